This design comes from an exercise in tuning for small area, a short achievable clock period and few clock cycles on the open sky130 flow, not from production work.
At most, simulation tests tie the RTL to the original design; equivalence was not proved.
Order is by start time. A run may have started before the one above it ended, and the first run may already hold edits.
The series may have gaps, and a smaller design here may also do less where the tests do not look.
Function not checked in runs 2 to 4: the RTL went through the layout flow alone.

**flow/design.v**
```verilog
module npu_ctrl #(
    parameter int unsigned N     = 4,
    parameter int unsigned KTAPS = 3
) (
    input  logic        clk,
    input  logic        rst_n,
    input  logic        npu_start_matrix_mul,
    input  logic        npu_start_conv,
    output logic        npu_done,
    output logic        busy,
    input  logic [63:0] a_base,
    input  logic [63:0] b_base,
    input  logic [63:0] c_base,
    output logic        mem_req,
    output logic        mem_we,
    output logic [63:0] mem_addr,
    output logic [63:0] mem_wdata,
    input  logic        mem_ready,
    input  logic        mem_rvalid,
    input  logic [63:0] mem_rdata
);
    localparam int unsigned DW   = 64;
    localparam int unsigned MAXD = (N > KTAPS) ? N : KTAPS;
    localparam int unsigned IW   = $clog2(MAXD + 1);
    typedef enum logic [2:0] {
        S_IDLE, S_RD_A, S_WT_A, S_RD_B, S_WT_B, S_WR, S_DONE
    } state_e;
    typedef enum logic {OP_MM, OP_CONV} op_e;
    state_e          state_q, state_d;
    op_e             op_q, op_d;
    logic [IW-1:0]   i_q, i_d, j_q, j_d, k_q, k_d;
    logic [DW-1:0]   acc_q, acc_d, a_reg_q, a_reg_d;
    logic [DW-1:0]   a_base_q, a_base_d, b_base_q, b_base_d, c_base_q, c_base_d;
    logic            req_q, req_d, we_q, we_d, done_q, done_d;
    logic [DW-1:0]   addr_q, addr_d, wdata_q, wdata_d;
    logic [IW-1:0]   k_last, i_adv, j_adv;
    logic [DW-1:0]   a_off, b_off, c_off;
    always_comb begin
        state_d  = state_q;
        op_d     = op_q;
        i_d      = i_q;
        j_d      = j_q;
        k_d      = k_q;
        acc_d    = acc_q;
        a_reg_d  = a_reg_q;
        a_base_d = a_base_q;
        b_base_d = b_base_q;
        c_base_d = c_base_q;
        addr_d   = addr_q;
        wdata_d  = wdata_q;
        i_adv    = i_q;
        j_adv    = j_q;
        k_last   = (op_q == OP_CONV) ? IW'(KTAPS - 1) : IW'(N - 1);
        unique case (state_q)
            S_IDLE: begin
                if (npu_start_matrix_mul || npu_start_conv) begin
                    a_base_d = a_base;
                    b_base_d = b_base;
                    c_base_d = c_base;
                    i_d      = '0;
                    j_d      = '0;
                    k_d      = '0;
                    acc_d    = '0;
                    state_d  = S_RD_A;
                    op_d     = npu_start_matrix_mul ? OP_MM : OP_CONV;
                end
            end
            S_RD_A: if (mem_ready) state_d = S_WT_A;
            S_WT_A: begin
                if (mem_rvalid) begin
                    a_reg_d = mem_rdata;
                    state_d = S_RD_B;
                end
            end
            S_RD_B: if (mem_ready) state_d = S_WT_B;
            S_WT_B: begin
                if (mem_rvalid) begin
                    acc_d = acc_q + DW'(a_reg_q * mem_rdata);
                    if (k_q == k_last) begin
                        state_d = S_WR;
                    end else begin
                        k_d     = k_q + IW'(1);
                        state_d = S_RD_A;
                    end
                end
            end
            S_WR: begin
                if (mem_ready) begin
                    if (op_q == OP_CONV) begin
                        i_adv = i_q + IW'(1);
                    end else if (j_q == IW'(N - 1)) begin
                        j_adv = '0;
                        i_adv = i_q + IW'(1);
                    end else begin
                        j_adv = j_q + IW'(1);
                    end
                    i_d     = i_adv;
                    j_d     = j_adv;
                    k_d     = '0;
                    acc_d   = '0;
                    state_d = (i_adv == IW'(N)) ? S_DONE : S_RD_A;
                end
            end
            S_DONE:  state_d = S_IDLE;
            default: state_d = S_IDLE;
        endcase
        a_off = DW'(i_d) * DW'(N) + DW'(k_d);
        b_off = DW'(k_d) * DW'(N) + DW'(j_d);
        c_off = DW'(i_d) * DW'(N) + DW'(j_d);
        if (op_d == OP_CONV) begin
            a_off = DW'(i_d) + DW'(k_d);
            b_off = DW'(k_d);
            c_off = DW'(i_d);
        end
        req_d  = (state_d == S_RD_A) || (state_d == S_RD_B) || (state_d == S_WR);
        we_d   = (state_d == S_WR);
        done_d = (state_d == S_DONE);
        unique case (state_d)
            S_RD_A:  addr_d = a_base_d + (a_off << 3);
            S_RD_B:  addr_d = b_base_d + (b_off << 3);
            S_WR:    addr_d = c_base_d + (c_off << 3);
            default: addr_d = addr_q;
        endcase
        if (state_d == S_WR) wdata_d = acc_d;
    end
    always_ff @(posedge clk or negedge rst_n) begin
        if (!rst_n) begin
            state_q  <= S_IDLE;
            op_q     <= OP_MM;
            i_q      <= '0;
            j_q      <= '0;
            k_q      <= '0;
            acc_q    <= '0;
            a_reg_q  <= '0;
            a_base_q <= '0;
            b_base_q <= '0;
            c_base_q <= '0;
            req_q    <= 1'b0;
            we_q     <= 1'b0;
            done_q   <= 1'b0;
            addr_q   <= '0;
            wdata_q  <= '0;
        end else begin
            state_q  <= state_d;
            op_q     <= op_d;
            i_q      <= i_d;
            j_q      <= j_d;
            k_q      <= k_d;
            acc_q    <= acc_d;
            a_reg_q  <= a_reg_d;
            a_base_q <= a_base_d;
            b_base_q <= b_base_d;
            c_base_q <= c_base_d;
            req_q    <= req_d;
            we_q     <= we_d;
            done_q   <= done_d;
            addr_q   <= addr_d;
            wdata_q  <= wdata_d;
        end
    end
    assign npu_done  = done_q;
    assign busy      = (state_q != S_IDLE);
    assign mem_req   = req_q;
    assign mem_we    = we_q;
    assign mem_addr  = addr_q;
    assign mem_wdata = wdata_q;
endmodule
```
**flow/constraint.sdc**
```tcl
create_clock -name core_clock -period 11.0 [get_ports {clk}]
set_input_delay 2.2000 -clock core_clock [delete_from_list [all_inputs] [get_ports {clk}]]
set_output_delay 2.2000 -clock core_clock [all_outputs]
set_load 0.01 [all_outputs]
```
**flow/run.sh**
```bash
#!/bin/bash
# synth_recipe.tcl (not shown) runs the flow's synth.tcl, then flattens the netlist and writes it again
# the make line also repeats each setting of config.mk as NAME=value (left out here)
make -C /OpenROAD-flow-scripts/flow DESIGN_CONFIG=/design/flow/config.mk WORK_HOME=/design/flow/orfs CLKGATE_MAP_FILE= SYNTH_SCRIPT=/design/flow/synth_recipe.tcl finish
```
**flow/config.mk**
```make
export PLATFORM = sky130hd
export DESIGN_NAME = npu_ctrl
export DESIGN_NICKNAME = npu_ctrl
export VERILOG_FILES = /design/flow/design.v
export SDC_FILE = /design/flow/constraint.sdc
export NUM_CORES = 4
export LEC_CHECK = 0
export CAP_MARGIN = 20
export CORE_MARGIN = 2
export CORE_UTILIZATION = 40
export SLEW_MARGIN = 20
```
==> reports/metrics.yaml, run 1 <==
min_period_ns: 10.54
cts_tree: "built"
cts_max_level: 2
synth_simple_gate_area_share_pct: 18.1
synth_top_area_cell: "fa_1"
worstMarginPinSlew_ns: 1.11
synth-seq-cells: 464
syn-num-nets: 12100
viasPerCell: 5.24
netlist-cell-type-count: 78
drv_slew: 0
synth.most_common_cell: "fa_1"
holdBufCountCts: 0
required_ns: 11.54
relSlewSlack_pct: 25.5
synthAdderAreaFrac_pct: 48.5
ctsResizeCount: 0
worstSetupPathType: "input pin to flip-flop"
grt_pass1_wl_mm: 462
synth-edff-count: 0
fin_nets: 12300
critical_path.max_stage_delay_ns: 0.60
gp_congestion: 0.952
async_flop_share_pct: 100
rows: 171
syn_area_sq_mm: 0.0873
postCtsSetupRepairBufs: 0
drive_gt1_share_pct: 6.81
ys.flop_type: "dfrtp_1"
netlist_instances: 9556
hpwl_mm: 248
die_w_um: 471
end_kind: "flip-flop"
root_buffer: "clkbuf_16"
avgSynthCellArea_sq_um: 9.14
finalSetupTns_ns: 0
finalCritPeriodShare_pct: 95.8
start_util_pct: 40.2
core-area_sq_mm: 0.217
drc: 0
cp_common_cell: "fa_1"
grt_use_total_pct: 27.6
startpoint_type: "input pin"
antenna_found_initial: 47
clock_latency_ns: 0.73
rsz0062_at_grt: "no"
synth_compound_area_share_pct: 4.18
syn_to_final_growth_pct: 12.6
wirelength_mm: 300
synth_top_area_share_pct: 43.5
cts_buffers: 59
r2r_cells: 29
clkTransAtPathRegs_ns: 0.06
pin_count: 394
firstDrtPassIters: 7
postRouteAntennaNets: 0
clock.fmax_ghz: 0.0949
routedWlPerCell_um: 23.5
grt_start_max_net_pins: 134
cts.sinks: 464
drt_iter0_markers: 5168
synth_mux_area_share_pct: 1.90
yosys_warnings: 1
setup_viol: 0
die_y_um: 471
synthXorXnorAreaFrac_pct: 3.57
dieArea_sq_mm: 0.222
ys_seq_area_share_pct: 13.3
min_path_cells: 2
critical-path-slowest-cell: "fa_1"
clock_skew_ns: 0.0389
maxCapViolations: 0
hp-class: "flip-flop to flip-flop"
cp.arrival_ns: 11.08
grt_pass1_vias: 72600
crit_fanout: 17
port_buffers: 393
ys_top_cells_by_area: "fa_1, dfrtp_1, inv_1"
finalHoldViolations: 0
vias: 66800
synth_common_cells: "fa_1, inv_1, nand2_1"
clk_path_buf_depth: 3
status: "finished clean"
grt-ovfl-total: 0
synth_comb_area_leader: "adder cells"
[stage by stage]
stage	worst slack, ns	util, %	cells	hold WS [ns]	area, sq um
after global placement	-0.214	44.3	12600	0.455	96100
after floorplan	0.279	-	9556	0.441	87300
after detailed placement	-0.170	44.3	12600	0.463	96100
after global routing	0.110	45.2	12700	0.498	98200
final	0.460	45.3	12800	0.475	98300
after CTS	0.513	45.2	12700	0.480	98200
[cell usage in the layout (no fill, tap or decap), types with 12 or more instances in the layout]
cell             synthesis  final
buf_12                   0     42
dfrtp_2                  0     15
inv_1                 1827   1827
a31oi_1                 34     34
nor3_1                  37     37
dfrtp_1                464    447
mux2i_1                 57     57
and3_1                  27     27
nor2_1                 213    211
diode_2                  0     21
nand2b_1                23     23
xnor2_1                260    260
buf_4                    1    359
and2_1                1034   1033
a21oi_1                178    177
ha_1                   351    351
nand2_1               1785   1782
nand3_1                104    104
o21bai_1                15     14
clkbuf_8                 0     14
o21ai_0                136    135
nor2b_1                 14     13
clkdlybuf4s50_1          0    369
a221oi_1                18     18
a22o_1                  22     22
a21o_1                  51     51
xor2_1                  96     96
a22oi_1                 13     13
o22ai_1                 29     29
fa_1                  1897   1897
buf_2                   20     23
nand4_1                 57     57
clkbuf_16                0     60
mux2_2                  95     95
or3_1                   12     12
[final timing paths]
path	slack, ns	to	from
max in group asynchronous	7.24	acc_q[23]	rst_n
max reg2reg	1.40	wdata_q[62]	a_reg_q[25]
min	0.47	wdata_q[32]	wdata_q[32]
max	0.46	wdata_q[62]	mem_rdata[4]
min reg2reg	0.47	wdata_q[32]	wdata_q[32]
min in group asynchronous	1.52	a_base_q[55]	rst_n
[per-layer routing]
| layer | vias up | global-route usage, % | share of wire (%) |
|---|---|---|---|
| li1 | 28700 | - | - |
| met1 | 34700 | 37.5 | 42 |
| met2 | 2802 | 43.0 | 45 |
| met3 | 515 | 7.14 | 9.7 |
| met4 | 40 | 8.93 | 3.7 |
| met5 | - | 0 | 0.084 |
[registers in the layout, indices dropped and copies added (netlist names)]
name / count
a_base_q: 64
a_reg_q: 64
acc_q: 64
addr_q: 64
b_base_q: 64
c_base_q: 64
wdata_q: 64
i_q: 3
j_q: 3
k_q: 3
state_q: 3
done_q: 1
op_q: 1
req_q: 1
we_q: 1
[logic make-up after synthesis]
kind of cell | after synthesis
muxes | 153
DFF | 464
buffers and inverters | 2409
and+or+nand+nor | 3343
adders and majority gates | 2248
xor gates and xnor gates | 356
AOI/OAI and AO/OA | 583
[critical path, delay by kind of cell]
| family | cells | cell delay [ns] |
|---|---|---|
| buffers and inverters | 10 | 0.95 |
| adders and majority gates | 11 | 5.38 |
| xor gates and xnor gates | 1 | 0.18 |
| AOI/OAI and AO/OA | 6 | 1.38 |
| and+or+nand+nor | 5 | 0.93 |
[cell type report]
class	count	area, sq um
Clock buffer	80	1720
Clock inverter	29	389
Inverter	1831	6880
Fill cell	20900	119000
Multi-Input combinational cell	6683	66700
Timing Repair Buffer	794	7360
Antenna cell	21	52.6
Tap cell	2854	3570
Sequential cell	464	11600
Testbench counts, summed over its fixed seeds: cycles 20,772.
Power of run 1 is left out: the tool's default activity adds up to more than one toggle a clock period on the data nets, which glitch-free logic cannot reach.
--- run 2: outline of the changes from run 1 ---
flow/design.v: 167 -> 4244 lines; modules unchanged: 0
  npu_ctrl: edited, 167 -> 4244 lines, shown in part
==> module npu_ctrl, changes in run 2, first 42 of 4350 lines <==
@@ -20,145 +20,4222 @@
     input  logic [63:0] mem_rdata
 );
-    localparam int unsigned DW   = 64;
-    localparam int unsigned MAXD = (N > KTAPS) ? N : KTAPS;
-    localparam int unsigned IW   = $clog2(MAXD + 1);
-    typedef enum logic [2:0] {
-        S_IDLE, S_RD_A, S_WT_A, S_RD_B, S_WT_B, S_WR, S_DONE
-    } state_e;
-    typedef enum logic {OP_MM, OP_CONV} op_e;
-    state_e          state_q, state_d;
-    op_e             op_q, op_d;
-    logic [IW-1:0]   i_q, i_d, j_q, j_d, k_q, k_d;
-    logic [DW-1:0]   acc_q, acc_d, a_reg_q, a_reg_d;
-    logic [DW-1:0]   a_base_q, a_base_d, b_base_q, b_base_d, c_base_q, c_base_d;
-    logic            req_q, req_d, we_q, we_d, done_q, done_d;
-    logic [DW-1:0]   addr_q, addr_d, wdata_q, wdata_d;
-    logic [IW-1:0]   k_last, i_adv, j_adv;
-    logic [DW-1:0]   a_off, b_off, c_off;
+    logic        run_q, done_q;       
+    logic        conv_q;              
+    logic [63:0] ab_q, bb_q, cb_q;    
+    logic start;
+    assign start = npu_start_matrix_mul || npu_start_conv;
+    logic        req_q, we_q;
+    logic [63:0] addr_q;
+    logic        ipre_q;              
+    logic        ifin_q;              
+    logic        iend_q;              
+    logic [3:0]  ie_q;                
+    logic [2:0]  is_q;                
+    logic        wvalid_q;
+    logic [63:0] wdata_q;
+    logic        accf_q;              
+    logic        xfer;
+    function automatic logic [2:0] lastrd(input logic conv, input logic [3:0] e);
+        lastrd = conv ? 3'd2 : (e[1:0] == 2'd3 && e[3:2] != 2'd3) ? 3'd7 : 3'd3;
+    endfunction
+    function automatic logic reload(input logic conv, input logic [3:0] e);
+        reload = !conv && e[1:0] == 2'd3 && e[3:2] != 2'd3;
+    endfunction
+    logic        iwr_q;               
==> reports/metrics.yaml, run 2 <==
root_buffer: "clkbuf_16"
grt_pass1_wl_mm: 439
hold_ws_ns: 0.345
relSlewSlack_pct: 13.4
cp_common_cell: "a21oi_1"
status: "finished clean"
regArea_sq_mm: 0.0298
synth-edff-count: 576
die_y_um: 469
clkTransAtPathRegs_ns: 0.06
end_kind: "flip-flop"
grt_use_total_pct: 26.7
grt_start_max_net_pins: 85
fin_nets: 9396
drt_iter0_markers: 8157
startpoint_type: "flip-flop"
critical_path.max_stage_delay_ns: 0.72
clock_skew_ns: 0.0562
core-area_sq_mm: 0.215
drv_slew: 0
cts_max_level: 4
critical-path-slowest-cell: "or4b_1"
pin_count: 394
yosys_warnings: 1
multi_input_area_sq_mm: 0.0506
maxCapViolations: 0
synth.most_common_cell: "a22oi_1"
cts_buffers: 136
port_buffers: 393
syn-num-nets: 9432
met3_usage_pct: 9.41
firstDrtPassIters: 7
grt_pass1_vias: 66500
cp_cell_sequence: "buf_4, inv_2, buf_4, o21ai_0, a221o_1, nor2_1, a21oi_1, ha_1, a21o_1, a21o_1, a21oi_1, or4b_1, nor4_4, nand3_2, nor4b_1, xor2_1, a21oi_1"
ctsResizeCount: 0
top_register: "cut_q"
finalCritPeriodShare_pct: 55.4
vias: 63600
finalSetupTns_ns: 0
avgSynthCellArea_sq_um: 10.8
netlist_instances: 8016
gp_congestion: 0.887
grt-ovfl-total: 0
clk_path_buf_depth: 3
async_flop_share_pct: 2.70
ys_top_cells_by_area: "fa_1, edfxtp_1, dfxtp_1"
clock.fmax_ghz: 0.164
mostFrequentLayoutCell: "a22oi_1"
cts.sinks: 1186
place_inst: 10700
setup_viol: 0
worstMarginPinSlew_ns: 1.30
gr-usage-met1_pct: 35.2
synth_top_area_share_pct: 23.4
viasPerCell: 5.81
ys.flop_type: "dfxtp_1"
routedWlPerCell_um: 27.4
final_cell_mix: "a22oi_1, fa_1, inv_1"
clock_latency_ns: 0.83
required_ns: 11.55
finalHoldViolations: 0
final_cells: 10900
cp.arrival_ns: 6.64
syn_area_sq_mm: 0.0866
rsz0062_at_grt: "no"
die_w_um: 469
synth_top_area_cell: "fa_1"
wirelength_mm: 299
largest_reg_flops: 355
holdBufCountCts: 0
synth_common_cells: "a22oi_1, fa_1, inv_1"
ys_seq_area_share_pct: 34.2
top_usage_layer: "met2"
cts_tree: "built"
hp-class: "flip-flop to flip-flop"
crit_fanout: 76
antenna_found_initial: 16
drc: 0
netlist-cell-type-count: 87
start_util_pct: 40.3
dieArea_sq_mm: 0.220
rows: 170
postRouteAntennaNets: 0
syn_to_final_growth_pct: 12.4
min_period_ns: 6.09
nFillCells: 19800
postCtsSetupRepairBufs: 0
worstSetupPathType: "flip-flop to flip-flop"
fin_ws_ns: 4.91
place_ws_ns: 4.95
hpwl_mm: 196
drive_gt1_share_pct: 6.50
synth-seq-cells: 1186
grt_util_met2_pct: 39.1
-- run 2: cell types whose count changed after synthesis, sizes merged, moves of 208 or more --
| cell | change |
|---|---|
| and2 | -995 |
| nand2 | -1589 |
| inv | -830 |
| a22oi | +1012 |
| nor2 | +227 |
| fa | -886 |
| xor2 | +585 |
| dfrtp | -432 |
| dfxtp | +578 |
| edfxtp | +576 |
| ha | -208 |
| xnor2 | +326 |
-- run 2: cell type report --
cell class              instances  share of cell area [%]
inverters                    1002                    3.86
clock buffers                 175                    3.82
clock inverters                74                    1.07
well taps                    2838                    3.65
flip-flops and latches       1186                    30.6
multi-input cells            5127                    51.9
diodes                          7                  0.0180
repair buffers                527                    5.08
-- run 2: worst max-delay path, delay by kind of cell, from the launching register on --
family,cells,cell delay [ns]
flops,1,0.42
compound gates,7,1.15
xor+xnor,1,0.18
buf+inv,3,1.26
simple gates,5,2.30
fa+ha+maj,1,0.32
-- run 2: final timing paths --
path                       slack [ns]    endpoint        from  cells past startpoint
max in group asynchronous        8.94  p2_first_q       rst_n                      1
max                              4.91  addr_q[60]      conv_q                     17
min in group asynchronous        1.44       run_q       rst_n                      1
min reg2reg                      0.35  p2_first_q  p1_first_q                      0
min                              0.35  p2_first_q  p1_first_q                      0
max reg2reg                      4.91  addr_q[60]      conv_q                     17
-- run 2: kinds of logic (layout without fill, tap and decap cells) --
family	after synthesis	after routing	share of synthesized area, %
muxes	114	114	1.43
other	0	7	0
xor gates and xnor gates	1267	1267	12.8
adders and majority gates	1154	1154	25.4
and+or+nand+nor	1043	1043	5.81
AOI/OAI and AO/OA	1549	1549	12.8
buffers and inverters	1703	1778	7.44
DFF	1186	1186	34.2
-- run 2: stage by stage --
step	utilization, %	cell area (sq um)
6_report	45.3	97400
5_1_grt	45.3	97400
3_3_place_gp	43.1	92600
4_1_cts	45.3	97300
3_5_place_dp	43.1	92600
2_1_floorplan	-	86600
-- run 2: metal layers --
metal  up-vias  wire [um]
li1      26400          -
met4        14      16400
met2      4342     127000
met5         -        217
met3       967      38000
met1     31900     118000
Power of run 2 is not shown: the default activity estimate is doubtful for this run.
==> run 3: changes to the inputs <==
--- a/flow/design.v
+++ b/flow/design.v
@@ -20,20 +20,9 @@
     input  logic [63:0] mem_rdata
 );
-    logic        run_q, done_q;       
+    logic        run_q, done_q, busy_q;
     logic        conv_q;              
     logic [63:0] ab_q, bb_q, cb_q;    
     logic start;
     assign start = npu_start_matrix_mul || npu_start_conv;
-    logic        req_q, we_q;
-    logic [63:0] addr_q;
-    logic        ipre_q;              
-    logic        ifin_q;              
-    logic        iend_q;              
-    logic [3:0]  ie_q;                
-    logic [2:0]  is_q;                
-    logic        wvalid_q;
-    logic [63:0] wdata_q;
-    logic        accf_q;              
-    logic        xfer;
     function automatic logic [2:0] lastrd(input logic conv, input logic [3:0] e);
         lastrd = conv ? 3'd2 : (e[1:0] == 2'd3 && e[3:2] != 2'd3) ? 3'd7 : 3'd3;
@@ -42,94 +31,107 @@
         reload = !conv && e[1:0] == 2'd3 && e[3:2] != 2'd3;
     endfunction
-    logic        iwr_q;               
-    logic        i_rd, i_wr, have_next, can_load, load;
-    logic [1:0]  i_base;              
-    logic [3:0]  i_off;
-    logic [63:0] i_basev, i_addr;
+    logic        req_q, we_q;
+    logic [63:0] addr_q;
+    logic        ipre_q, ifin_q, iwr_q, iend_q;
+    logic [3:0]  ie_q;
+    logic [2:0]  is_q;
+    logic        d_rd_q, d_wr_q;
+    logic [1:0]  d_base_q;            
+    logic [3:0]  d_off_q;
+    logic        wvalid_q;
+    logic [63:0] wdata_q;
+    logic        accf_q;              
+    logic        xfer;
+    logic        n_pre, n_fin, n_wr, n_end;
+    logic [3:0]  n_e;
+    logic [2:0]  n_s;
     always_comb begin
-        i_rd   = 1'b0;
-        i_wr   = 1'b0;
-        i_base = 2'd0;
-        i_off  = 4'd0;
+        n_pre = ipre_q;
+        n_fin = ifin_q;
+        n_wr  = iwr_q;
+        n_end = iend_q;
+        n_e   = ie_q;
+        n_s   = is_q;
         if (ipre_q) begin
-            i_rd   = 1'b1;
-            i_base = conv_q ? 2'd1 : 2'd0;
-            i_off  = {1'b0, is_q};
+            n_s = is_q + 3'd1;
+            if (is_q == (conv_q ? 3'd2 : 3'd3)) begin
+                n_pre = 1'b0;
+                n_s   = 3'd0;
+            end
         end else if (ifin_q) begin
-            i_wr   = 1'b1;
-            i_base = 2'd2;
-            i_off  = conv_q ? 4'd3 : 4'd15;
+            n_fin = 1'b0;
+            n_end = 1'b1;
         end else if (iwr_q) begin
-            i_wr   = 1'b1;
-            i_base = 2'd2;
-            i_off  = ie_q - 4'd1;
+            n_wr = 1'b0;
+            if (conv_q ? (ie_q == 4'd3) : (ie_q == 4'd15)) n_fin = 1'b1;
+            else                                            n_e   = ie_q + 4'd1;
         end else if (!iend_q) begin
-            i_rd = 1'b1;
-            if (conv_q) begin
-                i_base = 2'd0;
-                i_off  = ie_q + {1'b0, is_q};
-            end else if (reload(conv_q, ie_q)) begin
-                if (!is_q[0]) begin
-                    i_base = 2'd1;
-                    i_off  = {is_q[2:1], 2'd3};
-                end else begin
-                    i_base = 2'd0;
-                    i_off  = {ie_q[3:2] + 2'd1, is_q[2:1]};
-                end
-            end else begin
-                i_base = 2'd1;
-                i_off  = {is_q[1:0], ie_q[1:0]};
+            n_s = is_q + 3'd1;
+            if (is_q == lastrd(conv_q, ie_q)) begin
+                n_s = 3'd0;
+                if (ie_q == 4'd0) n_e  = 4'd1;    
+                else              n_wr = 1'b1;
             end
         end
-        unique case (i_base)
-            2'd0:    i_basev = ab_q;
-            2'd1:    i_basev = bb_q;
-            default: i_basev = cb_q;
-        endcase
-        i_addr    = i_basev + {57'd0, i_off, 3'd0};
-        have_next = i_rd || (i_wr && ((wvalid_q && !(req_q && we_q)) || xfer));
-        can_load  = !req_q || mem_ready;
-        load      = run_q && can_load && have_next;
     end
-    logic       ipre_d, ifin_d, iend_d, iwr_d;
-    logic [3:0] ie_d;
-    logic [2:0] is_d;
+    logic        n_rd, n_wrq;
+    logic [1:0]  n_base;
+    logic [3:0]  n_off;
     always_comb begin
-        ipre_d = ipre_q;
-        ifin_d = ifin_q;
-        iend_d = iend_q;
-        iwr_d  = iwr_q;
-        ie_d   = ie_q;
-        is_d   = is_q;
-        if (load) begin
-            if (ipre_q) begin
-                is_d = is_q + 3'd1;
-                if (is_q == (conv_q ? 3'd2 : 3'd3)) begin
-                    ipre_d = 1'b0;
-                    is_d   = 3'd0;
+        n_rd   = 1'b0;
+        n_wrq  = 1'b0;
+        n_base = 2'd0;
+        n_off  = 4'd0;
+        if (n_pre) begin
+            n_rd   = 1'b1;
+            n_base = conv_q ? 2'd1 : 2'd0;
+            n_off  = {1'b0, n_s};
+        end else if (n_fin) begin
+            n_wrq  = 1'b1;
+            n_base = 2'd2;
+            n_off  = conv_q ? 4'd3 : 4'd15;
+        end else if (n_wr) begin
+            n_wrq  = 1'b1;
+            n_base = 2'd2;
+            n_off  = n_e - 4'd1;
+        end else if (!n_end) begin
+            n_rd = 1'b1;
+            if (conv_q) begin
+                n_base = 2'd0;
+                n_off  = n_e + {1'b0, n_s};
+            end else if (reload(conv_q, n_e)) begin
+                if (!n_s[0]) begin
+                    n_base = 2'd1;
+                    n_off  = {n_s[2:1], 2'd3};
+                end else begin
+                    n_base = 2'd0;
+                    n_off  = {n_e[3:2] + 2'd1, n_s[2:1]};
                 end
-            end else if (ifin_q) begin
-                ifin_d = 1'b0;
-                iend_d = 1'b1;
-            end else if (iwr_q) begin
-                iwr_d = 1'b0;
-                if (conv_q ? (ie_q == 4'd3) : (ie_q == 4'd15)) ifin_d = 1'b1;
-                else                                            ie_d   = ie_q + 4'd1;
             end else begin
-                is_d = is_q + 3'd1;
-                if (is_q == lastrd(conv_q, ie_q)) begin
-                    is_d = 3'd0;
-                    if (ie_q == 4'd0) ie_d  = 4'd1;    
-                    else              iwr_d = 1'b1;
-                end
+                n_base = 2'd1;
+                n_off  = {n_s[1:0], n_e[1:0]};
             end
         end
     end
-    logic       rpre_q;
-    logic [3:0] re_q;
-    logic [2:0] rs_q;
-    logic       rv, r_stream, r_rep, r_pre, r_first, r_last;
+    logic        have_next, load;
+    logic [63:0] d_basev, d_addr;
     always_comb begin
-        rv       = run_q && mem_rvalid;
+        unique case (d_base_q)
+            2'd0:    d_basev = ab_q;
+            2'd1:    d_basev = bb_q;
+            default: d_basev = cb_q;
+        endcase
+        d_addr    = d_basev + {57'd0, d_off_q, 3'd0};
+        have_next = d_rd_q || (d_wr_q && ((wvalid_q && !(req_q && we_q)) || xfer));
+        load      = run_q && (!req_q || mem_ready) && have_next;
+    end
+    logic        rv_q;
+    logic [63:0] rd_q;
+    logic        rpre_q;
+    logic [3:0]  re_q;
+    logic [2:0]  rs_q;
+    logic        rv, r_stream, r_rep, r_pre, r_first, r_last;
+    always_comb begin
+        rv       = run_q && rv_q;
         r_pre    = rv && rpre_q;
         r_stream = 1'b0;
@@ -156,6 +158,7 @@
     logic [63:0] tailin;
     assign shift  = p1_q || r_pre;
-    assign tailin = (r_pre || r_rep) ? mem_rdata : r0;
+    assign tailin = (r_pre || r_rep) ? rd_q : r0;
     always_ff @(posedge clk) begin
+        rd_q <= mem_rdata;
         if (shift) begin
             r0 <= r1;
@@ -167,11 +170,11 @@
     logic [31:0] bd_one, bd_two, bd_neg;
     logic [63:0] rd_lo;
-    assign rd_lo = {mem_rdata[62:0], 1'b0};
+    assign rd_lo = {rd_q[62:0], 1'b0};
     always_ff @(posedge clk) begin
         for (int r = 0; r < 32; r++) begin
-            bd_one[r] <= r_stream && (mem_rdata[2*r] ^ rd_lo[2*r]);
-            bd_two[r] <= r_stream && ((mem_rdata[2*r+1] && !mem_rdata[2*r] && !rd_lo[2*r]) ||
-                                      (!mem_rdata[2*r+1] && mem_rdata[2*r] && rd_lo[2*r]));
-            bd_neg[r] <= r_stream && mem_rdata[2*r+1];
+            bd_one[r] <= r_stream && (rd_q[2*r] ^ rd_lo[2*r]);
+            bd_two[r] <= r_stream && ((rd_q[2*r+1] && !rd_q[2*r] && !rd_lo[2*r]) ||
+                                      (!rd_q[2*r+1] && rd_q[2*r] && rd_lo[2*r]));
+            bd_neg[r] <= r_stream && rd_q[2*r+1];
         end
     end
@@ -4142,4 +4145,5 @@
             run_q      <= 1'b0;
             done_q     <= 1'b0;
+            busy_q     <= 1'b0;
             conv_q     <= 1'b0;
             req_q      <= 1'b0;
@@ -4147,8 +4151,13 @@
             ipre_q     <= 1'b0;
             ifin_q     <= 1'b0;
-            iend_q     <= 1'b0;
             iwr_q      <= 1'b0;
+            iend_q     <= 1'b0;
             ie_q       <= 4'd0;
             is_q       <= 3'd0;
+            d_rd_q     <= 1'b0;
+            d_wr_q     <= 1'b0;
+            d_base_q   <= 2'd0;
+            d_off_q    <= 4'd0;
+            rv_q       <= 1'b0;
             rpre_q     <= 1'b0;
             re_q       <= 4'd0;
@@ -4164,32 +4173,45 @@
         end else begin
             done_q <= 1'b0;
+            rv_q   <= mem_rvalid;
             if (!run_q) begin
+                busy_q <= 1'b0;
                 if (!done_q && start) begin
-                    run_q  <= 1'b1;
-                    conv_q <= !npu_start_matrix_mul;
-                    req_q  <= 1'b1;
-                    we_q   <= 1'b0;
-                    ipre_q <= 1'b1;
-                    ifin_q <= 1'b0;
-                    iend_q <= 1'b0;
-                    iwr_q  <= 1'b0;
-                    ie_q   <= 4'd0;
-                    is_q   <= 3'd1;
-                    rpre_q <= 1'b1;
-                    re_q   <= 4'd0;
-                    rs_q   <= 3'd0;
+                    run_q    <= 1'b1;
+                    busy_q   <= 1'b1;
+                    conv_q   <= !npu_start_matrix_mul;
+                    req_q    <= 1'b1;
+                    we_q     <= 1'b0;
+                    ipre_q   <= 1'b1;
+                    ifin_q   <= 1'b0;
+                    iwr_q    <= 1'b0;
+                    iend_q   <= 1'b0;
+                    ie_q     <= 4'd0;
+                    is_q     <= 3'd1;
+                    d_rd_q   <= 1'b1;
+                    d_wr_q   <= 1'b0;
+                    d_base_q <= npu_start_matrix_mul ? 2'd0 : 2'd1;
+                    d_off_q  <= 4'd1;
+                    rpre_q   <= 1'b1;
+                    re_q     <= 4'd0;
+                    rs_q     <= 3'd0;
                 end
             end else begin
-                if (can_load) begin
+                if (!req_q || mem_ready) begin
                     req_q <= have_next;
-                    we_q  <= i_wr;
+                    we_q  <= d_wr_q;
+                end
+                if (load) begin
+                    ipre_q   <= n_pre;
+                    ifin_q   <= n_fin;
+                    iwr_q    <= n_wr;
+                    iend_q   <= n_end;
+                    ie_q     <= n_e;
+                    is_q     <= n_s;
+                    d_rd_q   <= n_rd;
+                    d_wr_q   <= n_wrq;
+                    d_base_q <= n_base;
+                    d_off_q  <= n_off;
                 end
-                ipre_q <= ipre_d;
-                ifin_q <= ifin_d;
-                iend_q <= iend_d;
-                iwr_q  <= iwr_d;
-                ie_q   <= ie_d;
-                is_q   <= is_d;
-                if (iend_q && req_q && mem_ready) begin
+                if (!d_rd_q && !d_wr_q && req_q && mem_ready) begin
                     run_q  <= 1'b0;
                     done_q <= 1'b1;
@@ -4226,16 +4248,14 @@
     always_ff @(posedge clk) begin
         if (!run_q) begin
-            if (start) begin
-                ab_q   <= a_base;
-                bb_q   <= b_base;
-                cb_q   <= c_base;
-                addr_q <= npu_start_matrix_mul ? a_base : b_base;
-            end
+            ab_q   <= a_base;
+            bb_q   <= b_base;
+            cb_q   <= c_base;
+            addr_q <= npu_start_matrix_mul ? a_base : b_base;
         end else if (load) begin
-            addr_q <= i_addr;
+            addr_q <= d_addr;
         end
     end
     assign npu_done  = done_q;
-    assign busy      = run_q || done_q;
+    assign busy      = busy_q;
     assign mem_req   = req_q;
     assign mem_we    = we_q;
==> reports/metrics.yaml, run 3 <==
status: "finished clean"
mostFrequentLayoutCell: "a22oi_1"
min_path_cells: 0
cts.sinks: 1259
worstMarginPinSlew_ns: 1.34
finalSetupTns_ns: 0
finalHoldViolations: 0
grt_pass1_vias: 66700
synth_top_area_share_pct: 22.9
dieArea_sq_mm: 0.225
hp-class: "flip-flop to flip-flop"
final_util_pct: 45.3
min_from: "p1_first_q"
cts_tree: "built"
async_flop_share_pct: 3.26
ys_seq_area_share_pct: 35.3
synth_common_cells: "a22oi_1, fa_1, inv_1"
holdBufCountCts: 0
fin_nets: 9339
postRouteAntennaNets: 0
min_period_ns: 4.43
core-area_sq_mm: 0.220
worstSetupPathType: "flip-flop to flip-flop"
firstDrtPassIters: 10
required_ns: 11.57
pin_count: 394
synth.most_common_cell: "a22oi_1"
clock_latency_ns: 0.85
r2r_slack_ns: 6.57
drt_iter0_markers: 7695
top_usage_layer: "met2"
final_cell_mix: "a22oi_1, fa_1, inv_1"
root_buffer: "clkbuf_16"
maxCapViolations: 0
clk_path_buf_depth: 3
largest_reg_flops: 355
worstHoldEndpoint: "p2_first_q"
setup_viol: 0
wirelength_mm: 304
viasPerCell: 5.77
cts_max_level: 4
hold_ws_ns: 0.348
relSlewSlack_pct: 10.8
die_w_um: 474
yosys_warnings: 1
grt_use_total_pct: 26.9
hpwl_mm: 197
syn_area_sq_mm: 0.0884
clock.fmax_ghz: 0.226
syn_to_final_growth_pct: 12.7
ys.flop_type: "dfxtp_1"
rsz0062_at_grt: "no"
nFillCells: 20300
cts_buffers: 143
startpoint_type: "flip-flop"
drive_gt1_share_pct: 7.73
dpl-instance-area_sq_mm: 0.0945
multi_input_area_sq_mm: 0.0509
cp_cell_sequence: "ha_1, a21o_1, a31o_2, a31oi_1, o31a_1, o31ai_2, o21bai_1, a21oi_1, nand3b_1, a41o_1, xnor2_1"
avgSynthCellArea_sq_um: 11.1
clock_skew_ns: 0.0572
postCtsSetupRepairBufs: 0
r2r_cells: 11
gr-usage-met1_pct: 34.6
end_kind: "flip-flop"
netlist-cell-type-count: 93
synth_top_area_cell: "fa_1"
ys_top_cells_by_area: "fa_1, edfxtp_1, dfxtp_1"
grt_pass1_wl_mm: 447
grt_util_met2_pct: 40.0
gp_congestion: 0.885
drc: 0
fin_area_sq_mm: 0.0996
regArea_sq_mm: 0.0313
rows: 172
grt_start_max_net_pins: 173
ctsResizeCount: 0
synth-edff-count: 576
start_util_pct: 40.2
syn-num-nets: 9352
vias: 63500
critical-path-slowest-cell: "a21oi_1"
clkTransAtPathRegs_ns: 0.06
crit_fanout: 6
finalCritPeriodShare_pct: 40.3
drv_slew: 0
cp.arrival_ns: 5.01
antenna_found_initial: 35
grt-ovfl-total: 0
routedWlPerCell_um: 27.6
top_register: "cut_q"
synth-seq-cells: 1259
r2r_end: "wdata_q[62]"
port_buffers: 393
crit_start: "acc_c_q[5]"
r2r-start: "acc_c_q[5]"
die_y_um: 474
critical_path.max_stage_delay_ns: 0.88
met3_usage_pct: 9.62
netlist_instances: 7938
[run 3: cell types whose count changed after synthesis, sizes merged, moves of 20 or more]
cell	before	now
mux2	77	162
clkbuf	542	504
dfxtp	578	642
nor2	441	224
nand2	197	243
o22ai	26	2
mux2i	37	127
nor2b	151	131
o21ai	95	144
[run 3: kinds of logic after synthesis]
group           Yosys count  synth area share, %
compound gates         1475                 11.7
xor+xnor               1275                 12.7
fa+ha+maj              1153                 24.9
buf+inv                1668                 7.20
flops                  1259                 35.3
mux                     289                 3.56
simple gates            819                 4.66
[run 3: worst max-delay path by stage]
stage / end / slack (ns) / depth (start not counted)
finish: wdata_q[62] / 6.57 / 11
global route: wdata_q[62] / 6.31 / 11
CTS: wdata_q[62] / 6.44 / 11
detailed placement: re_q[3] / 6.32 / 9
global placement: re_q[3] / 6.35 / 9
floorplan: is_q[1] / 4.96 / 6
[run 3: cell type report]
cell class | instances | share of cell area (%)
diodes | 8 | 0.0201
clock buffers | 200 | 4.18
clock inverters | 66 | 0.933
inverters | 988 | 3.73
multi-input cells | 5011 | 51.1
flip-flops and latches | 1259 | 31.4
well taps | 2958 | 3.72
repair buffers | 522 | 4.93
[run 3: layer usage]
| metal | vias to the layer above | wire length [um] |
|---|---|---|
| met5 | - | 283 |
| met4 | 36 | 17100 |
| met3 | 1050 | 37800 |
| met2 | 4369 | 131000 |
| met1 | 31900 | 118000 |
| li1 | 26200 | - |
[run 3: metrics by stage]
stage | cells | worst slack, ns
global route | 11000 | 6.31
CTS | 11000 | 6.44
global placement | 10700 | 6.35
detailed placement | 10700 | 6.32
floorplan | 7938 | 4.96
finish | 11000 | 6.57
[run 3: worst max-delay path: cells and delay by family (launching register included)]
kind / cells / cell delay [ns]
AOI/OAI and AO/OA: 8 / 3.03
xor gates and xnor gates: 1 / 0.12
adders and majority gates: 1 / 0.37
DFF: 1 / 0.31
and+or+nand+nor: 1 / 0.33
Power of run 3 is left out: the tool's default activity adds up to more than one toggle a clock period on the data nets, which glitch-free logic cannot reach.
==> run 4: changes to the inputs <==
==> flow/flow/run.sh (new file) <==
#!/bin/bash
bash standard.sh SETUP_SLACK_MARGIN=7.5 finish > standard.log 2>&1
==> flow/standard.sh (new file) <==
#!/bin/bash
# synth_recipe.tcl (not shown) runs the flow's synth.tcl, then flattens the netlist and writes it again
# the make line also repeats each setting of config.mk as NAME=value (left out here)
make -C /OpenROAD-flow-scripts/flow DESIGN_CONFIG=/design/flow/config.mk WORK_HOME=/design/flow/orfs CLKGATE_MAP_FILE= SYNTH_SCRIPT=/design/flow/synth_recipe.tcl "${@:-finish}"
removed: flow/run.sh
==> reports/metrics.yaml, run 4 <==
rows: 172
required_ns: 8.80
synth.most_common_cell: "a22oi_1"
relSlewSlack_pct: 19.2
die_y_um: 474
async_flop_share_pct: 3.26
worstMarginPinSlew_ns: 1.21
startpoint_type: "flip-flop"
netlist_instances: 7938
pin_count: 394
wl_met1_mm: 119
clock.fmax_ghz: 0.266
finalCritPeriodShare_pct: 34.1
cts.sinks: 1259
grt_pass1_wl_mm: 449
rsz0062_at_grt: "yes"
vias: 64100
min_period_ns: 3.75
avgSynthCellArea_sq_um: 11.1
status: "finished clean"
hold_ws_ns: 0.355
routedWlPerCell_um: 27.7
synth_common_cells: "a22oi_1, fa_1, inv_1"
synth_top_area_share_pct: 22.9
crit_buf_inv: 1
fin_nets: 9419
drt_iter0_markers: 7619
crit_fanout: 1
top_layer: "met5"
grt_pass1_vias: 67100
path_delay_family: "flip-flops"
clock_latency_ns: 0.86
viasPerCell: 5.78
wl_met3_mm: 37.7
cp.arrival_ns: 1.55
postRouteAntennaNets: 0
critical_path.max_stage_delay_ns: 0.51
wl_met2_mm: 133
cp_cell_sequence: "buf_2"
cts_tree: "built"
clk_path_buf_depth: 3
maxCapViolations: 0
ys.flop_type: "dfxtp_1"
hp-class: "flip-flop to flip-flop"
grt_start_max_net_pins: 165
start_util_pct: 40.2
drive_gt1_share_pct: 11.3
drv_slew: 0
grt_use_total_pct: 27.0
clkTransAtPathRegs_ns: 0.06
die_w_um: 474
syn-num-nets: 9352
top_register: "cut_q"
netlist-cell-type-count: 93
root_buffer: "clkbuf_16"
core-area_sq_mm: 0.220
final_cell_mix: "a22oi_1, fa_1, inv_1"
synth-edff-count: 576
end_kind: "output port"
cts_max_level: 4
ys_seq_area_share_pct: 35.3
port_buffers: 393
dieArea_sq_mm: 0.225
drc: 0
yosys_warnings: 1
wirelength_mm: 307
antenna_found_initial: 40
nFillCells: 20100
grt-ovfl-total: 0
firstDrtPassIters: 7
synth_top_area_cell: "fa_1"
cts_buffers: 144
critical-path-slowest-cell: "edfxtp_1"
finalSetupTns_ns: 0
syn_to_final_growth_pct: 14.0
finalHoldViolations: 0
mostFrequentLayoutCell: "a22oi_1"
hpwl_mm: 196
clock_skew_ns: 0.0653
gp_congestion: 0.914
synth-seq-cells: 1259
ys_top_cells_by_area: "fa_1, edfxtp_1, dfxtp_1"
worstSetupPathType: "flip-flop to output port"
syn_area_sq_mm: 0.0884
setup_viol: 0
largest_reg_flops: 355
==> run 4: final timing paths <==
check / end / slack (ns) / depth (start not counted) / startpoint
worst max-delay path: mem_addr[42] / 7.25 / 1 / addr_q[42]
worst min-delay path: p2_last_q / 0.36 / 0 / p1_last_q
worst max register to register: cut_q[137] / 7.49 / 8 / bd_neg[2]
worst min register to register: p2_last_q / 0.36 / 0 / p1_last_q
max in group asynchronous: p2_first_q / 8.77 / 1 / rst_n
min in group asynchronous: d_base_q[0] / 1.50 / 1 / rst_n
==> run 4: repair_timing <==
| item | in CTS | in global routing |
|---|---|---|
| setup endpoints to repair | 620 | 290 |
| resized for setup | 634 | 116 |
| hold buffers | 0 | 0 |
| setup buffers | 37 | 35 |
| pin swaps | 24 | 44 |
| gates cloned | 1 | 3 |
==> run 4: metal layers <==
metal  vias to the layer above  global-route usage [%]
met3                      1174                    8.73
met2                      4380                    40.1
met4                        20                    13.1
met5                         -                       0
met1                     32200                    35.3
li1                      26400                       -
==> run 4: kinds of logic (layout without fill, tap and decap cells) <==
kind of cell | count (synthesis) | count (layout) | synth area share, %
AO/OA/AOI/OAI | 1475 | 1475 | 11.7
XOR/XNOR | 1275 | 1275 | 12.7
adder cells (fa/ha/maj) | 1153 | 1153 | 24.9
buffers and inverters | 1668 | 1854 | 7.20
flip-flops | 1259 | 1259 | 35.3
multiplexers | 289 | 289 | 3.56
other | 0 | 22 | 0
AND/OR/NAND/NOR | 819 | 819 | 4.66
==> run 4: layout make-up <==
| class | count | area, sq um | area share (%) |
|---|---|---|---|
| Multi-Input combinational cell | 5011 | 51500 | 51.1 |
| Sequential cell | 1259 | 31300 | 31.1 |
| Timing Repair Buffer | 601 | 5520 | 5.48 |
| Clock buffer | 191 | 4090 | 4.06 |
| Inverter | 988 | 3730 | 3.70 |
| Tap cell | 2958 | 3700 | 3.67 |
| Clock inverter | 74 | 831 | 0.825 |
| Antenna cell | 22 | 55.1 | 0.0546 |
==> run 4: per-stage QoR <==
| stage | cells | instance area, sq um | util (%) | setup WS (ns) |
|---|---|---|---|---|
| after floorplan | 7938 | 88600 | - | 7.14 |
| after global placement | 10700 | 94600 | 43.1 | 6.35 |
| after detailed placement | 10700 | 94600 | 43.1 | 6.25 |
| after CTS | 11000 | 99700 | 45.4 | 7.15 |
| after global routing | 11100 | 101000 | 45.8 | 7.18 |
| final | 11100 | 101000 | 45.9 | 7.25 |
Power of run 4 is left out for the same reason.
## Run 5: large edit since run 4, in outline
flow/design.v: 4264 -> 4160 lines; modules unchanged: 0
  npu_ctrl: edited, 4264 -> 4160 lines, shown in part
==> module npu_ctrl, changes in run 5, first 45 of 1908 lines <==
@@ -126,6 +126,4 @@
         load      = run_q && (!req_q || mem_ready) && have_next;
     end
-    logic        rv_q;
-    logic [63:0] rd_q;
     logic        rpre_q;
     logic [3:0]  re_q;
@@ -133,5 +131,5 @@
     logic        rv, r_stream, r_rep, r_pre, r_first, r_last;
     always_comb begin
-        rv       = run_q && rv_q;
+        rv       = run_q && mem_rvalid;
         r_pre    = rv && rpre_q;
         r_stream = 1'b0;
@@ -158,7 +156,6 @@
     logic [63:0] tailin;
     assign shift  = p1_q || r_pre;
-    assign tailin = (r_pre || r_rep) ? rd_q : r0;
+    assign tailin = (r_pre || r_rep) ? mem_rdata : r0;
     always_ff @(posedge clk) begin
-        rd_q <= mem_rdata;
         if (shift) begin
             r0 <= r1;
@@ -170,11 +167,11 @@
     logic [31:0] bd_one, bd_two, bd_neg;
     logic [63:0] rd_lo;
-    assign rd_lo = {rd_q[62:0], 1'b0};
+    assign rd_lo = {mem_rdata[62:0], 1'b0};
     always_ff @(posedge clk) begin
         for (int r = 0; r < 32; r++) begin
-            bd_one[r] <= r_stream && (rd_q[2*r] ^ rd_lo[2*r]);
-            bd_two[r] <= r_stream && ((rd_q[2*r+1] && !rd_q[2*r] && !rd_lo[2*r]) ||
-                                      (!rd_q[2*r+1] && rd_q[2*r] && rd_lo[2*r]));
-            bd_neg[r] <= r_stream && rd_q[2*r+1];
+            bd_one[r] <= r_stream && (mem_rdata[2*r] ^ rd_lo[2*r]);
+            bd_two[r] <= r_stream && ((mem_rdata[2*r+1] && !mem_rdata[2*r] && !rd_lo[2*r]) ||
+                                      (!mem_rdata[2*r+1] && mem_rdata[2*r] && rd_lo[2*r]));
+            bd_neg[r] <= r_stream && mem_rdata[2*r+1];
         end
     end
@@ -182,5 +179,5 @@
     assign acc_sg = p2_first_q ? 64'd0 : acc_s_q;
     assign acc_cg = p2_first_q ? 64'd0 : acc_c_q;
-    localparam int CUTW = 355;
+    localparam int CUTW = 256;
==> flow/flow/run.sh (replaced) <==
#!/bin/bash
bash standard.sh SETUP_SLACK_MARGIN=8 \
  "BUFFER_PORTS_ARGS=-buffer_cell sky130_fd_sc_hd__buf_2" \
  "CTS_ARGS=-sink_clustering_enable -repair_clock_nets -dont_use_dummy_load -buf_list {sky130_fd_sc_hd__clkbuf_4 sky130_fd_sc_hd__clkbuf_8}" \
  finish > standard.log 2>&1
==> reports/metrics.yaml, run 5 <==
synth_mux_area_share_pct: 3.40
synthAdderAreaFrac_pct: 26.1
hpwl_mm: 191
syn-num-nets: 9034
routedWlPerCell_um: 33.0
largest_reg_flops: 256
synth_compound_area_share_pct: 12.4
multi_input_area_sq_mm: 0.0573
clock.fmax_ghz: 0.255
wirelength_mm: 365
netlist_instances: 7620
worstMarginPinSlew_ns: 1.12
fin_ws_ns: 7.07
core-area_sq_mm: 0.209
gp_congestion: 0.909
setup_viol: 0
hp-class: "flip-flop to flip-flop"
grt_use_total_pct: 32.6
nFillCells: 17800
drive_gt1_share_pct: 37.5
regArea_sq_mm: 0.0281
syn_area_sq_mm: 0.0842
finalCritPeriodShare_pct: 35.7
clk_path_buf_depth: 3
synth_common_cells: "a22oi_1, fa_1, inv_1"
async_flop_share_pct: 3.65
crit_buf_inv: 1
die_y_um: 463
synth_top_area_share_pct: 24.0
cts_max_level: 4
drc: 0
yosys_warnings: 1
ys_top_cells_by_area: "fa_1, edfxtp_1, dfxtp_1"
end_kind: "output port"
finalHoldViolations: 0
relSlewSlack_pct: 25.6
critical_path.max_stage_delay_ns: 0.52
min_period_ns: 3.93
top_register: "cut_q"
worstSetupPathType: "flip-flop to output port"
port_buffers: 393
grt_start_max_net_pins: 150
critical-path-slowest-cell: "edfxtp_1"
finalSetupTns_ns: 0
crit_fanout: 1
synth.most_common_cell: "a22oi_1"
avgSynthCellArea_sq_um: 11.1
maxCapViolations: 0
dieArea_sq_mm: 0.214
antenna_found_initial: 60
ys.flop_type: "edfxtp_1"
root_buffer: "clkbuf_8"
place_ws_ns: 5.76
clock_skew_ns: 0.128
start_util_pct: 40.2
fin_nets: 9642
drt_iter0_markers: 9224
status: "finished clean"
fin_area_sq_mm: 0.108
dpl-instance-area_sq_mm: 0.0909
synth_simple_gate_area_share_pct: 4.83
rsz0062_at_grt: "yes"
path_delay_family: "flip-flops"
netlist-cell-type-count: 77
syn_to_final_growth_pct: 28.4
grt_pass1_wl_mm: 502
clkTransAtPathRegs_ns: 0.06
synth_top_area_cell: "fa_1"
grt_pass1_vias: 69200
drv_slew: 0
final_cell_mix: "xor2_1, inv_1, a22oi_2"
required_ns: 8.80
die_w_um: 463
synth-seq-cells: 1095
cts.sinks: 1095
startpoint_type: "flip-flop"
cp_cell_sequence: "buf_2"
firstDrtPassIters: 10
synth_comb_area_leader: "adder cells"
viasPerCell: 6.13
mostFrequentLayoutCell: "xor2_1"
cp.arrival_ns: 1.73
cts_buffers: 185
synthXorXnorAreaFrac_pct: 13.3
grt-ovfl-total: 0
clock_latency_ns: 1.00
synth-edff-count: 576
postRouteAntennaNets: 0
ys_seq_area_share_pct: 33.1
pin_count: 394
rows: 168
vias: 67800
final_util_pct: 51.6
cts_tree: "built"
==> run 5: logic make-up (layout without fill, tap and decap cells) <==
logic type      after synthesis  in the layout
xor+xnor                   1280           1280
flops                      1095           1095
compound gates             1486           1488
simple gates                810            813
fa+ha+maj                  1152           1152
other cells                   0             38
buf+inv                    1530           2131
mux                         267            267
==> run 5: final timing paths <==
path | to | start | cells past startpoint | slack, ns
hold / removal | p2_last_q | p1_last_q | 0 | 0.36
max in group asynchronous | p2_first_q | rst_n | 1 | 8.87
hold reg to reg | p2_last_q | p1_last_q | 0 | 0.36
min in group asynchronous | d_off_q[1] | rst_n | 1 | 1.40
setup / recovery | mem_addr[35] | addr_q[35] | 1 | 7.07
setup reg to reg | addr_q[58] | d_base_q[0] | 13 | 7.19
==> run 5: layer usage <==
| metal | vias up | share of wire (%) | global-route usage, % |
|---|---|---|---|
| met5 | - | 0.43 | 1.83 |
| met4 | 82 | 9.8 | 23.3 |
| met3 | 2033 | 16 | 18.0 |
| met2 | 5533 | 39 | 44.5 |
| met1 | 33700 | 34 | 38.2 |
| li1 | 26500 | - | - |
==> run 5: stage by stage <==
step	hold slack (ns)	std cells
after floorplan	0.329	7620
after global placement	0.334	10300
after detailed placement	0.350	10300
after CTS	0.355	10900
after global routing	0.363	11100
final	0.356	11100
==> run 5: layout make-up <==
type	count	share of cell area (%)
Multi-Input combinational cell	5000	53.0
Sequential cell	1095	26.0
Timing Repair Buffer	1104	12.4
Tap cell	2805	3.25
Inverter	840	2.95
Clock buffer	185	2.35
Antenna cell	38	0.0880
Timing Repair inverter	2	0.0116
==> run 5: what timing repair did <==
item | in CTS | in global routing
gates cloned | 119 | 17
hold buffers | 0 | 0
pin swaps | 537 | 426
gates resized for setup | 1328 | 432
setup endpoints to repair | 1091 | 595
setup buffers | 332 | 112
==> run 5: worst reg2reg max path, cell delays in order (launching register included) <==
cell and delay (ns):
dfrtp_4 0.53, buf_6 0.14, buf_4 0.18, buf_16 0.18
mux2_2 0.26, mux2i_1 0.13, nor3_1 0.43, nor2b_1 0.31
nand2b_1 0.17, nor2_1 0.47, nand3_4 0.17, or3_1 0.36
xnor2_1 0.17, a21oi_1 0.08
Testbench counts for the RTL of run 5, summed over its fixed seeds: cycles 7,988.
Power of run 5 is left out for the same reason.
==> run 6: changes to the inputs <==
==> flow/flow/run.sh (replaced) <==
#!/bin/bash
bash standard.sh SETUP_SLACK_MARGIN=7.3 \
  "BUFFER_PORTS_ARGS=-buffer_cell sky130_fd_sc_hd__buf_2" \
  "CTS_ARGS=-sink_clustering_enable -repair_clock_nets -dont_use_dummy_load" \
  finish > standard.log 2>&1
--- a/flow/config.mk
+++ b/flow/config.mk
@@ -8,4 +8,4 @@
 export CAP_MARGIN = 20
 export CORE_MARGIN = 2
-export CORE_UTILIZATION = 40
+export CORE_UTILIZATION = 55
 export SLEW_MARGIN = 20
==> reports/metrics.yaml, run 6 <==
ys.flop_type: "edfxtp_1"
drc: 0
synth-edff-count: 576
yosys_warnings: 1
async_flop_share_pct: 3.65
die_w_um: 395
postRouteAntennaNets: 0
synth.most_common_cell: "a22oi_1"
clock_latency_ns: 0.78
fin_ws_ns: 7.24
die_y_um: 395
worst-path-stages: 13
hp-class: "flip-flop to flip-flop"
synth_common_cells: "a22oi_1, fa_1, inv_1"
drv_slew: 0
clock_skew_ns: 0.0894
worstSetupPathType: "flip-flop to flip-flop"
rows: 143
cp_cell_sequence: "buf_6, mux2i_1, o21a_2, nor4_4, or4b_4, or4_4, nor3_4, buf_6, and3_4, buf_4, xnor2_1, nand2_1, o21ai_1"
finalHoldViolations: 0
nFillCells: 12500
synth_top_area_cell: "fa_1"
synth_top_area_share_pct: 24.0
critical-path-slowest-cell: "or4_4"
endpoint: "addr_q[50]"
final_cell_mix: "a22oi_1, fa_1, xor2_1, inv_1, edfxtp_1"
cts.sinks: 1095
r2r_cells: 13
pin_count: 394
fin_nets: 9102
cts_max_level: 3
ys_seq_area_share_pct: 33.1
grt_util_met2_pct: 55.2
rsz0062_at_grt: "yes"
r2r_end: "addr_q[50]"
start_util_pct: 55.4
firstDrtPassIters: 13
finalCritPeriodShare_pct: 34.2
top_usage_layer: "met2"
status: "finished clean"
clkTransAtPathRegs_ns: 0.06
cts_buffers: 118
top_register: "cut_q"
viasPerCell: 6.51
finalSetupTns_ns: 0
drt_iter0_markers: 8279
cp.arrival_ns: 4.28
ys_top_cells_by_area: "fa_1, edfxtp_1, dfxtp_1"
drive_gt1_share_pct: 14.1
min_period_ns: 3.76
dieArea_sq_mm: 0.156
grt_start_max_net_pins: 173
relSlewSlack_pct: 29.1
worstMarginPinSlew_ns: 1.06
routedWlPerCell_um: 31.6
met3_usage_pct: 15.2
syn_to_final_growth_pct: 10.8
grt_use_total_pct: 38.3
cp_common_cell: "buf_6"
gr-usage-met1_pct: 49.5
dpl-instance-area_sq_mm: 0.0874
required_ns: 11.52
critical_path.max_stage_delay_ns: 0.55
syn_area_sq_mm: 0.0842
syn-num-nets: 9034
crit_buf_inv: 3
grt_pass1_wl_mm: 439
wirelength_mm: 308
r2r_slack_ns: 7.24
setup_viol: 0
port_buffers: 393
crit_start: "d_base_q[0]"
netlist_instances: 7620
synth-seq-cells: 1095
grt-ovfl-total: 0
end_kind: "flip-flop"
grt_pass1_vias: 65500
startpoint_type: "flip-flop"
fin_area_sq_mm: 0.0933
mostFrequentLayoutCell: "a22oi_1"
avgSynthCellArea_sq_um: 11.1
cts_tree: "built"
antenna_found_initial: 59
clock.fmax_ghz: 0.266
clk_path_buf_depth: 3
largest_reg_flops: 256
crit_fanout: 5
netlist-cell-type-count: 77
r2r-start: "d_base_q[0]"
hpwl_mm: 186
place_ws_ns: 5.78
maxCapViolations: 0
path_delay_family: "simple AND/OR/NAND/NOR gates"
vias: 63500
hold_ws_ns: 0.350
core-area_sq_mm: 0.152
root_buffer: "clkbuf_16"
gp_congestion: 0.931
-- run 6: cell count changes in the layout (fill, tap and decap cells not counted), sizes merged --
cell / change
buf: -445
clkbuf: -77
bufbuf: -12
diode: -8
clkinvlp: -3
or2: -3
a31o: -1
bufinv: +1
-- run 6: worst min path at each step --
stage / start / to / cells after the start
global placement: p1_first_q / p2_first_q / 0
floorplan: bd_neg[20] / cut_q[116] / 0
CTS: p1_first_q / p2_first_q / 0
detailed placement: p1_last_q / p2_last_q / 0
global route: p1_last_q / p2_last_q / 0
finish: p1_last_q / p2_last_q / 0
-- run 6: kinds of logic (layout without fill, tap and decap cells) --
logic type               count (synthesis)  after routing  synth area share [%]
AO/OA/AOI/OAI                         1486           1487                  12.4
XOR/XNOR                              1280           1280                  13.3
adder cells (fa/ha/maj)               1152           1152                  26.1
buffers and inverters                 1530           1595                  6.87
flip-flops                            1095           1095                  33.1
multiplexers                           267            267                  3.40
other                                    0             30                     0
AND/OR/NAND/NOR                        810            810                  4.83
-- run 6: per-layer routing --
layer  share of wire [%]  vias up
met1                  37    31500
met3                  14     1486
met4                 7.2       35
met2                  42     4992
met5                0.13        -
li1                    -    25500
-- run 6: metrics by stage --
stage               util [%]  cells
finish                  61.3   9746
global route            61.3   9734
CTS                     60.4   9664
detailed placement      57.5   9480
global placement        57.5   9479
floorplan                  -   7620
-- run 6: final cells by class --
type	instances	area, sq um	share of cell area (%)
multi-input combinational	4996	51200	54.9
clock buffer	118	2950	3.16
timing repair buffer	637	5270	5.64
sequential	1095	28000	30.1
inverter	840	3190	3.41
antenna	30	75.1	0.0805
tap	2030	2540	2.72
-- run 6: what timing repair did --
action                                  4_1_cts  5_1_grt
pin swaps                                    14       37
endpoints found under the setup margin      434      262
setup buffers                                62       47
cloned                                        4        5
hold buffers                                  0        0
gates resized for setup                     156      159
Power of run 6 is left out for the same reason.
==> run 7: changes to the inputs <==
--- a/flow/config.mk
+++ b/flow/config.mk
@@ -8,4 +8,4 @@
 export CAP_MARGIN = 20
 export CORE_MARGIN = 2
-export CORE_UTILIZATION = 55
+export CORE_UTILIZATION = 68
 export SLEW_MARGIN = 20
==> reports/metrics.yaml, run 7 <==
status: "finished clean"
core-area_sq_mm: 0.123
synth_common_cells: "a22oi_1, fa_1, inv_1"
cts_max_level: 3
end_kind: "flip-flop"
largest_reg_flops: 256
clock_skew_ns: 0.0653
hpwl_mm: 179
drc: 0
firstDrtPassIters: 16
clock.fmax_ghz: 0.266
synth-seq-cells: 1095
holdBufCountCts: 0
finalCritPeriodShare_pct: 34.2
worstMarginPinSlew_ns: 1.17
netlist_instances: 7620
drive_gt1_share_pct: 13.2
postRouteAntennaNets: 0
synth.most_common_cell: "a22oi_1"
avgSynthCellArea_sq_um: 11.1
setup_viol: 0
wirelength_mm: 289
die_y_um: 356
top_register: "cut_q"
ys_top_cells_by_area: "fa_1, edfxtp_1, dfxtp_1"
ys_seq_area_share_pct: 33.1
antenna_found_initial: 41
synth_top_area_share_pct: 24.0
maxCapViolations: 0
root_buffer: "clkbuf_16"
grt_start_max_net_pins: 192
gp_congestion: 0.980
nFillCells: 8518
synth-edff-count: 576
syn-num-nets: 9034
clock_latency_ns: 0.79
cp.arrival_ns: 4.22
regArea_sq_mm: 0.0280
final_cell_mix: "a22oi_1, fa_1, xor2_1, inv_1, edfxtp_1"
routedWlPerCell_um: 31.1
relSlewSlack_pct: 21.8
grt_pass1_vias: 66200
cts_tree: "built"
finalHoldViolations: 0
cp_cell_sequence: "buf_16, mux2i_1, o21a_2, nor4_4, or4b_4, or4_4, nor4b_4, buf_6, nand2_4, nor4b_4, xnor2_1, a21oi_1"
startpoint_type: "flip-flop"
start_util_pct: 68.3
clk_path_buf_depth: 3
netlist-cell-type-count: 77
rows: 129
min_period_ns: 3.76
port_buffers: 393
finalSetupTns_ns: 0
worstSetupPathType: "flip-flop to flip-flop"
hold_ws_ns: 0.352
vias: 63700
viasPerCell: 6.85
drt_iter0_markers: 10700
critical-path-slowest-cell: "dfrtp_4"
async_flop_share_pct: 3.65
hp-class: "flip-flop to flip-flop"
required_ns: 11.45
grt-ovfl-total: 0
grt_pass1_wl_mm: 420
mostFrequentLayoutCell: "a22oi_1"
ys.flop_type: "edfxtp_1"
syn_to_final_growth_pct: 8.87
cp_common_cell: "nor4b_4"
clkTransAtPathRegs_ns: 0.06
critical_path.max_stage_delay_ns: 0.53
crit_fanout: 14
cts.sinks: 1095
drv_slew: 0
yosys_warnings: 1
pin_count: 394
die_w_um: 356
synth_top_area_cell: "fa_1"
rsz0062_at_grt: "yes"
multi_input_area_sq_mm: 0.0511
syn_area_sq_mm: 0.0842
dieArea_sq_mm: 0.127
grt_use_total_pct: 45.2
fin_nets: 9044
cts_buffers: 113
-- run 7: cell counts after synthesis --
Identical to the previous run, type by type.
-- run 7: final timing paths --
| kind | cells past startpoint | slack [ns] | end | start |
|---|---|---|---|---|
| setup / recovery | 12 | 7.24 | addr_q[63] | d_base_q[0] |
| hold / removal | 0 | 0.35 | p2_first_q | p1_first_q |
| setup reg to reg | 12 | 7.24 | addr_q[63] | d_base_q[0] |
| hold reg to reg | 0 | 0.35 | p2_first_q | p1_first_q |
| max in group asynchronous | 1 | 8.68 | conv_q | rst_n |
| min in group asynchronous | 1 | 1.61 | re_q[2] | rst_n |
-- run 7: what timing repair did --
action                                  4_1_cts  5_1_grt
gates cloned                                  4        2
setup buffers                                32       38
pin swaps                                    12       11
resized for setup                           144      114
endpoints found under the setup margin      423      235
-- run 7: per-layer routing --
layer	routed length [um]	vias up	share of wire, %	track usage, %
met5	288	-	0.10	0.868
met4	25100	22	8.7	29.6
met3	44100	1773	15	18.9
met2	121000	5472	42	65.0
met1	98000	31100	34	55.8
li1	-	25300	-	-
-- run 7: cell type report --
cell class                      count  area share, %
Clock buffer                      113           3.08
Antenna cell                       29         0.0791
Tap cell                         1637           2.23
Inverter                          840           3.46
Timing Repair Buffer              583           4.83
Multi-Input combinational cell   4997           55.7
Sequential cell                  1095           30.6
-- run 7: critical path, delay by kind of cell (launching register included) --
family | cells | cell delay [ns]
AO/OA/AOI/OAI | 2 | 0.32
XOR/XNOR | 1 | 0.15
buffers and inverters | 2 | 0.36
flip-flops | 1 | 0.53
multiplexers | 1 | 0.13
AND/OR/NAND/NOR | 6 | 1.98
-- run 7: cell families (layout without fill, tap and decap cells) --
family | Yosys count | in the layout | synth area share, %
DFF | 1095 | 1095 | 33.1
buffers and inverters | 1530 | 1536 | 6.87
and+or+nand+nor | 810 | 811 | 4.83
adders and majority gates | 1152 | 1152 | 26.1
muxes | 267 | 267 | 3.40
AOI/OAI and AO/OA | 1486 | 1487 | 12.4
other | 0 | 29 | 0
xor gates and xnor gates | 1280 | 1280 | 13.3
-- run 7: metrics by stage --
| step | instances | area [sq um] | utilization (%) | setup WS (ns) |
|---|---|---|---|---|
| after floorplan | 7620 | 84500 | - | 6.82 |
| after global placement | 9075 | 86800 | 70.4 | 5.90 |
| after detailed placement | 9076 | 86800 | 70.4 | 5.88 |
| after CTS | 9225 | 90800 | 73.6 | 7.19 |
| after global routing | 9288 | 91700 | 74.4 | 7.15 |
| final | 9294 | 91700 | 74.4 | 7.24 |
Power of run 7 is left out for the same reason.
==> run 8: changes to the inputs <==
==> flow/flow/run.sh (replaced) <==
#!/bin/bash
bash standard.sh SETUP_SLACK_MARGIN=7.15 \
  "BUFFER_PORTS_ARGS=-buffer_cell sky130_fd_sc_hd__buf_2" \
  "CTS_ARGS=-sink_clustering_enable -repair_clock_nets -dont_use_dummy_load" \
  finish > standard.log 2>&1
==> reports/metrics.yaml, run 8 <==
synth.most_common_cell: "a22oi_1"
finalSetupTns_ns: 0
port_buffers: 393
r2r_slack_ns: 7.09
top_register: "cut_q"
critical-path-slowest-cell: "fa_1"
startpoint_type: "flip-flop"
final_cell_mix: "a22oi_1, fa_1, inv_1"
syn_area_sq_mm: 0.0842
fin_nets: 9037
drv_slew: 0
min_path_cells: 0
netlist_instances: 7620
ys_top_cells_by_area: "fa_1, edfxtp_1, dfxtp_1"
ys_seq_area_share_pct: 33.1
r2r_cells: 8
cts.sinks: 1095
finalCritPeriodShare_pct: 35.5
mostFrequentLayoutCell: "a22oi_1"
wirelength_mm: 288
synth-seq-cells: 1095
synth_common_cells: "a22oi_1, fa_1, inv_1"
clock_latency_ns: 0.77
hpwl_mm: 178
clock_skew_ns: 0.116
grt_use_total_pct: 44.9
grt_pass1_wl_mm: 418
min_period_ns: 3.91
worstHoldEndpoint: "p2_last_q"
die_w_um: 356
setup_viol: 0
core-area_sq_mm: 0.123
dieArea_sq_mm: 0.127
required_ns: 11.56
die_y_um: 356
cp_common_cell: "fa_1"
synth-edff-count: 576
clk_path_buf_depth: 3
r2r-start: "r0[22]"
vias: 63900
syn-num-nets: 9034
synth_top_area_cell: "fa_1"
worstSetupPathType: "flip-flop to flip-flop"
r2r_end: "cut_q[200]"
rsz0062_at_grt: "yes"
path_delay_family: "adder cells"
avgSynthCellArea_sq_um: 11.1
gp_congestion: 0.990
syn_to_final_growth_pct: 8.39
cts_tree: "built"
drt_iter0_markers: 9742
grt-ovfl-total: 0
largest_reg_flops: 256
grt_pass1_vias: 65600
final_cells: 9290
ys.flop_type: "edfxtp_1"
place_inst: 9080
yosys_warnings: 1
status: "finished clean"
clkTransAtPathRegs_ns: 0.06
async_flop_share_pct: 3.65
synth_top_area_share_pct: 24.0
viasPerCell: 6.88
clock.fmax_ghz: 0.256
worstMarginPinSlew_ns: 1.15
min_from: "p1_last_q"
rows: 129
cp.arrival_ns: 4.47
antenna_found_initial: 42
cts_max_level: 3
worst-path-stages: 8
cts_buffers: 114
maxCapViolations: 0
dpl-instance-area_sq_mm: 0.0868
grt_start_max_net_pins: 87
end_kind: "flip-flop"
cp_cell_sequence: "buf_6, a22oi_1, xor2_1, fa_1, fa_1, fa_1, inv_1, fa_1"
crit_fanout: 42
netlist-cell-type-count: 77
relSlewSlack_pct: 23.5
drc: 0
firstDrtPassIters: 10
routedWlPerCell_um: 31.0
postRouteAntennaNets: 0
root_buffer: "clkbuf_16"
crit_buf_inv: 2
critical_path.max_stage_delay_ns: 0.64
hp-class: "flip-flop to flip-flop"
pin_count: 394
start_util_pct: 68.3
fin_area_sq_mm: 0.0913
drive_gt1_share_pct: 12.8
finalHoldViolations: 0
==> run 8: cell types whose count changed in the layout (fill, tap and decap cells not counted), sizes merged <==
cell,before,now
diode,29,32
clkbuf,117,119
bufbuf,3,0
clkinvlp,2,1
inv,838,839
buf,576,571
or2,7,6
==> run 8: timing repair <==
item                                    4_1_cts  5_1_grt
resized for setup                            74      111
endpoints found under the setup margin      382      289
pin swaps                                     2       14
gates cloned                                  1        2
setup buffers                                20       40
hold buffers                                  0        0
==> run 8: per-layer routing <==
layer	global-route usage (%)	vias to the layer above	wire length, um
li1	-	25300	-
met1	56.4	31200	98000
met2	64.1	5619	121000
met3	18.7	1695	45100
met4	28.4	20	23400
met5	1.36	-	288
==> run 8: logic make-up (layout without fill, tap and decap cells) <==
logic type | Yosys count | after routing | synth area share [%]
and+or+nand+nor | 810 | 810 | 4.83
other | 0 | 32 | 0
adders and majority gates | 1152 | 1152 | 26.1
DFF | 1095 | 1095 | 33.1
buffers and inverters | 1530 | 1530 | 6.87
xor gates and xnor gates | 1280 | 1280 | 13.3
AOI/OAI and AO/OA | 1486 | 1487 | 12.4
muxes | 267 | 267 | 3.40
==> run 8: worst max-delay path by stage <==
stage | startpoint | to | slack (ns)
global route | acc_c_q[2] | wdata_q[50] | 6.99
global placement | mem_rvalid | r0[44] | 5.85
floorplan | run_q | d_off_q[2] | 6.82
CTS | bd_one[0] | cut_q[146] | 7.15
detailed placement | mem_rvalid | r0[44] | 5.79
finish | r0[22] | cut_q[200] | 7.09
==> run 8: layout make-up <==
type	count	area [sq um]
tap	1637	2050
sequential	1095	28000
multi-input combinational	4996	51000
inverter	840	3170
timing repair buffer	576	4130
fill	8627	32000
clock buffer	114	2850
antenna	32	80.1
==> run 8: stage by stage <==
| stage | utilization, % | worst slack [ns] | hold slack, ns |
|---|---|---|---|
| 3_3_place_gp | 70.4 | 5.85 | 0.334 |
| 3_5_place_dp | 70.4 | 5.79 | 0.346 |
| 5_1_grt | 74.0 | 6.99 | 0.356 |
| 4_1_cts | 73.2 | 7.15 | 0.353 |
| 2_1_floorplan | - | 6.82 | 0.329 |
| 6_report | 74.0 | 7.09 | 0.350 |
Power of run 8 is left out for the same reason.
==> run 9: changes to the inputs <==
==> flow/flow/run.sh (replaced) <==
#!/bin/bash
bash standard.sh SETUP_SLACK_MARGIN=7.3 \
  "BUFFER_PORTS_ARGS=-buffer_cell sky130_fd_sc_hd__buf_1" \
  "CTS_ARGS=-sink_clustering_enable -repair_clock_nets -dont_use_dummy_load -sink_clustering_size 30 -sink_clustering_max_diameter 80" \
  finish > standard.log 2>&1
==> reports/metrics.yaml, run 9 <==
drv_slew: 0
avgSynthCellArea_sq_um: 11.1
synth_common_cells: "a22oi_1, fa_1, inv_1"
fin_nets: 9012
vias: 63800
top_register: "cut_q"
cts_tree: "built"
grt_pass1_vias: 65900
cts_buffers: 53
ys.flop_type: "edfxtp_1"
cp.arrival_ns: 4.36
hp-class: "flip-flop to flip-flop"
synth_top_area_cell: "fa_1"
rows: 129
worstSetupPathType: "flip-flop to flip-flop"
wirelength_mm: 288
required_ns: 11.57
worstMarginPinSlew_ns: 1.02
relSlewSlack_pct: 31.9
place_inst: 9079
grt-ovfl-total: 0
drive_gt1_share_pct: 7.82
rsz0062_at_grt: "yes"
viasPerCell: 6.89
clock_latency_ns: 0.73
clock_skew_ns: 0.0978
die_y_um: 356
r2r_end: "cut_q[201]"
end_kind: "flip-flop"
ys_top_cells_by_area: "fa_1, edfxtp_1, dfxtp_1"
yosys_warnings: 1
crit_fanout: 25
r2r-start: "r0[14]"
final_util_pct: 73.2
gp_congestion: 0.945
grt_use_total_pct: 44.5
firstDrtPassIters: 13
root_buffer: "clkbuf_16"
worstHoldEndpoint: "p2_first_q"
grt_pass1_wl_mm: 417
hpwl_mm: 177
syn_area_sq_mm: 0.0842
die_w_um: 356
setup_viol: 0
pin_count: 394
core-area_sq_mm: 0.123
synth_top_area_share_pct: 24.0
port_buffers: 393
dieArea_sq_mm: 0.127
min_period_ns: 3.78
mostFrequentLayoutCell: "a22oi_1"
synth-edff-count: 576
cts.sinks: 1095
ys_seq_area_share_pct: 33.1
clk_path_buf_depth: 3
synth-seq-cells: 1095
netlist-cell-type-count: 77
postRouteAntennaNets: 0
holdBufCountCts: 0
syn-num-nets: 9034
cts_max_level: 2
status: "finished clean"
min_path_cells: 0
routedWlPerCell_um: 31.0
maxCapViolations: 0
antenna_found_initial: 36
startpoint_type: "flip-flop"
synth.most_common_cell: "a22oi_1"
largest_reg_flops: 256
finalSetupTns_ns: 0
start_util_pct: 68.3
clock.fmax_ghz: 0.264
r2r_cells: 9
clkTransAtPathRegs_ns: 0.11
async_flop_share_pct: 3.65
grt_start_max_net_pins: 83
finalCritPeriodShare_pct: 34.4
final_cell_mix: "a22oi_1, fa_1, xor2_1, inv_1, edfxtp_1"
nFillCells: 8836
regArea_sq_mm: 0.0280
drt_iter0_markers: 9875
drc: 0
syn_to_final_growth_pct: 7.22
netlist_instances: 7620
min_from: "p1_first_q"
multi_input_area_sq_mm: 0.0513
final_cells: 9271
finalHoldViolations: 0
r2r_slack_ns: 7.22
## run 9: stage by stage
step                setup slack (ns)  area, sq um  hold slack, ns
floorplan                       6.82        84500           0.329
global placement                5.78        86300           0.334
detailed placement              5.72        86300           0.336
CTS                             7.23        88900           0.361
global route                    7.16        90300           0.363
finish                          7.22        90300           0.361
## run 9: cell type report
type | instances | area share, %
Multi-Input combinational cell | 4997 | 56.8
Sequential cell | 1095 | 31.0
Timing Repair Buffer | 610 | 4.83
Inverter | 840 | 3.52
Tap cell | 1637 | 2.27
Clock buffer | 53 | 1.47
Antenna cell | 38 | 0.105
Timing Repair inverter | 1 | 0.00831
## run 9: critical path, stage by stage (launching register included)
cell	delay (ns)
edfxtp_1	0.51
buf_12	0.20
clkbuf_8	0.32
a22oi_1	0.29
xor2_1	0.20
fa_1	0.47
fa_1	0.54
inv_1	0.05
fa_1	0.59
fa_1	0.44
## run 9: worst max path at each step
stage / start / to / slack (ns) / depth (start not counted)
6_report: r0[14] / cut_q[201] / 7.22 / 9
5_1_grt: d_base_q[0] / addr_q[63] / 7.16 / 13
4_1_cts: mem_rvalid / bd_two[0] / 7.23 / 6
3_5_place_dp: mem_rvalid / r0[43] / 5.72 / 4
3_3_place_gp: mem_rvalid / r0[43] / 5.78 / 4
2_1_floorplan: run_q / d_off_q[2] / 6.82 / 6
## run 9: logic make-up (layout without fill, tap and decap cells)
| group | after synthesis | count (layout) | share of synthesized area (%) |
|---|---|---|---|
| other | 0 | 38 | 0 |
| XOR/XNOR | 1280 | 1280 | 13.3 |
| flip-flops | 1095 | 1095 | 33.1 |
| adder cells (fa/ha/maj) | 1152 | 1152 | 26.1 |
| AND/OR/NAND/NOR | 810 | 810 | 4.83 |
| buffers and inverters | 1530 | 1504 | 6.87 |
| multiplexers | 267 | 267 | 3.40 |
| AO/OA/AOI/OAI | 1486 | 1488 | 12.4 |
## run 9: timing repair
action / 4_1_cts / 5_1_grt
resized for setup: 150 / 162
setup buffers: 45 / 44
gates cloned: 3 / 9
pin swaps: 15 / 23
endpoints found under the setup margin: 529 / 359
## run 9: routing by layer
metal	global-route usage [%]	wire length [um]	vias up
met3	17.8	43500	1721
met5	0.528	588	-
met1	56.2	98300	31300
met4	27.3	25000	19
met2	64.1	120000	5523
li1	-	-	25200
Power of run 9 is left out for the same reason.
==> run 10: changes to the inputs <==
==> flow/flow/run.sh (replaced) <==
#!/bin/bash
bash standard.sh SETUP_SLACK_MARGIN=7.3 \
  "BUFFER_PORTS_ARGS=-buffer_cell sky130_fd_sc_hd__buf_2" \
  "CTS_ARGS=-sink_clustering_enable -repair_clock_nets -dont_use_dummy_load -sink_clustering_size 30 -sink_clustering_max_diameter 80" \
  finish > standard.log 2>&1
==> reports/metrics.yaml, run 10 <==
fin_ws_ns: 7.25
multi_input_area_sq_mm: 0.0513
nFillCells: 8588
place_ws_ns: 5.88
critical_path.max_stage_delay_ns: 0.52
ys_top_cells_by_area: "fa_1, edfxtp_1, dfxtp_1"
netlist_instances: 7620
cts_tree: "built"
synth-seq-cells: 1095
rsz0062_at_grt: "yes"
hp-class: "flip-flop to flip-flop"
drive_gt1_share_pct: 13.5
min_path_cells: 0
viasPerCell: 6.95
grt_start_max_net_pins: 192
min_period_ns: 3.75
r2r-start: "r0[18]"
synth_top_area_cell: "fa_1"
root_buffer: "clkbuf_16"
gp_congestion: 0.980
startpoint_type: "flip-flop"
critical-path-slowest-cell: "fa_1"
hpwl_mm: 179
antenna_found_initial: 50
clk_path_buf_depth: 3
synth-edff-count: 576
clock.fmax_ghz: 0.267
cts_max_level: 2
drc: 0
dieArea_sq_mm: 0.127
worst-path-stages: 9
finalSetupTns_ns: 0
syn_area_sq_mm: 0.0842
status: "finished clean"
yosys_warnings: 1
netlist-cell-type-count: 77
grt_pass1_wl_mm: 420
worstMarginPinSlew_ns: 1.31
finalCritPeriodShare_pct: 34.1
clock_skew_ns: 0.129
synth_top_area_share_pct: 24.0
rows: 129
worstHoldEndpoint: "p2_last_q"
crit_buf_inv: 3
drt_iter0_markers: 11000
r2r_slack_ns: 7.25
cts.sinks: 1095
firstDrtPassIters: 14
grt-ovfl-total: 0
fin_nets: 9036
min_from: "p1_last_q"
dpl-instance-area_sq_mm: 0.0868
largest_reg_flops: 256
pin_count: 394
end_kind: "flip-flop"
postRouteAntennaNets: 0
required_ns: 11.54
final_cell_mix: "a22oi_1, fa_1, inv_1"
grt_pass1_vias: 65700
cp_cell_sequence: "buf_12, buf_6, a22oi_1, xor2_1, fa_1, fa_1, fa_1, inv_1, fa_1"
grt_use_total_pct: 45.1
die_w_um: 356
ys.flop_type: "edfxtp_1"
cp_common_cell: "fa_1"
synth.most_common_cell: "a22oi_1"
finalHoldViolations: 0
regArea_sq_mm: 0.0280
avgSynthCellArea_sq_um: 11.1
syn_to_final_growth_pct: 8.41
clock_latency_ns: 0.76
path_delay_family: "adder cells"
ys_seq_area_share_pct: 33.1
worstSetupPathType: "flip-flop to flip-flop"
crit_fanout: 23
setup_viol: 0
r2r_cells: 9
routedWlPerCell_um: 31.8
async_flop_share_pct: 3.65
synth_common_cells: "a22oi_1, fa_1, inv_1"
clkTransAtPathRegs_ns: 0.11
die_y_um: 356
relSlewSlack_pct: 12.7
vias: 64600
core-area_sq_mm: 0.123
start_util_pct: 68.3
cp.arrival_ns: 4.30
r2r_end: "cut_q[60]"
drv_slew: 0
wirelength_mm: 296
maxCapViolations: 0
mostFrequentLayoutCell: "a22oi_1"
fin_area_sq_mm: 0.0913
cts_buffers: 52
port_buffers: 393
syn-num-nets: 9034
top_register: "cut_q"
## run 10: repair_timing
item                       in CTS  in global routing
setup buffers                  36                 76
setup endpoints to repair     425                305
resized for setup             173                204
cloned                          5                 12
pin swaps                      16                 36
hold buffers                    0                  0
## run 10: how the worst max path moves through the flow
| stage | from | to | slack [ns] |
|---|---|---|---|
| 2_1_floorplan | run_q | d_off_q[2] | 6.82 |
| 3_3_place_gp | mem_rvalid | r0[43] | 5.90 |
| 3_5_place_dp | mem_rvalid | r1[43] | 5.88 |
| 4_1_cts | d_base_q[0] | addr_q[63] | 7.25 |
| 5_1_grt | d_base_q[0] | addr_q[58] | 7.19 |
| 6_report | r0[18] | cut_q[60] | 7.25 |
## run 10: kinds of logic after synthesis
logic type                 share of synthesized area (%)
buffers and inverters                               6.87
AOI/OAI and AO/OA                                   12.4
xor gates and xnor gates                            13.3
adders and majority gates                           26.1
DFF                                                 33.1
and+or+nand+nor                                     4.83
muxes                                               3.40
## run 10: stage by stage
step,hold WS [ns],util (%),std cells
floorplan,0.329,-,7620
global placement,0.336,70.4,9075
detailed placement,0.336,70.4,9076
CTS,0.361,72.5,9169
global route,0.381,74.0,9280
finish,0.359,74.1,9292
## run 10: final cells by class
class                   count  share of cell area (%)
diodes                     35                  0.0959
clock buffers              52                    1.42
inverters                 840                    3.49
multi-input cells        4997                    56.2
flip-flops and latches   1095                    30.7
well taps                1637                    2.24
repair buffers            636                    5.87
## run 10: worst register-to-register path, delay by kind of cell, from the launching register on
| kind | cells | cell delay [ns] |
|---|---|---|
| adder cells (fa/ha/maj) | 4 | 1.96 |
| flip-flops | 1 | 0.50 |
| buffers and inverters | 3 | 0.50 |
| AO/OA/AOI/OAI | 1 | 0.33 |
| XOR/XNOR | 1 | 0.27 |
## run 10: layer usage
metal  GRT usage [%]  vias to the layer above  part of all wire, %
li1                -                    25300                    -
met3            19.7                     1900                   16
met2            65.0                     5699                   41
met5           0.415                        -                 0.30
met4            28.7                       36                  9.2
met1            55.5                    31600                   33
Power of run 10 is left out for the same reason.

[what the ideal ports hide]
How much do the figures lean on ideal ports? The routed layouts below were timed once more, with nothing changed but the port constraints.
Step 1, drivers: a clkbuf_16 drives clk and a buf_2 each remaining input, both assumed.
Step 2, shift: input delay + t, output delay - t, t = (earliest + latest rising clock arrival at the registers) / 2. This alone moves slack from input paths to output paths.
Slacks: ideal / step 1 / step 2; pairs: ideal / step 1.
| run | shift t [ns] | slack for setup (ns) | worst setup path after step 2 |
|---|---|---|---|
| run 1 | 0.780 | 0.460 / 0.449 / -0.331 | input to register |
| run 2 | 0.895 | 4.906 / 4.906 / 4.906 | register to register |
| run 3 | 0.917 | 6.568 / 6.568 / 6.306 | input to register |
| run 4 | 0.917 | 7.247 / 7.155 / 6.669 | input to register |
| run 5 | 1.022 | 7.075 / 6.988 / 6.930 | input to register |
| run 6 | 0.835 | 7.240 / 7.238 / 6.678 | input to register |
| run 7 | 0.823 | 7.236 / 7.212 / 6.614 | input to register |
| run 8 | 0.786 | 7.090 / 7.090 / 6.546 | input to register |
| run 9 | 0.760 | 7.216 / 7.216 / 6.570 | input to register |
| run 10 | 0.776 | 7.250 / 7.228 / 6.739 | input to register |
With both steps, setup timing fails in run 1, where it was met with ideal ports. The setup slack of run 1, which loses most, moves by -0.011 ns with the drivers and by -0.791 ns with both steps.
